What follows belongs to an exercise in optimizing a design on an open flow for small area, a short achievable clock period and few clock cycles; a production flow would make more cautious choices.
The RTL was checked by simulation tests, not by an equivalence proof against the original design.
Runs are listed by start time; runs that overlapped did not see each other's results, and the first one shown may already differ from the original design.
Not every run is shown, and edits may drop behaviour that the tests do not exercise.
Power is estimated from default activity; no workload was simulated.

==> design.v <==
package dfec_pkg;
    localparam int CFG_INDEX_W = 3;
    localparam int CFG_DATA_W  = 32;
    typedef enum logic [CFG_INDEX_W-1:0] {
        REG_SEPARATOR  = 3'd0,
        REG_TERMINATOR = 3'd1,
        REG_FIELD_SEL  = 3'd2,
        REG_MAX_LEN    = 3'd3,
        REG_DECIMAL    = 3'd4,
        REG_RANGE_MIN  = 3'd5,
        REG_RANGE_MAX  = 3'd6
    } cfg_reg_t;
    typedef enum logic [1:0] {
        PHASE_OPEN = 2'd0,
        PHASE_DONE = 2'd2
    } phase_t;
    localparam logic [7:0]  SEPARATOR_RESET  = 8'd44;
    localparam logic [7:0]  TERMINATOR_RESET = 8'd10;
    localparam logic [15:0] FIELD_SEL_RESET  = 16'd0;
    localparam logic [7:0]  MAX_LEN_RESET    = 8'd32;
    localparam logic [7:0]  CHAR_0     = 8'h30;
    localparam logic [7:0]  CHAR_9     = 8'h39;
    localparam logic [7:0]  CHAR_PLUS  = 8'h2B;
    localparam logic [7:0]  CHAR_MINUS = 8'h2D;
    localparam logic [7:0]  CHAR_POINT = 8'h2E;
    localparam logic [7:0]  CHAR_NUL   = 8'h00;
    localparam int MAG_W = 33;
    localparam int ACC_W = MAG_W + 4;
    localparam logic [MAG_W-1:0] MAG_SAT   = {1'b1, 32'h0000_0000};
    localparam logic [ACC_W-1:0] MAG_LIMIT = {5'd0, 32'hFFFF_FFFF};
    localparam logic [15:0]      SEP_MAX   = 16'hFFFF;
    typedef struct packed {
        logic [7:0]         separator_char;
        logic [7:0]         terminator_char;
        logic [15:0]        field_select;
        logic [7:0]         max_field_len;
        logic               decimal_mode;
        logic signed [33:0] range_min;
        logic signed [33:0] range_max;
        logic signed [33:0] range_min_neg;
        logic signed [33:0] range_max_neg;
    } cfg_t;
    typedef struct packed {
        logic             number_ok;
        logic             point_seen;
        logic             value_negative;
        logic             nul_seen;
        logic [MAG_W-1:0] value_magnitude;
    } numstate_t;
    typedef struct packed {
        logic       is_summary;
        logic [7:0] field_char;
        logic [7:0] field_length;
        logic       overflow;
        logic       number_valid;
        logic       in_range;
    } result_t;
    typedef struct packed {
        logic [1:0] count;
        result_t    first;
        result_t    second;
    } push_t;
endpackage
module dfec_cfg (
    input  logic                               clk,
    input  logic                               rst_n,
    input  logic                               cfg_we,
    input  logic [dfec_pkg::CFG_INDEX_W-1:0]   cfg_index,
    input  logic [dfec_pkg::CFG_DATA_W-1:0]    cfg_wdata,
    output dfec_pkg::cfg_t                     cfg
);
    dfec_pkg::cfg_t     cfg_reg;
    dfec_pkg::cfg_t     cfg_next;
    logic signed [33:0] wdata_sext;
    always_comb
    begin
        wdata_sext = $signed({{2{cfg_wdata[31]}}, cfg_wdata});
        cfg_next   = cfg_reg;
        if (cfg_we)
        begin
            case (cfg_index)
                dfec_pkg::REG_SEPARATOR:  cfg_next.separator_char  = cfg_wdata[7:0];
                dfec_pkg::REG_TERMINATOR: cfg_next.terminator_char = cfg_wdata[7:0];
                dfec_pkg::REG_FIELD_SEL:  cfg_next.field_select    = cfg_wdata[15:0];
                dfec_pkg::REG_MAX_LEN:    cfg_next.max_field_len   = cfg_wdata[7:0];
                dfec_pkg::REG_DECIMAL:    cfg_next.decimal_mode    = cfg_wdata[0];
                dfec_pkg::REG_RANGE_MIN:
                begin
                    cfg_next.range_min     = wdata_sext;
                    cfg_next.range_min_neg = 34'sd0 - wdata_sext;
                end
                dfec_pkg::REG_RANGE_MAX:
                begin
                    cfg_next.range_max     = wdata_sext;
                    cfg_next.range_max_neg = 34'sd0 - wdata_sext;
                end
                default: ;
            endcase
        end
    end
    always_ff @(posedge clk or negedge rst_n)
    begin
        if (!rst_n)
        begin
            cfg_reg.separator_char  <= dfec_pkg::SEPARATOR_RESET;
            cfg_reg.terminator_char <= dfec_pkg::TERMINATOR_RESET;
            cfg_reg.field_select    <= dfec_pkg::FIELD_SEL_RESET;
            cfg_reg.max_field_len   <= dfec_pkg::MAX_LEN_RESET;
            cfg_reg.decimal_mode    <= 1'b0;
            cfg_reg.range_min       <= 34'sd0;
            cfg_reg.range_max       <= 34'sd0;
            cfg_reg.range_min_neg   <= 34'sd0;
            cfg_reg.range_max_neg   <= 34'sd0;
        end
        else
        begin
            cfg_reg <= cfg_next;
        end
    end
    assign cfg = cfg_reg;
endmodule
module dfec_parse (
    input  logic              clk,
    input  logic              rst_n,
    input  dfec_pkg::cfg_t    cfg,
    input  logic              data_valid,
    output logic              data_ready,
    input  logic [7:0]        data_data_byte,
    input  logic              data_end_of_buffer,
    input  logic [1:0]        room,
    output dfec_pkg::push_t   push
);
    logic                  vld_reg;
    logic [7:0]            byte_reg;
    logic                  eob_reg;
    logic [15:0]           seps_reg, seps_next;
    logic [7:0]            chars_reg, chars_next;
    dfec_pkg::phase_t      phase_reg, phase_next;
    dfec_pkg::numstate_t   num_reg, num_next;
    dfec_pkg::numstate_t   num_chk;
    dfec_pkg::result_t     sum_cur, sum_new, char_res;
    logic [7:0]            chars_inc;
    logic [7:0]            lim;
    logic                  active, is_sep, is_term;
    logic                  restart;
    logic [1:0]            n_res;
    logic                  proc;
    logic                  load;
    function automatic dfec_pkg::numstate_t check_char(
        input logic [7:0]          c,
        input logic [7:0]          pos,
        input dfec_pkg::numstate_t s,
        input logic                dec
    );
        dfec_pkg::numstate_t          r;
        logic [dfec_pkg::ACC_W-1:0]   acc;
        r   = s;
        acc = ({4'd0, s.value_magnitude} << 3) + ({4'd0, s.value_magnitude} << 1)
              + {{(dfec_pkg::ACC_W-4){1'b0}}, c[3:0]};
        if (s.number_ok && !s.nul_seen)
        begin
            if (c >= dfec_pkg::CHAR_0 && c <= dfec_pkg::CHAR_9)
            begin
                if (!s.point_seen)
                begin
                    if (acc > dfec_pkg::MAG_LIMIT)
                        r.value_magnitude = dfec_pkg::MAG_SAT;
                    else
                        r.value_magnitude = acc[dfec_pkg::MAG_W-1:0];
                end
            end
            else if (c == dfec_pkg::CHAR_PLUS || c == dfec_pkg::CHAR_MINUS)
            begin
                if (pos != 8'd0)
                    r.number_ok = 1'b0;
                else
                    r.value_negative = (c == dfec_pkg::CHAR_MINUS);
            end
            else if (c == dfec_pkg::CHAR_POINT)
            begin
                if (!dec || pos == 8'd0 || s.point_seen)
                    r.number_ok = 1'b0;
                else
                    r.point_seen = 1'b1;
            end
            else if (c == dfec_pkg::CHAR_NUL)
            begin
                r.nul_seen = 1'b1;
            end
            else
            begin
                r.number_ok = 1'b0;
            end
        end
        check_char = r;
    endfunction
    function automatic dfec_pkg::result_t summary(
        input logic [7:0]          chars,
        input logic [7:0]          limit,
        input dfec_pkg::numstate_t s,
        input dfec_pkg::cfg_t      c
    );
        dfec_pkg::result_t   r;
        logic                ovf;
        logic                valid;
        logic                in_bounds;
        logic signed [33:0]  mag;
        ovf   = chars >= limit;
        valid = ovf || s.number_ok;
        mag   = ovf ? 34'sd0 : $signed({1'b0, s.value_magnitude});
        if (!ovf && s.value_negative)
            in_bounds = (mag <= c.range_min_neg) && (mag >= c.range_max_neg);
        else
            in_bounds = (mag >= c.range_min) && (mag <= c.range_max);
        r.is_summary   = 1'b1;
        r.field_char   = 8'd0;
        r.field_length = ovf ? 8'd0 : chars;
        r.overflow     = ovf;
        r.number_valid = valid;
        r.in_range     = valid && !c.decimal_mode && (c.range_min <= c.range_max)
                         && in_bounds;
        summary = r;
    endfunction
    always_comb
    begin
        lim       = (cfg.max_field_len == 8'd0) ? 8'd1 : cfg.max_field_len;
        active    = (phase_reg != dfec_pkg::PHASE_DONE) && (seps_reg == cfg.field_select);
        is_sep    = byte_reg == cfg.separator_char;
        is_term   = byte_reg == cfg.terminator_char;
        chars_inc = chars_reg + 8'd1;
        num_chk   = check_char(byte_reg, chars_reg, num_reg, cfg.decimal_mode);
        sum_cur   = summary(chars_reg, lim, num_reg, cfg);
        sum_new   = summary(chars_inc, lim, num_chk, cfg);
        char_res.is_summary   = 1'b0;
        char_res.field_char   = byte_reg;
        char_res.field_length = 8'd0;
        char_res.overflow     = 1'b0;
        char_res.number_valid = 1'b0;
        char_res.in_range     = 1'b0;
        n_res       = 2'd0;
        restart     = 1'b0;
        push.first  = sum_cur;
        push.second = sum_new;
        seps_next   = seps_reg;
        chars_next  = chars_reg;
        num_next    = num_reg;
        phase_next  = phase_reg;
        if (phase_reg == dfec_pkg::PHASE_DONE)
        begin
            restart = is_term || eob_reg;
        end
        else if (is_sep)
        begin
            if (seps_reg != dfec_pkg::SEP_MAX)
                seps_next = seps_reg + 16'd1;
            if (active)
            begin
                n_res      = 2'd1;
                phase_next = dfec_pkg::PHASE_DONE;
            end
            if (eob_reg)
            begin
                n_res   = 2'd1;
                restart = 1'b1;
            end
        end
        else if (is_term)
        begin
            n_res   = 2'd1;
            restart = 1'b1;
        end
        else if (active)
        begin
            push.first = char_res;
            num_next   = num_chk;
            chars_next = chars_inc;
            n_res      = (chars_inc >= lim || eob_reg) ? 2'd2 : 2'd1;
            if (chars_inc >= lim)
                phase_next = dfec_pkg::PHASE_DONE;
            restart = eob_reg;
        end
        else if (eob_reg)
        begin
            n_res   = 2'd1;
            restart = 1'b1;
        end
        proc       = vld_reg && (n_res <= room);
        push.count = proc ? n_res : 2'd0;
    end
    assign data_ready = !vld_reg || proc;
    assign load       = data_valid && data_ready;
    always_ff @(posedge clk or negedge rst_n)
    begin
        if (!rst_n)
        begin
            vld_reg <= 1'b0;
        end
        else if (load)
        begin
            vld_reg <= 1'b1;
        end
        else if (proc)
        begin
            vld_reg <= 1'b0;
        end
    end
    always_ff @(posedge clk)
    begin
        if (load)
        begin
            byte_reg <= data_data_byte;
            eob_reg  <= data_end_of_buffer;
        end
    end
    always_ff @(posedge clk or negedge rst_n)
    begin
        if (!rst_n)
        begin
            seps_reg                <= 16'd0;
            chars_reg               <= 8'd0;
            phase_reg               <= dfec_pkg::PHASE_OPEN;
            num_reg.number_ok       <= 1'b1;
            num_reg.point_seen      <= 1'b0;
            num_reg.value_negative  <= 1'b0;
            num_reg.nul_seen        <= 1'b0;
            num_reg.value_magnitude <= '0;
        end
        else if (proc)
        begin
            if (restart)
            begin
                seps_reg                <= 16'd0;
                chars_reg               <= 8'd0;
                phase_reg               <= dfec_pkg::PHASE_OPEN;
                num_reg.number_ok       <= 1'b1;
                num_reg.point_seen      <= 1'b0;
                num_reg.value_negative  <= 1'b0;
                num_reg.nul_seen        <= 1'b0;
                num_reg.value_magnitude <= '0;
            end
            else
            begin
                seps_reg  <= seps_next;
                chars_reg <= chars_next;
                phase_reg <= phase_next;
                num_reg   <= num_next;
            end
        end
    end
endmodule
module dfec_out_buf (
    input  logic              clk,
    input  logic              rst_n,
    input  dfec_pkg::push_t   push,
    output logic [1:0]        room,
    output logic              result_valid,
    input  logic              result_ready,
    output logic              result_is_summary,
    output logic [7:0]        result_field_char,
    output logic [7:0]        result_field_length,
    output logic              result_overflow,
    output logic              result_number_valid,
    output logic              result_in_range
);
    logic [1:0]         cnt_reg, cnt_next;
    logic [1:0]         cnt_after;
    logic               pop;
    dfec_pkg::result_t  slot0_reg, slot0_next;
    dfec_pkg::result_t  slot1_reg, slot1_next;
    always_comb
    begin
        pop        = (cnt_reg != 2'd0) && result_ready;
        cnt_after  = cnt_reg - {1'b0, pop};
        room       = 2'd2 - cnt_after;
        slot0_next = pop ? slot1_reg : slot0_reg;
        slot1_next = slot1_reg;
        if (cnt_after == 2'd0)
        begin
            if (push.count != 2'd0)
                slot0_next = push.first;
            if (push.count == 2'd2)
                slot1_next = push.second;
        end
        else if (cnt_after == 2'd1 && push.count != 2'd0)
        begin
            slot1_next = push.first;
        end
        cnt_next = cnt_after + push.count;
    end
    always_ff @(posedge clk or negedge rst_n)
    begin
        if (!rst_n)
            cnt_reg <= 2'd0;
        else
            cnt_reg <= cnt_next;
    end
    always_ff @(posedge clk)
    begin
        slot0_reg <= slot0_next;
        slot1_reg <= slot1_next;
    end
    assign result_valid        = cnt_reg != 2'd0;
    assign result_is_summary   = slot0_reg.is_summary;
    assign result_field_char   = slot0_reg.field_char;
    assign result_field_length = slot0_reg.field_length;
    assign result_overflow     = slot0_reg.overflow;
    assign result_number_valid = slot0_reg.number_valid;
    assign result_in_range     = slot0_reg.in_range;
endmodule
module delimited_field_extract_check (
    input  logic                               clk,
    input  logic                               rst_n,
    input  logic                               cfg_we,
    input  logic [dfec_pkg::CFG_INDEX_W-1:0]   cfg_index,
    input  logic [dfec_pkg::CFG_DATA_W-1:0]    cfg_wdata,
    input  logic                               data_valid,
    output logic                               data_ready,
    input  logic [7:0]                         data_data_byte,
    input  logic                               data_end_of_buffer,
    output logic                               result_valid,
    input  logic                               result_ready,
    output logic                               result_is_summary,
    output logic [7:0]                         result_field_char,
    output logic [7:0]                         result_field_length,
    output logic                               result_overflow,
    output logic                               result_number_valid,
    output logic                               result_in_range
);
    dfec_pkg::cfg_t   cfg;
    dfec_pkg::push_t  push;
    logic [1:0]       room;
    dfec_cfg u_cfg (
        .clk       (clk),
        .rst_n     (rst_n),
        .cfg_we    (cfg_we),
        .cfg_index (cfg_index),
        .cfg_wdata (cfg_wdata),
        .cfg       (cfg)
    );
    dfec_parse u_parse (
        .clk   (clk),
        .rst_n (rst_n),
        .cfg   (cfg),
        .data_valid         (data_valid),
        .data_ready         (data_ready),
        .data_data_byte     (data_data_byte),
        .data_end_of_buffer (data_end_of_buffer),
        .room  (room),
        .push  (push)
    );
    dfec_out_buf u_out_buf (
        .clk    (clk),
        .rst_n  (rst_n),
        .push   (push),
        .room   (room),
        .result_valid        (result_valid),
        .result_ready        (result_ready),
        .result_is_summary   (result_is_summary),
        .result_field_char   (result_field_char),
        .result_field_length (result_field_length),
        .result_overflow     (result_overflow),
        .result_number_valid (result_number_valid),
        .result_in_range     (result_in_range)
    );
endmodule
==> run.sh <==
#!/bin/bash
# synth_recipe.tcl (not shown) runs the flow's synth.tcl, then flattens the netlist and writes it again
# the make line also repeats each setting of config.mk as NAME=value (left out here)
make -C /OpenROAD-flow-scripts/flow DESIGN_CONFIG=/design/flow/config.mk WORK_HOME=/design/flow/orfs CLKGATE_MAP_FILE= SYNTH_SCRIPT=/design/flow/synth_recipe.tcl finish
==> config.mk <==
export PLATFORM = sky130hd
export DESIGN_NAME = delimited_field_extract_check
export DESIGN_NICKNAME = delimited_field_extract_check
export VERILOG_FILES = /design/flow/design.v
export SDC_FILE = /design/flow/constraint.sdc
export NUM_CORES = 4
export LEC_CHECK = 0
export CAP_MARGIN = 20
export CORE_MARGIN = 2
export CORE_UTILIZATION = 40
export SLEW_MARGIN = 20
==> constraint.sdc <==
create_clock -name core_clock -period 8.5 [get_ports {clk}]
set_input_delay 1.7000 -clock core_clock [delete_from_list [all_inputs] [get_ports {clk}]]
set_output_delay 1.7000 -clock core_clock [all_outputs]
set_load 0.01 [all_outputs]
==> flow_metrics.env, run 1 <==
export IMPL_fp_dieH_um=239.6
export IMPL_ctsResizeCount=0
export IMPL_synthAdderAreaFrac=0.2131
export IMPL_syn_instance_count=2365
export IMPL_critPathArrivalTime_ns=7.43
export IMPL_postSynthAreaPerCell_um2=9.388
export IMPL_yosysUniqueCellTypes=85
export IMPL_drt_first_pass_iters=5
export IMPL_tns_ns=0
export IMPL_ys_seq_elements=283
export IMPL_num_io_pins=71
export IMPL_routed_via_density=5.714
export IMPL_grt_max_degree=99
export IMPL_track_usage=0.2446
export IMPL_slew_violations=0
export IMPL_cpPeakStageDelay_ns=0.62
export IMPL_coreArea_um2=54990
export IMPL_p_leak_nw=11.98
export IMPL_rsz0062_at_grt="false"
export IMPL_remaining_drc_errors=0
export IMPL_muxShareOfSynthArea=0.05979
export IMPL_hold_viol_final=0
export IMPL_yosys_area_top_type="dfrtp_1"
export IMPL_clk_latency_ns=0.58
export IMPL_clkTransAtPathRegs_ns=0.06
export IMPL_synth_edff_count=29
export IMPL_synth_xor_area_share=0.04491
export IMPL_setup_viol=0
export IMPL_grt_remaining_overflow=0
export IMPL_cp_num_buf_inv=2
export IMPL_powerDensity_nw_per_um2=234.8
export IMPL_portBuffers=70
export IMPL_initial_core_util=0.4038
export IMPL_worstPathMaxFanout=32
export IMPL_synth_warnings=3
export IMPL_nets=2840
export IMPL_maxSlewHeadroom=0.2159
export IMPL_area_growth_pct=12.50
export IMPL_dpl_hpwl_um=55210
export IMPL_cts_hold_buf=0
export IMPL_min_period_ns=7.004
export IMPL_multi_input_area_um2=14060
export IMPL_globalplace_congestion=0.9360
export IMPL_worstSetupEndpointType="flip-flop"
export IMPL_cp_depth=23
export IMPL_routedWlPerCell_um=21.72
export IMPL_worstSetupPathType="flip-flop to flip-flop"
export IMPL_path_delay_family="compound AO/OA/AOI/OAI gates"
export IMPL_crit_chain="fa_1 -> inv_1 -> fa_1 -> nor2b_1 -> o31ai_1 -> a211o_1 -> a211oi_2 -> o21ba_2 -> nor2_1 -> or4_4 -> nor3_4 -> buf_4 -> a22oi_1 -> ha_1 -> nor2b_1 -> o21ai_0 -> a2111oi_0 -> nor3_1 -> o21ai_0 -> o21a_1 -> a211o_1 -> a211oi_1 -> o2bb2ai_1"
export IMPL_synth_top_area_frac=0.2558
export IMPL_dieArea_um2=57410
export IMPL_required_ns=8.93
export IMPL_drt_total_wl_um=69330
export IMPL_antenna_found_initial=1
export IMPL_fin_crit_sh=0.8240
export IMPL_async_flop_share=0.8269
export IMPL_worst_pin_slew_ns=1.168
export IMPL_die_w_um=239.6
export IMPL_yosys_most_used_dff="dfrtp_1"
export IMPL_regArea_um2=7136
export IMPL_cts_sinks=283
export IMPL_drtIter0Drc=1236
export IMPL_vias=18238
export IMPL_r2r_cells=23
export IMPL_slowest_stage="fa_1"
export IMPL_max_freq_ghz=0.1428
export IMPL_nFillCells=5282
export IMPL_ant_nets=0
export IMPL_syn_area_um2=22200
export IMPL_cts_tree="done"
export IMPL_yosysSeqAreaShare=0.3214
export IMPL_synth_comb_area_leader="adder cells"
export IMPL_largest_register_ffs=169
export IMPL_synth_area_leaders="dfrtp_1 (26%), ha_1 (21%), mux2_2 (5.1%)"
export IMPL_postCtsSetupRepairBufs=0
export IMPL_status="finished clean"
export IMPL_hold_class="flip-flop to flip-flop"
export IMPL_ir_drop_uv=152.3
export IMPL_clockBufferDepth=3
export IMPL_synth_compound_area_share=0.1718
export IMPL_startpoint_type="flip-flop"
export IMPL_h_tree_depth=2
export IMPL_yosys_area_share_simple=0.1426
export IMPL_rows=86
export IMPL_hold_depth=2
export IMPL_grt_first_pass_wirelength_um=107900
export IMPL_finClkSkew_ns=0.02408
export IMPL_drv_cap=0
export IMPL_cts_root_buf="clkbuf_16"
export IMPL_synthesis_nets=2791
export IMPL_drive_gt1_frac=0.09169
export IMPL_p_total_mw=5.866
export IMPL_cts_buffers=37
export IMPL_grt_pass1_vias=18199
==> power by group <==
group / switching [mW] / internal [mW]
sequential: 0.282 / 1.72
clock: 0.668 / 1.01
combinational: 1.34 / 0.845
total: 2.29 / 3.57
==> per-layer routing <==
layer,vias up,GRT usage,share of wire
met3,98,0.02824,0.040
met5,-,0,0
li1,8773,-,-
met4,0,0.07784,0.030
met2,448,0.3998,0.46
met1,8919,0.3372,0.47
==> layout by cell type (no fill, tap or decap), types with 8 or more instances in the layout <==
cell type,n
ha_1,375
dfrtp_1,227
nand2_1,183
inv_1,180
o21ai_0,179
a21oi_1,127
mux2_2,101
nor2_1,97
nand4_1,70
clkdlybuf4s50_1,69
nand3_1,65
xnor2_1,59
a22o_1,56
xor2_1,53
a21o_1,53
and2_1,48
nor3_1,41
clkbuf_16,37
edfxtp_1,29
a211oi_1,28
nor2b_1,22
buf_4,21
nor4_1,20
dfxtp_1,20
mux2i_1,19
nand2b_1,16
o211ai_1,16
and3_1,15
o21a_1,14
a31oi_1,11
a211o_1,8
clkbuf_1,8
==> metrics by stage <==
stage / cells / worst slack (ns) / utilization / hold WS, ns / area, um2
2_1_floorplan: 2365 / 2.965 / - / 0.4498 / 22200
3_3_place_gp: 3123 / 1.901 / 0.4306 / 0.4637 / 23680
3_5_place_dp: 3123 / 1.696 / 0.4306 / 0.4698 / 23680
4_1_cts: 3191 / 1.670 / 0.4542 / 0.4818 / 24980
5_1_grt: 3192 / 1.277 / 0.4543 / 0.5030 / 24980
6_report: 3192 / 1.496 / 0.4543 / 0.4802 / 24980
==> area by class of cell <==
cell class,instances,area share
flip-flops and latches,283,0.2857
repair buffers,91,0.03456
inverters,180,0.02705
well taps,748,0.03747
diodes,1,0.0001002
clock buffers,46,0.03882
clock inverters,22,0.01322
multi-input cells,1821,0.5631
==> path summary, 6_finish.rpt <==
path / startpoint / to / slack (ns)
worst max-delay path: u_parse.byte_reg[3] / u_out_buf.slot1_reg[0] / 1.50
worst min-delay path: u_cfg.cfg_reg[49] / u_cfg.cfg_reg[49] / 0.48
worst max register to register: u_parse.byte_reg[3] / u_out_buf.slot1_reg[0] / 1.50
worst min register to register: u_cfg.cfg_reg[49] / u_cfg.cfg_reg[49] / 0.48
max in group asynchronous: rst_n / u_parse.chars_reg[5] / 5.90
min in group asynchronous: rst_n / u_cfg.cfg_reg[111] / 1.15
==> Yosys cell counts (19+ instances only) <==
cell / count
a21o_1: 53
nand3_1: 65
xnor2_1: 59
nand4_1: 70
dfxtp_1: 20
ha_1: 375
o21ai_0: 179
a211oi_1: 28
xor2_1: 53
nand2_1: 183
dfrtp_1: 227
a21oi_1: 127
and2_1: 48
nor4_1: 20
nor2_1: 98
nor2b_1: 22
edfxtp_1: 29
nor3_1: 42
mux2_2: 101
mux2i_1: 19
a22o_1: 56
inv_1: 180
clkbuf_1: 69
==> cell families (layout without fill, tap and decap cells) <==
logic type | Yosys count | in the layout
mux | 120 | 120
xor+xnor | 113 | 113
other cells | 0 | 1
flops | 283 | 283
compound gates | 585 | 585
buf+inv | 261 | 339
fa+ha+maj | 377 | 377
simple gates | 626 | 626
==> worst min-delay path, delay by kind of cell, from the launching register on <==
family	cells	cell delay [ns]
flip-flops	1	0.34
AO/OA/AOI/OAI	1	0.06
AND/OR/NAND/NOR	1	0.05
Testbench counts, summed over its fixed seeds: cycles 12,063.
==> run 2, diff against run 1 <==
==> design.v (replaced) <==
package dfec_pkg;
    localparam int CFG_INDEX_W = 3;
    localparam int CFG_DATA_W  = 32;
    localparam logic [2:0]  REG_SEPARATOR  = 3'd0;
    localparam logic [2:0]  REG_TERMINATOR = 3'd1;
    localparam logic [2:0]  REG_FIELD_SEL  = 3'd2;
    localparam logic [2:0]  REG_MAX_LEN    = 3'd3;
    localparam logic [2:0]  REG_DECIMAL    = 3'd4;
    localparam logic [2:0]  REG_RANGE_MIN  = 3'd5;
    localparam logic [2:0]  REG_RANGE_MAX  = 3'd6;
    localparam logic [7:0]  SEPARATOR_RESET  = 8'd44;
    localparam logic [7:0]  TERMINATOR_RESET = 8'd10;
    localparam logic [15:0] FIELD_SEL_RESET  = 16'd0;
    localparam logic [7:0]  MAX_LEN_RESET    = 8'd32;
    localparam logic [7:0]  CHAR_PLUS  = 8'h2B;
    localparam logic [7:0]  CHAR_MINUS = 8'h2D;
    localparam logic [7:0]  CHAR_POINT = 8'h2E;
    localparam logic [7:0]  CHAR_NUL   = 8'h00;
    localparam logic [31:0] MAG_TENTH = 32'h1999_9999;
endpackage
module dfec_cfg (
    input  logic                               clk,
    input  logic                               rst_n,
    input  logic                               cfg_we,
    input  logic [dfec_pkg::CFG_INDEX_W-1:0]   cfg_index,
    input  logic [dfec_pkg::CFG_DATA_W-1:0]    cfg_wdata,
    output logic [7:0]                         sep,
    output logic [7:0]                         term,
    output logic [15:0]                        fsel,
    output logic [7:0]                         lim,
    output logic                               dec,
    output logic [31:0]                        rmin,
    output logic [31:0]                        rmax,
    output logic                               rng_ok,
    output logic                               zero_in
);
    always_ff @(posedge clk or negedge rst_n)
    begin
        if (!rst_n)
        begin
            sep  <= dfec_pkg::SEPARATOR_RESET;
            term <= dfec_pkg::TERMINATOR_RESET;
            fsel <= dfec_pkg::FIELD_SEL_RESET;
            lim  <= dfec_pkg::MAX_LEN_RESET;
            dec  <= 1'b0;
            rmin <= 32'd0;
            rmax <= 32'd0;
        end
        else if (cfg_we)
        begin
            case (cfg_index)
                dfec_pkg::REG_SEPARATOR:  sep  <= cfg_wdata[7:0];
                dfec_pkg::REG_TERMINATOR: term <= cfg_wdata[7:0];
                dfec_pkg::REG_FIELD_SEL:  fsel <= cfg_wdata[15:0];
                dfec_pkg::REG_MAX_LEN:    lim  <= (cfg_wdata[7:0] == 8'd0) ? 8'd1 : cfg_wdata[7:0];
                dfec_pkg::REG_DECIMAL:    dec  <= cfg_wdata[0];
                dfec_pkg::REG_RANGE_MIN:  rmin <= cfg_wdata;
                dfec_pkg::REG_RANGE_MAX:  rmax <= cfg_wdata;
                default: ;
            endcase
        end
    end
    always_ff @(posedge clk or negedge rst_n)
    begin
        if (!rst_n)
        begin
            rng_ok  <= 1'b1;
            zero_in <= 1'b1;
        end
        else
        begin
            rng_ok  <= !dec && ($signed(rmin) <= $signed(rmax));
            zero_in <= !dec && ($signed(rmin) <= $signed(rmax))
                       && (rmin[31] || rmin == 32'd0) && !rmax[31];
        end
    end
endmodule
module dfec_parse (
    input  logic              clk,
    input  logic              rst_n,
    input  logic [7:0]        sep,
    input  logic [7:0]        term,
    input  logic [15:0]       fsel,
    input  logic [7:0]        lim,
    input  logic              dec,
    input  logic [31:0]       rmin,
    input  logic [31:0]       rmax,
    input  logic              rng_ok,
    input  logic              zero_in,
    input  logic              en,
    input  logic              data_valid,
    input  logic [7:0]        data_data_byte,
    input  logic              data_end_of_buffer,
    output logic              push_char,
    output logic              push_sum,
    output logic [7:0]        push_byte,
    output logic [7:0]        sum_len,
    output logic              sum_ovf,
    output logic              sum_nv,
    output logic              sum_ir,
    output logic [1:0]        next_cnt
);
    logic        vld_r;
    logic [7:0]  byte_r;
    logic        eob_r;
    logic        fresh_r;
    logic        done_r;
    logic [15:0] seps_r;
    logic [7:0]  chars_r;
    logic        ok_r, point_r, neg_r, nul_r, sat_r;
    logic [31:0] mag_r;
    logic        s_char_r, s_sum_r;
    logic [7:0]  s_byte_r;
    logic        proc;
    logic        done_e;
    logic [15:0] seps_e;
    logic [7:0]  chars_e, chars_inc;
    logic        ok_e, point_e, neg_e, nul_e, sat_e;
    logic        is_sep, is_term, active, is_char, at_lim, pos0;
    logic        is_digit, live, dig_upd;
    logic [35:0] acc;
    logic        mag_big;
    logic        char_n, sum_n, restart;
    logic        done_n;
    logic [15:0] seps_n;
    logic [7:0]  chars_n;
    logic        ok_n, point_n, neg_n, nul_n, sat_n;
    logic [31:0] mag_n;
    always_ff @(posedge clk or negedge rst_n)
    begin
        if (!rst_n)
            vld_r <= 1'b0;
        else if (en)
            vld_r <= data_valid;
    end
    always_ff @(posedge clk)
    begin
        if (en)
        begin
            byte_r <= data_data_byte;
            eob_r  <= data_end_of_buffer;
        end
    end
    always_comb
    begin
        proc    = en && vld_r;
        done_e  = !fresh_r && done_r;
        seps_e  = fresh_r ? 16'd0 : seps_r;
        chars_e = fresh_r ? 8'd0 : chars_r;
        ok_e    = fresh_r || ok_r;
        point_e = !fresh_r && point_r;
        neg_e   = !fresh_r && neg_r;
        nul_e   = !fresh_r && nul_r;
        sat_e   = !fresh_r && sat_r;
        is_sep    = byte_r == sep;
        is_term   = byte_r == term;
        active    = !done_e && (seps_e == fsel);
        chars_inc = chars_e + 8'd1;
        at_lim    = chars_inc >= lim;
        pos0      = chars_e == 8'd0;
        is_char   = !done_e && !is_sep && !is_term && active;
        char_n  = is_char;
        if (done_e)
            sum_n = 1'b0;
        else if (is_sep)
            sum_n = active || eob_r;
        else if (is_term)
            sum_n = 1'b1;
        else if (active)
            sum_n = at_lim || eob_r;
        else
            sum_n = eob_r;
        restart = (is_term && (done_e || !is_sep)) || eob_r;
        is_digit = byte_r >= 8'h30 && byte_r <= 8'h39;
        live     = is_char && ok_e && !nul_e;
        dig_upd  = live && is_digit && !point_e;
        acc      = ({4'd0, mag_r} << 3) + ({4'd0, mag_r} << 1) + {32'd0, byte_r[3:0]};
        mag_big  = (mag_r > dfec_pkg::MAG_TENTH)
                   || (mag_r == dfec_pkg::MAG_TENTH && byte_r[3:0] >= 4'd6);
        ok_n    = ok_e;
        point_n = point_e;
        neg_n   = neg_e;
        nul_n   = nul_e;
        sat_n   = sat_e;
        if (fresh_r)
            mag_n = dig_upd ? {28'd0, byte_r[3:0]} : 32'd0;
        else
            mag_n = dig_upd ? acc[31:0] : mag_r;
        if (dig_upd && !fresh_r && mag_big)
            sat_n = 1'b1;
        if (live && !is_digit)
        begin
            if (byte_r == dfec_pkg::CHAR_PLUS || byte_r == dfec_pkg::CHAR_MINUS)
            begin
                if (!pos0)
                    ok_n = 1'b0;
                else
                    neg_n = byte_r == dfec_pkg::CHAR_MINUS;
            end
            else if (byte_r == dfec_pkg::CHAR_POINT)
            begin
                if (!dec || pos0 || point_e)
                    ok_n = 1'b0;
                else
                    point_n = 1'b1;
            end
            else if (byte_r == dfec_pkg::CHAR_NUL)
                nul_n = 1'b1;
            else
                ok_n = 1'b0;
        end
        seps_n  = seps_e;
        chars_n = chars_e;
        done_n  = done_e;
        if (!done_e)
        begin
            if (is_sep)
            begin
                if (seps_e != 16'hFFFF)
                    seps_n = seps_e + 16'd1;
                if (active)
                    done_n = 1'b1;
            end
            else if (is_char)
            begin
                chars_n = chars_inc;
                if (at_lim)
                    done_n = 1'b1;
            end
        end
        next_cnt = en ? ((vld_r && char_n) ? (vld_r && sum_n ? 2'd2 : 2'd1) : {1'b0, vld_r && sum_n})
                      : ((s_char_r && s_sum_r) ? 2'd2 : {1'b0, s_char_r || s_sum_r});
    end
    always_ff @(posedge clk or negedge rst_n)
    begin
        if (!rst_n)
            fresh_r <= 1'b1;
        else if (proc)
            fresh_r <= restart;
    end
    always_ff @(posedge clk)
    begin
        if (proc)
        begin
            done_r  <= done_n;
            seps_r  <= seps_n;
            chars_r <= chars_n;
            ok_r    <= ok_n;
            point_r <= point_n;
            neg_r   <= neg_n;
            nul_r   <= nul_n;
            sat_r   <= sat_n;
            mag_r   <= mag_n;
        end
    end
    always_ff @(posedge clk or negedge rst_n)
    begin
        if (!rst_n)
        begin
            s_char_r <= 1'b0;
            s_sum_r  <= 1'b0;
        end
        else if (en)
        begin
            s_char_r <= vld_r && char_n;
            s_sum_r  <= vld_r && sum_n;
        end
    end
    always_ff @(posedge clk)
    begin
        if (en)
            s_byte_r <= byte_r;
    end
    logic        ovf;
    logic [33:0] x;
    logic [34:0] d_lo, d_hi;
    logic        lo_ok, hi_ok;
    always_comb
    begin
        ovf = chars_r >= lim;
        x    = neg_r ? ~{2'b00, mag_r} : {2'b00, mag_r};
        d_lo = {x[33], x} + {{3{~rmin[31]}}, ~rmin} + {33'd0, neg_r, !neg_r};
        d_hi = {{3{rmax[31]}}, rmax} + {~x[33], ~x} + {34'd0, !neg_r};
        lo_ok = !d_lo[34];
        hi_ok = !d_hi[34];
        push_char = en && s_char_r;
        push_sum  = en && s_sum_r;
        push_byte = s_byte_r;
        sum_len   = ovf ? 8'd0 : chars_r;
        sum_ovf   = ovf;
        sum_nv    = ovf || ok_r;
        sum_ir    = ovf ? zero_in : (ok_r && rng_ok && !sat_r && lo_ok && hi_ok);
    end
endmodule
module dfec_out_buf (
    input  logic              clk,
    input  logic              rst_n,
    input  logic              push_char,
    input  logic              push_sum,
    input  logic [7:0]        push_byte,
    input  logic [7:0]        sum_len,
    input  logic              sum_ovf,
    input  logic              sum_nv,
    input  logic              sum_ir,
    input  logic [1:0]        next_cnt,
    output logic              en,
    output logic              result_valid,
    input  logic              result_ready,
    output logic              result_is_summary,
    output logic [7:0]        result_field_char,
    output logic [7:0]        result_field_length,
    output logic              result_overflow,
    output logic              result_number_valid,
    output logic              result_in_range
);
    logic        ov_r, s1v_r;
    logic [19:0] out_r, s1_r;
    logic [19:0] e_char, e_sum, first, second;
    logic        pop, r0v, r1v;
    logic [19:0] r0;
    logic [1:0]  n;
    logic        ov_n, s1v_n;
    logic [19:0] out_n, s1_n;
    always_comb
    begin
        e_char = {1'b0, push_byte, 8'd0, 3'b000};
        e_sum  = {1'b1, 8'd0, sum_len, sum_ovf, sum_nv, sum_ir};
        first  = push_char ? e_char : e_sum;
        second = e_sum;
        n      = {1'b0, push_char} + {1'b0, push_sum};
        pop = ov_r && result_ready;
        r0v = pop ? s1v_r : ov_r;
        r0  = pop ? s1_r : out_r;
        r1v = !pop && s1v_r;
        ov_n  = r0v || (n != 2'd0);
        out_n = r0v ? r0 : first;
        s1v_n = r1v || (r0v && n != 2'd0) || (n == 2'd2);
        if (r1v)
            s1_n = s1_r;
        else if (r0v)
            s1_n = first;
        else
            s1_n = second;
    end
    always_ff @(posedge clk or negedge rst_n)
    begin
        if (!rst_n)
        begin
            ov_r  <= 1'b0;
            s1v_r <= 1'b0;
            en    <= 1'b1;
        end
        else
        begin
            ov_r  <= ov_n;
            s1v_r <= s1v_n;
            en    <= ({1'b0, ov_n} + {1'b0, s1v_n} + next_cnt) <= 3'd2;
        end
    end
    always_ff @(posedge clk)
    begin
        out_r <= out_n;
        s1_r  <= s1_n;
    end
    assign result_valid        = ov_r;
    assign result_is_summary   = out_r[19];
    assign result_field_char   = out_r[18:11];
    assign result_field_length = out_r[10:3];
    assign result_overflow     = out_r[2];
    assign result_number_valid = out_r[1];
    assign result_in_range     = out_r[0];
endmodule
module delimited_field_extract_check (
    input  logic                               clk,
    input  logic                               rst_n,
    input  logic                               cfg_we,
    input  logic [dfec_pkg::CFG_INDEX_W-1:0]   cfg_index,
    input  logic [dfec_pkg::CFG_DATA_W-1:0]    cfg_wdata,
    input  logic                               data_valid,
    output logic                               data_ready,
    input  logic [7:0]                         data_data_byte,
    input  logic                               data_end_of_buffer,
    output logic                               result_valid,
    input  logic                               result_ready,
    output logic                               result_is_summary,
    output logic [7:0]                         result_field_char,
    output logic [7:0]                         result_field_length,
    output logic                               result_overflow,
    output logic                               result_number_valid,
    output logic                               result_in_range
);
    logic [7:0]  sep, term, lim;
    logic [15:0] fsel;
    logic        dec, rng_ok, zero_in;
    logic [31:0] rmin, rmax;
    logic        en;
    logic        push_char, push_sum;
    logic [7:0]  push_byte, sum_len;
    logic        sum_ovf, sum_nv, sum_ir;
    logic [1:0]  next_cnt;
    dfec_cfg u_cfg (
        .clk       (clk),
        .rst_n     (rst_n),
        .cfg_we    (cfg_we),
        .cfg_index (cfg_index),
        .cfg_wdata (cfg_wdata),
        .sep       (sep),
        .term      (term),
        .fsel      (fsel),
        .lim       (lim),
        .dec       (dec),
        .rmin      (rmin),
        .rmax      (rmax),
        .rng_ok    (rng_ok),
        .zero_in   (zero_in)
    );
    dfec_parse u_parse (
        .clk                (clk),
        .rst_n              (rst_n),
        .sep                (sep),
        .term               (term),
        .fsel               (fsel),
        .lim                (lim),
        .dec                (dec),
        .rmin               (rmin),
        .rmax               (rmax),
        .rng_ok             (rng_ok),
        .zero_in            (zero_in),
        .en                 (en),
        .data_valid         (data_valid),
        .data_data_byte     (data_data_byte),
        .data_end_of_buffer (data_end_of_buffer),
        .push_char          (push_char),
        .push_sum           (push_sum),
        .push_byte          (push_byte),
        .sum_len            (sum_len),
        .sum_ovf            (sum_ovf),
        .sum_nv             (sum_nv),
        .sum_ir             (sum_ir),
        .next_cnt           (next_cnt)
    );
    dfec_out_buf u_out_buf (
        .clk                 (clk),
        .rst_n               (rst_n),
        .push_char           (push_char),
        .push_sum            (push_sum),
        .push_byte           (push_byte),
        .sum_len             (sum_len),
        .sum_ovf             (sum_ovf),
        .sum_nv              (sum_nv),
        .sum_ir              (sum_ir),
        .next_cnt            (next_cnt),
        .en                  (en),
        .result_valid        (result_valid),
        .result_ready        (result_ready),
        .result_is_summary   (result_is_summary),
        .result_field_char   (result_field_char),
        .result_field_length (result_field_length),
        .result_overflow     (result_overflow),
        .result_number_valid (result_number_valid),
        .result_in_range     (result_in_range)
    );
    assign data_ready = en;
endmodule
==> flow_metrics.env, run 2 <==
export IMPL_status="finished clean"
export IMPL_yosys_area_share_simple=0.1263
export IMPL_syn_area_um2=15500
export IMPL_synth_most_common_cell="ha_1"
export IMPL_slowest_stage="buf_4"
export IMPL_worstPathMaxFanout=73
export IMPL_synth_area_leaders="edfxtp_1 (23%), dfrtp_1 (17%), ha_1 (17%)"
export IMPL_clockBufferDepth=3
export IMPL_yosysSeqAreaShare=0.4153
export IMPL_synth_warnings=3
export IMPL_postCtsSetupRepairBufs=0
export IMPL_postSynthAreaPerCell_um2=10.57
export IMPL_synthAdderAreaFrac=0.1716
export IMPL_cpPeakStageDelay_ns=0.65
export IMPL_ant_nets=0
export IMPL_path_delay_family="adder cells"
export IMPL_min_period_ns=5.642
export IMPL_met2_length_um=16860
export IMPL_grt_max_degree=74
export IMPL_fp_dieH_um=200.9
export IMPL_initial_core_util=0.4030
export IMPL_worstSetupEndpointType="flip-flop"
export IMPL_ir_drop_uv=206.1
export IMPL_antenna_found_initial=1
export IMPL_finClkSkew_ns=0.01428
export IMPL_yosys_most_used_dff="edfxtp_1"
export IMPL_cp_num_buf_inv=3
export IMPL_max_freq_ghz=0.1773
export IMPL_cts_root_buf="clkbuf_16"
export IMPL_routedWlPerCell_um=18.19
export IMPL_remaining_drc_errors=0
export IMPL_wl_met3_um=1446
export IMPL_cts_buffers=27
export IMPL_tns_ns=0
export IMPL_synth_edff_count=119
export IMPL_synthesis_nets=1726
export IMPL_drt_first_pass_iters=5
export IMPL_routed_via_density=5.371
export IMPL_dpl_hpwl_um=28220
export IMPL_synth_xor_area_share=0.05762
export IMPL_clk_latency_ns=0.57
export IMPL_top_layer_used="met5"
export IMPL_async_flop_share=0.4893
export IMPL_grt_pass1_vias=11086
export IMPL_synth_comb_area_leader="adder cells"
export IMPL_hold_class="flip-flop to flip-flop"
export IMPL_track_usage=0.1901
export IMPL_drive_gt1_frac=0.1152
export IMPL_maxSlewHeadroom=0.4034
export IMPL_yosys_area_top_type="edfxtp_1"
export IMPL_cts_hold_buf=0
export IMPL_nets=1800
export IMPL_required_ns=8.98
export IMPL_powerDensity_nw_per_um2=381.8
export IMPL_detail_route_wirelength_met1_um=18700
export IMPL_rows=72
export IMPL_critPathArrivalTime_ns=6.13
export IMPL_coreArea_um2=38470
export IMPL_die_w_um=200.9
export IMPL_clkTransAtPathRegs_ns=0.06
export IMPL_ctsResizeCount=0
export IMPL_crit_chain="buf_4 -> inv_1 -> nand2_1 -> inv_1 -> ha_1 -> ha_1 -> a21o_1 -> a21o_1 -> a21o_1 -> a21o_1 -> a21oi_1 -> o211ai_1 -> a221oi_1 -> nor3_1 -> ha_1 -> mux2_2 -> ha_1 -> fa_1 -> a21oi_1"
export IMPL_vias=11172
export IMPL_ys_seq_elements=233
export IMPL_worst_pin_slew_ns=0.8868
export IMPL_cts_tree="done"
export IMPL_cts_sinks=233
export IMPL_area_growth_pct=14.27
export IMPL_dieArea_um2=40350
export IMPL_worstSetupPathType="flip-flop to flip-flop"
export IMPL_grt_first_pass_wirelength_um=61630
export IMPL_fin_crit_sh=0.6637
export IMPL_mostFrequentLayoutCells="ha_1 (207), inv_1 (130), edfxtp_1 (119)"
export IMPL_yosysUniqueCellTypes=62
export IMPL_antennaDiodeCount=0
export IMPL_synth_top_area_frac=0.2305
export IMPL_drt_total_wl_um=37840
export IMPL_setup_viol=0
export IMPL_globalplace_congestion=0.8781
export IMPL_hold_viol_final=0
export IMPL_stdcell_count=2080
export IMPL_drv_cap=0
export IMPL_synth_common_cells="ha_1 (207), inv_1 (130), edfxtp_1 (119)"
export IMPL_final_common_cell="ha_1"
export IMPL_grt_remaining_overflow=0
export IMPL_muxShareOfSynthArea=0.08119
export IMPL_rsz0062_at_grt="false"
export IMPL_portBuffers=70
export IMPL_drtIter0Drc=649
export IMPL_h_tree_depth=1
export IMPL_startpoint_type="flip-flop"
export IMPL_dp_cells=2029
export IMPL_num_io_pins=71
export IMPL_p_leak_nw=7.898
export IMPL_slew_violations=0
export IMPL_synth_compound_area_share=0.1069
export IMPL_syn_instance_count=1467
==> run 2: cell count changes after synthesis, moves of 39 or more <==
cell	change
a22o_1	-47
dfrtp_1	-123
nand4_1	-39
a21oi_1	-66
and2_1	-42
inv_1	-50
nand2_1	-101
o21ai_0	-122
edfxtp_1	+90
ha_1	-168
==> run 2: layer usage <==
metal,global-route usage,up-vias
met5,0,-
met4,0.05000,2
met3,0.02549,50
met2,0.2989,194
met1,0.2753,5411
li1,-,5515
==> run 2: cells by family after synthesis <==
kind of cell	count (synthesis)
AO/OA/AOI/OAI	254
adder cells (fa/ha/maj)	211
XOR/XNOR	102
AND/OR/NAND/NOR	387
flip-flops	233
buffers and inverters	168
multiplexers	112
==> run 2: final cells by class <==
type                       instances  area, um2
timing repair buffer              83      799.5
clock inverter                    15      176.4
fill                            3574      20750
sequential                       233       6439
multi-input combinational       1066       8439
inverter                         130      488.0
tap                              518      648.1
clock buffer                      35      725.7
==> run 2: path summary, 6_finish.rpt <==
check                           slack [ns]       startpoint  depth (start not counted)              to
worst min-delay path                  0.49        u_cfg.dec                          1    u_cfg.rng_ok
max in group asynchronous             5.99            rst_n                          2    u_cfg.lim[1]
worst min register to register        0.49        u_cfg.dec                          1    u_cfg.rng_ok
worst max-delay path                  2.86  u_parse.fresh_r                         19    u_out_buf.en
worst max register to register        2.86  u_parse.fresh_r                         19    u_out_buf.en
min in group asynchronous             1.20            rst_n                          1  u_cfg.rmax[14]
==> run 2: stage by stage <==
step	util	total power [mW]	cell area, um2	setup slack (ns)	hold slack [ns]
6_report	0.4605	6.765	17720	2.858	0.4918
5_1_grt	0.4605	7.417	17720	2.488	0.5186
4_1_cts	0.4601	6.811	17700	2.805	0.4958
3_5_place_dp	0.4367	5.577	16800	2.827	0.4727
3_3_place_gp	0.4367	5.493	16800	2.925	0.4780
2_1_floorplan	-	4.599	15500	3.707	0.4024
==> run 2: where the power goes <==
| part | switching (mW) | leakage [nW] | internal [mW] |
|---|---|---|---|
| clock network | 0.491 | 0.439 | 0.699 |
| logic | 1.97 | 4.88 | 1.57 |
| registers | 0.375 | 2.58 | 1.66 |
| total | 2.83 | 7.90 | 3.93 |
==> run 2: worst register-to-register path: cells and delay by family, from the launching register on <==
family | cells | cell delay (ns)
AO/OA/AOI/OAI | 8 | 1.50
AND/OR/NAND/NOR | 2 | 0.38
flip-flops | 1 | 0.51
buffers and inverters | 3 | 1.36
multiplexers | 1 | 0.27
adder cells (fa/ha/maj) | 5 | 1.53
Testbench counts for the RTL of run 2, summed over its fixed seeds: cycles 12,073.
==> run 3, diff against run 2 <==
--- a/design.v
+++ b/design.v
@@ -28,9 +28,8 @@
     output logic [7:0]                         term,
     output logic [15:0]                        fsel,
-    output logic [7:0]                         lim,
+    output logic [7:0]                         lm1,
     output logic                               dec,
     output logic [31:0]                        rmin,
     output logic [31:0]                        rmax,
-    output logic                               rng_ok,
     output logic                               zero_in
 );
@@ -42,5 +41,5 @@
             term <= dfec_pkg::TERMINATOR_RESET;
             fsel <= dfec_pkg::FIELD_SEL_RESET;
-            lim  <= dfec_pkg::MAX_LEN_RESET;
+            lm1  <= dfec_pkg::MAX_LEN_RESET - 8'd1;
             dec  <= 1'b0;
             rmin <= 32'd0;
@@ -53,5 +52,5 @@
                 dfec_pkg::REG_TERMINATOR: term <= cfg_wdata[7:0];
                 dfec_pkg::REG_FIELD_SEL:  fsel <= cfg_wdata[15:0];
-                dfec_pkg::REG_MAX_LEN:    lim  <= (cfg_wdata[7:0] == 8'd0) ? 8'd1 : cfg_wdata[7:0];
+                dfec_pkg::REG_MAX_LEN:    lm1  <= (cfg_wdata[7:0] == 8'd0) ? 8'd0 : cfg_wdata[7:0] - 8'd1;
                 dfec_pkg::REG_DECIMAL:    dec  <= cfg_wdata[0];
                 dfec_pkg::REG_RANGE_MIN:  rmin <= cfg_wdata;
@@ -61,18 +60,5 @@
         end
     end
-    always_ff @(posedge clk or negedge rst_n)
-    begin
-        if (!rst_n)
-        begin
-            rng_ok  <= 1'b1;
-            zero_in <= 1'b1;
-        end
-        else
-        begin
-            rng_ok  <= !dec && ($signed(rmin) <= $signed(rmax));
-            zero_in <= !dec && ($signed(rmin) <= $signed(rmax))
-                       && (rmin[31] || rmin == 32'd0) && !rmax[31];
-        end
-    end
+    assign zero_in = !dec && (rmin[31] || rmin == 32'd0) && !rmax[31];
 endmodule
 module dfec_parse (
@@ -82,9 +68,8 @@
     input  logic [7:0]        term,
     input  logic [15:0]       fsel,
-    input  logic [7:0]        lim,
+    input  logic [7:0]        lm1,
     input  logic              dec,
     input  logic [31:0]       rmin,
     input  logic [31:0]       rmax,
-    input  logic              rng_ok,
     input  logic              zero_in,
     input  logic              en,
@@ -99,5 +84,6 @@
     output logic              sum_nv,
     output logic              sum_ir,
-    output logic [1:0]        next_cnt
+    output logic              nxt_char,
+    output logic              nxt_sum
 );
     logic        vld_r;
@@ -115,9 +101,9 @@
     logic        done_e;
     logic [15:0] seps_e;
-    logic [7:0]  chars_e, chars_inc;
+    logic [7:0]  chars_e;
     logic        ok_e, point_e, neg_e, nul_e, sat_e;
     logic        is_sep, is_term, active, is_char, at_lim, pos0;
     logic        is_digit, live, dig_upd;
-    logic [35:0] acc;
+    logic [31:0] acc;
     logic        mag_big;
     logic        char_n, sum_n, restart;
@@ -153,11 +139,10 @@
         nul_e   = !fresh_r && nul_r;
         sat_e   = !fresh_r && sat_r;
-        is_sep    = byte_r == sep;
-        is_term   = byte_r == term;
-        active    = !done_e && (seps_e == fsel);
-        chars_inc = chars_e + 8'd1;
-        at_lim    = chars_inc >= lim;
-        pos0      = chars_e == 8'd0;
-        is_char   = !done_e && !is_sep && !is_term && active;
+        is_sep  = byte_r == sep;
+        is_term = byte_r == term;
+        active  = fresh_r ? (fsel == 16'd0) : (!done_r && seps_r == fsel);
+        at_lim  = fresh_r ? (lm1 == 8'd0) : (chars_r >= lm1);
+        pos0    = fresh_r || chars_r == 8'd0;
+        is_char = !done_e && !is_sep && !is_term && active;
         char_n  = is_char;
         if (done_e)
@@ -175,5 +160,5 @@
         live     = is_char && ok_e && !nul_e;
         dig_upd  = live && is_digit && !point_e;
-        acc      = ({4'd0, mag_r} << 3) + ({4'd0, mag_r} << 1) + {32'd0, byte_r[3:0]};
+        acc      = (mag_r << 3) + (mag_r << 1) + {28'd0, byte_r[3:0]};
         mag_big  = (mag_r > dfec_pkg::MAG_TENTH)
                    || (mag_r == dfec_pkg::MAG_TENTH && byte_r[3:0] >= 4'd6);
@@ -186,5 +171,5 @@
             mag_n = dig_upd ? {28'd0, byte_r[3:0]} : 32'd0;
         else
-            mag_n = dig_upd ? acc[31:0] : mag_r;
+            mag_n = dig_upd ? acc : mag_r;
         if (dig_upd && !fresh_r && mag_big)
             sat_n = 1'b1;
@@ -224,11 +209,11 @@
             else if (is_char)
             begin
-                chars_n = chars_inc;
+                chars_n = chars_e + 8'd1;
                 if (at_lim)
                     done_n = 1'b1;
             end
         end
-        next_cnt = en ? ((vld_r && char_n) ? (vld_r && sum_n ? 2'd2 : 2'd1) : {1'b0, vld_r && sum_n})
-                      : ((s_char_r && s_sum_r) ? 2'd2 : {1'b0, s_char_r || s_sum_r});
+        nxt_char = en ? (vld_r && char_n) : s_char_r;
+        nxt_sum  = en ? (vld_r && sum_n) : s_sum_r;
     end
     always_ff @(posedge clk or negedge rst_n)
@@ -261,8 +246,8 @@
             s_sum_r  <= 1'b0;
         end
-        else if (en)
+        else
         begin
-            s_char_r <= vld_r && char_n;
-            s_sum_r  <= vld_r && sum_n;
+            s_char_r <= nxt_char;
+            s_sum_r  <= nxt_sum;
         end
     end
@@ -278,5 +263,5 @@
     always_comb
     begin
-        ovf = chars_r >= lim;
+        ovf = chars_r > lm1;
         x    = neg_r ? ~{2'b00, mag_r} : {2'b00, mag_r};
         d_lo = {x[33], x} + {{3{~rmin[31]}}, ~rmin} + {33'd0, neg_r, !neg_r};
@@ -290,5 +275,5 @@
         sum_ovf   = ovf;
         sum_nv    = ovf || ok_r;
-        sum_ir    = ovf ? zero_in : (ok_r && rng_ok && !sat_r && lo_ok && hi_ok);
+        sum_ir    = ovf ? zero_in : (!dec && ok_r && !sat_r && lo_ok && hi_ok);
     end
 endmodule
@@ -303,5 +288,6 @@
     input  logic              sum_nv,
     input  logic              sum_ir,
-    input  logic [1:0]        next_cnt,
+    input  logic              nxt_char,
+    input  logic              nxt_sum,
     output logic              en,
     output logic              result_valid,
@@ -321,4 +307,6 @@
     logic [1:0]  n;
     logic        ov_n, s1v_n;
+    logic [2:0]  need;
+    logic        en_pop, en_hold;
     logic [19:0] out_n, s1_n;
     always_comb
@@ -336,4 +324,7 @@
         out_n = r0v ? r0 : first;
         s1v_n = r1v || (r0v && n != 2'd0) || (n == 2'd2);
+        need    = {1'b0, s1v_r} + {1'b0, n} + {2'b0, nxt_char} + {2'b0, nxt_sum};
+        en_pop  = need <= 3'd2;
+        en_hold = !ov_r && en_pop || ov_r && need <= 3'd1;
         if (r1v)
             s1_n = s1_r;
@@ -355,5 +346,5 @@
             ov_r  <= ov_n;
             s1v_r <= s1v_n;
-            en    <= ({1'b0, ov_n} + {1'b0, s1v_n} + next_cnt) <= 3'd2;
+            en    <= pop ? en_pop : en_hold;
         end
     end
@@ -390,7 +381,7 @@
     output logic                               result_in_range
 );
-    logic [7:0]  sep, term, lim;
+    logic [7:0]  sep, term, lm1;
     logic [15:0] fsel;
-    logic        dec, rng_ok, zero_in;
+    logic        dec, zero_in;
     logic [31:0] rmin, rmax;
     logic        en;
@@ -398,5 +389,5 @@
     logic [7:0]  push_byte, sum_len;
     logic        sum_ovf, sum_nv, sum_ir;
-    logic [1:0]  next_cnt;
+    logic        nxt_char, nxt_sum;
     dfec_cfg u_cfg (
         .clk       (clk),
@@ -408,9 +399,8 @@
         .term      (term),
         .fsel      (fsel),
-        .lim       (lim),
+        .lm1       (lm1),
         .dec       (dec),
         .rmin      (rmin),
         .rmax      (rmax),
-        .rng_ok    (rng_ok),
         .zero_in   (zero_in)
     );
@@ -421,9 +411,8 @@
         .term               (term),
         .fsel               (fsel),
-        .lim                (lim),
+        .lm1                (lm1),
         .dec                (dec),
         .rmin               (rmin),
         .rmax               (rmax),
-        .rng_ok             (rng_ok),
         .zero_in            (zero_in),
         .en                 (en),
@@ -438,5 +427,6 @@
         .sum_nv             (sum_nv),
         .sum_ir             (sum_ir),
-        .next_cnt           (next_cnt)
+        .nxt_char           (nxt_char),
+        .nxt_sum            (nxt_sum)
     );
     dfec_out_buf u_out_buf (
@@ -450,5 +440,6 @@
         .sum_nv              (sum_nv),
         .sum_ir              (sum_ir),
-        .next_cnt            (next_cnt),
+        .nxt_char            (nxt_char),
+        .nxt_sum             (nxt_sum),
         .en                  (en),
         .result_valid        (result_valid),
==> flow_metrics.env, run 3 <==
export IMPL_drt_total_wl_um=34990
export IMPL_critPathArrivalTime_ns=5.01
export IMPL_maxSlewHeadroom=0.3003
export IMPL_finClkSkew_ns=0.01181
export IMPL_min_period_ns=4.526
export IMPL_cts_sinks=231
export IMPL_yosysUniqueCellTypes=78
export IMPL_slew_violations=0
export IMPL_grt_first_pass_wirelength_um=56970
export IMPL_fin_area_um2=16620
export IMPL_initial_core_util=0.4080
export IMPL_area_growth_pct=14.24
export IMPL_synth_edff_count=119
export IMPL_clk_latency_ns=0.55
export IMPL_cp_num_buf_inv=4
export IMPL_coreArea_um2=35660
export IMPL_fp_dieH_um=194.7
export IMPL_syn_area_um2=14550
export IMPL_use_met3=0.02290
export IMPL_clockBufferDepth=3
export IMPL_dpl_cell_area_um2=15720
export IMPL_yosysSeqAreaShare=0.4393
export IMPL_synth_area_leaders="edfxtp_1 (25%), dfrtp_1 (17%), ha_1 (14%)"
export IMPL_ys_seq_elements=231
export IMPL_synth_warnings=3
export IMPL_track_usage=0.1874
export IMPL_ctsResizeCount=0
export IMPL_cts_hold_buf=0
export IMPL_tns_ns=0
export IMPL_ant_nets=0
export IMPL_rows=69
export IMPL_use_met2=0.3003
export IMPL_drt_first_pass_iters=7
export IMPL_gr_usage_met1=0.2715
export IMPL_slowest_stage="dfstp_2"
export IMPL_required_ns=8.98
export IMPL_worst_pin_slew_ns=1.043
export IMPL_die_w_um=194.7
export IMPL_vias=10341
export IMPL_cp_depth=13
export IMPL_ir_drop_uv=149.9
export IMPL_yosys_area_share_simple=0.1287
export IMPL_path_delay_family="buffers and inverters"
export IMPL_h_tree_depth=1
export IMPL_worstPathMaxFanout=52
export IMPL_synth_comb_area_leader="adder cells"
export IMPL_syn_instance_count=1342
export IMPL_drv_cap=0
export IMPL_dpl_hpwl_um=26050
export IMPL_synth_most_common_cell="ha_1"
export IMPL_cpPeakStageDelay_ns=0.67
export IMPL_portBuffers=70
export IMPL_grt_remaining_overflow=0
export IMPL_clkTransAtPathRegs_ns=0.06
export IMPL_crit_chain="buf_4 -> inv_1 -> nand2_1 -> nand2_1 -> nor3_2 -> nand2_1 -> o21a_1 -> fa_1 -> inv_1 -> ha_1 -> inv_1 -> fa_1 -> o21a_1"
export IMPL_rr_endpoint="u_out_buf.en"
export IMPL_reg2reg_slack_ns=3.97
export IMPL_synthAdderAreaFrac=0.1483
export IMPL_setup_viol=0
export IMPL_synth_common_cells="ha_1 (166), edfxtp_1 (119), dfrtp_1 (100), inv_1 (100), mux2_2 (96)"
export IMPL_postSynthAreaPerCell_um2=10.84
export IMPL_dieArea_um2=37910
export IMPL_synth_top_area_frac=0.2456
export IMPL_async_flop_share=0.4848
export IMPL_antenna_found_initial=0
export IMPL_rsz0062_at_grt="false"
export IMPL_remaining_drc_errors=0
export IMPL_nFillCells=3331
export IMPL_routed_via_density=5.471
export IMPL_startpoint="u_parse.fresh_r"
export IMPL_yosys_most_used_dff="edfxtp_1"
export IMPL_num_io_pins=71
export IMPL_muxShareOfSynthArea=0.07637
export IMPL_cts_tree="done"
export IMPL_yosys_area_top_type="edfxtp_1"
export IMPL_fin_hold_ws_ns=0.4736
export IMPL_synth_compound_area_share=0.1036
export IMPL_startpoint_type="flip-flop"
export IMPL_postCtsSetupRepairBufs=0
export IMPL_synthesis_nets=1561
export IMPL_drtIter0Drc=655
export IMPL_synth_xor_area_share=0.06562
export IMPL_grt_pass1_vias=10425
export IMPL_nets=1628
export IMPL_cts_root_buf="clkbuf_16"
export IMPL_cts_buffers=26
export IMPL_worstSetupEndpointType="flip-flop"
export IMPL_globalplace_congestion=0.8345
export IMPL_worstSetupPathType="flip-flop to flip-flop"
export IMPL_antennaDiodeCount=0
export IMPL_hold_class="flip-flop to flip-flop"
export IMPL_p_leak_nw=7.123
export IMPL_r2r_cells=13
export IMPL_busiest_layer="met2"
export IMPL_drive_gt1_frac=0.1267
export IMPL_mostFrequentLayoutCells="ha_1 (166), edfxtp_1 (119), inv_1 (100), dfrtp_1 (100), mux2_2 (96)"
export IMPL_powerDensity_nw_per_um2=324.3
export IMPL_hold_viol_final=0
export IMPL_fin_crit_sh=0.5325
export IMPL_worstReg2RegStart="u_parse.fresh_r"
export IMPL_crit_path_end="u_out_buf.en"
export IMPL_final_common_cell="ha_1"
export IMPL_max_freq_ghz=0.2209
export IMPL_grt_max_degree=65
export IMPL_status="finished clean"
export IMPL_routedWlPerCell_um=18.51
==> run 3: changes by cell type after synthesis, moves of 14 or more <==
| cell | previous run | this run |
|---|---|---|
| mux2_2 | 110 | 96 |
| inv_1 | 130 | 100 |
| ha_1 | 207 | 166 |
| and3_1 | 30 | 13 |
| xnor2_1 | 33 | 52 |
==> run 3: where the power goes <==
group	internal, mW	switching (mW)
clock network	0.675	0.479
logic	1.07	1.33
registers	1.54	0.289
total	3.29	2.10
==> run 3: cells by family (layout without fill, tap and decap cells) <==
kind of cell    Yosys count  after routing
buf+inv                 141            228
fa+ha+maj               170            170
xor+xnor                109            109
simple gates            366            366
compound gates          226            226
flops                   231            231
mux                      99             99
==> run 3: final cells by class <==
type | count | area, um2 | area share
repair buffers | 80 | 773.2 | 0.04653
clock inverters | 13 | 113.9 | 0.006851
multi-input cells | 970 | 7612 | 0.4580
flip-flops and latches | 231 | 6391 | 0.3846
inverters | 100 | 375.4 | 0.02259
well taps | 461 | 576.8 | 0.03471
clock buffers | 35 | 777.0 | 0.04675
==> run 3: worst min-delay path: cells and delay by family, from the launching register on <==
family | cells | cell delay (ns)
flops | 1 | 0.34
compound gates | 1 | 0.06
simple gates | 1 | 0.04
==> run 3: worst min-delay path by stage <==
| stage | start | to | cells after the start | slack, ns |
|---|---|---|---|---|
| after detailed placement | u_cfg.rmax[0] | u_cfg.rmax[0] | 2 | 0.47 |
| final | u_cfg.rmax[0] | u_cfg.rmax[0] | 2 | 0.47 |
| after global routing | u_cfg.lm1[0] | u_cfg.lm1[0] | 2 | 0.51 |
| after floorplan | u_cfg.rmax[0] | u_cfg.rmax[0] | 2 | 0.44 |
| after global placement | u_cfg.rmax[0] | u_cfg.rmax[0] | 2 | 0.46 |
| after CTS | u_cfg.rmax[0] | u_cfg.rmax[0] | 2 | 0.48 |
==> run 3: per-stage QoR <==
step / total power, mW / utilization / std cells / setup WS [ns]
after floorplan: 3.556 / - / 1342 / 4.882
final: 5.389 / 0.4661 / 1890 / 3.974
after CTS: 5.416 / 0.4660 / 1890 / 3.936
after global placement: 4.182 / 0.4410 / 1842 / 4.030
after detailed placement: 4.239 / 0.4410 / 1842 / 3.957
after global routing: 5.841 / 0.4661 / 1890 / 3.630
==> run 3: per-layer routing <==
metal / vias to the layer above / wire length, um
met3: 36 / 1544
met4: 0 / 536
li1: 5028 / -
met1: 5067 / 17620
met2: 210 / 15290
met5: - / 0
Testbench counts for the RTL of run 3, summed over its fixed seeds: cycles 12,073.
==> run 4, diff against run 3 <==
--- a/config.mk
+++ b/config.mk
@@ -9,3 +9,4 @@
 export CORE_MARGIN = 2
 export CORE_UTILIZATION = 40
+export SETUP_SLACK_MARGIN = 5
 export SLEW_MARGIN = 20
==> flow_metrics.env, run 4 <==
export IMPL_status="finished clean"
export IMPL_slew_violations=0
export IMPL_dpl_hpwl_um=25810
export IMPL_die_w_um=194.7
export IMPL_cts_hold_buf=0
export IMPL_remaining_drc_errors=0
export IMPL_track_usage=0.1924
export IMPL_dp_cells=1842
export IMPL_synth_most_common_cell="ha_1"
export IMPL_nFillCells=3223
export IMPL_vias=10460
export IMPL_grt_max_degree=65
export IMPL_yosys_most_used_dff="edfxtp_1"
export IMPL_clkTransAtPathRegs_ns=0.06
export IMPL_path_delay_family="compound AO/OA/AOI/OAI gates"
export IMPL_tns_ns=0
export IMPL_nets=1660
export IMPL_synth_common_cells="ha_1 (166), edfxtp_1 (119), dfrtp_1 (100), inv_1 (100), mux2_2 (96)"
export IMPL_synth_edff_count=119
export IMPL_grt_first_pass_wirelength_um=58150
export IMPL_p_leak_nw=7.382
export IMPL_synth_top_area_frac=0.2456
export IMPL_min_period_ns=3.580
export IMPL_cpPeakStageDelay_ns=0.50
export IMPL_fin_crit_sh=0.4211
export IMPL_postSynthAreaPerCell_um2=10.84
export IMPL_yosysUniqueCellTypes=78
export IMPL_synth_warnings=3
export IMPL_routed_via_density=5.442
export IMPL_rsz0062_at_grt="true"
export IMPL_ys_seq_elements=231
export IMPL_initial_core_util=0.4080
export IMPL_async_flop_share=0.4848
export IMPL_maxSlewHeadroom=0.4030
export IMPL_antennaDiodeCount=0
export IMPL_yosysSeqAreaShare=0.4393
export IMPL_worstPathMaxFanout=9
export IMPL_drv_cap=0
export IMPL_reg2reg_slack_ns=4.92
export IMPL_critPathArrivalTime_ns=3.87
export IMPL_area_growth_pct=18.37
export IMPL_worst_pin_slew_ns=0.8933
export IMPL_crit_chain="buf_4 -> clkbuf_16 -> xor2_2 -> ha_1 -> ha_4 -> nand4_1 -> a2111oi_0 -> o311ai_2 -> o2111ai_2 -> a221oi_2 -> mux2_4 -> a32oi_4 -> o21ai_2"
export IMPL_drt_total_wl_um=36700
export IMPL_drive_gt1_frac=0.1670
export IMPL_stdcell_count=1922
export IMPL_setup_viol=0
export IMPL_dieArea_um2=37910
export IMPL_portBuffers=70
export IMPL_clockBufferDepth=3
export IMPL_rows=69
export IMPL_coreArea_um2=35660
export IMPL_hold_viol_final=0
export IMPL_final_common_cell="ha_1"
export IMPL_grt_pass1_vias=10370
export IMPL_drtIter0Drc=629
export IMPL_cts_tree="done"
export IMPL_worstSetupPathType="flip-flop to flip-flop"
export IMPL_worstSetupEndpointType="flip-flop"
export IMPL_cts_sinks=231
export IMPL_ir_drop_uv=138.0
export IMPL_cts_buffers=26
export IMPL_cp_num_buf_inv=2
export IMPL_globalplace_congestion=0.8299
export IMPL_required_ns=8.79
export IMPL_syn_area_um2=14550
export IMPL_mostFrequentLayoutCells="ha_1 (165), edfxtp_1 (119), dfrtp_1 (100)"
export IMPL_powerDensity_nw_per_um2=324.4
export IMPL_synthesis_nets=1561
export IMPL_drt_first_pass_iters=5
export IMPL_fp_dieH_um=194.7
export IMPL_hold_class="flip-flop to flip-flop"
export IMPL_grt_remaining_overflow=0
export IMPL_cts_root_buf="clkbuf_16"
export IMPL_startpoint_type="flip-flop"
export IMPL_slowest_stage="a2111oi_0"
export IMPL_antenna_found_initial=0
export IMPL_routedWlPerCell_um=19.09
export IMPL_synth_area_leaders="edfxtp_1 (25%), dfrtp_1 (17%), ha_1 (14%)"
export IMPL_ant_nets=0
export IMPL_num_io_pins=71
export IMPL_clk_latency_ns=0.54
export IMPL_max_freq_ghz=0.2794
export IMPL_h_tree_depth=1
export IMPL_yosys_area_top_type="edfxtp_1"
export IMPL_finClkSkew_ns=0.01303
export IMPL_syn_instance_count=1342
## run 4: cell counts after synthesis
Identical to the previous run, type by type.
## run 4: layout make-up
class,count,area [um2],area share
clock buffers,38,803.3,0.04665
clock inverters,10,78.83,0.004577
inverters,100,382.9,0.02223
multi-input cells,970,7873,0.4572
flip-flops and latches,231,6399,0.3716
well taps,461,576.8,0.03350
repair buffers,111,1102,0.06401
repair inverters,1,5.005,0.0002906
## run 4: path summary, 6_finish.rpt
path / startpoint / endpoint / cells after the start
setup / recovery: u_parse.neg_r / u_out_buf.out_r[0] / 13
hold / removal: u_cfg.rmax[0] / u_cfg.rmax[0] / 2
setup reg to reg: u_parse.neg_r / u_out_buf.out_r[0] / 13
hold reg to reg: u_cfg.rmax[0] / u_cfg.rmax[0] / 2
max in group asynchronous: rst_n / u_cfg.sep[0] / 2
min in group asynchronous: rst_n / u_cfg.rmax[12] / 1
## run 4: where the power goes
group	internal (mW)	total, mW	switching (mW)	leakage, nW
Clock	0.686	1.15	0.466	0.440
Sequential	1.54	1.83	0.282	2.57
Combinational	1.18	2.61	1.43	4.37
Total	3.41	5.59	2.18	7.38
## run 4: layer usage
layer | GRT usage | share of wire | up-vias
met4 | 0.05271 | 0.022 | 0
li1 | - | - | 5099
met3 | 0.02256 | 0.041 | 43
met1 | 0.2823 | 0.49 | 5124
met5 | 0 | 0 | -
met2 | 0.3001 | 0.44 | 194
## run 4: cells by family (layout without fill, tap and decap cells)
| group | after synthesis | in the layout | share of synthesized area |
|---|---|---|---|
| and+or+nand+nor | 366 | 366 | 0.1287 |
| DFF | 231 | 231 | 0.4393 |
| AOI/OAI and AO/OA | 226 | 226 | 0.1036 |
| adders and majority gates | 170 | 170 | 0.1483 |
| buffers and inverters | 141 | 260 | 0.03810 |
| xor gates and xnor gates | 109 | 109 | 0.06562 |
| muxes | 99 | 99 | 0.07637 |
## run 4: tightest hold or removal path, cell delays in order, from the launching register on
cell,delay [ns]
dfrtp_1,0.33
nand2_1,0.05
o21ai_0,0.06
## run 4: through the flow
stage | util | setup slack (ns) | total power [mW] | hold slack (ns) | cell area, um2
2_1_floorplan | - | 5.002 | 3.557 | 0.4413 | 14550
3_3_place_gp | 0.4410 | 4.044 | 4.182 | 0.4571 | 15720
3_5_place_dp | 0.4411 | 3.876 | 4.228 | 0.4661 | 15730
4_1_cts | 0.4722 | 4.938 | 5.475 | 0.4810 | 16840
5_1_grt | 0.4830 | 4.831 | 6.046 | 0.5132 | 17220
6_report | 0.4830 | 4.920 | 5.586 | 0.4777 | 17220
## run 4: repair_timing
action / CTS / global route
resized for setup: 19 / 38
setup buffers: 12 / 16
pin swaps: 3 / 21
cloned: 2 / 2
endpoints found under the setup margin: 62 / 13
==> run 5, diff against run 4 <==
--- a/design.v
+++ b/design.v
@@ -19,4 +19,29 @@
     localparam logic [31:0] MAG_TENTH = 32'h1999_9999;
 endpackage
+module dfec_add #(parameter int N = 32) (
+    input  logic [N-1:0] a,
+    input  logic [N-1:0] b,
+    input  logic         cin,
+    output logic [N-1:0] s
+);
+    logic [N-1:0] g, p, h;
+    always_comb
+    begin
+        g    = a & b;
+        p    = a ^ b;
+        h    = p;
+        g[0] = g[0] | (p[0] & cin);
+        for (int d = 1; d < N; d = d * 2)
+            for (int i = 0; i < N; i++)
+                if ((i / d) % 2 == 1)
+                begin
+                    g[i] = g[i] | (p[i] & g[(i / d) * d - 1]);
+                    p[i] = p[i] & p[(i / d) * d - 1];
+                end
+        s[0] = h[0] ^ cin;
+        for (int i = 1; i < N; i++)
+            s[i] = h[i] ^ g[i - 1];
+    end
+endmodule
 module dfec_cfg (
     input  logic                               clk,
@@ -105,5 +130,5 @@
     logic        is_sep, is_term, active, is_char, at_lim, pos0;
     logic        is_digit, live, dig_upd;
-    logic [31:0] acc;
+    logic [31:0] acc, acc_a, acc_b;
     logic        mag_big;
     logic        char_n, sum_n, restart;
@@ -160,5 +185,4 @@
         live     = is_char && ok_e && !nul_e;
         dig_upd  = live && is_digit && !point_e;
-        acc      = (mag_r << 3) + (mag_r << 1) + {28'd0, byte_r[3:0]};
         mag_big  = (mag_r > dfec_pkg::MAG_TENTH)
                    || (mag_r == dfec_pkg::MAG_TENTH && byte_r[3:0] >= 4'd6);
@@ -217,4 +241,12 @@
         nxt_sum  = en ? (vld_r && sum_n) : s_sum_r;
     end
+    assign acc_a = {mag_r[28:0], byte_r[3] ? 3'b111 : byte_r[2:0]};
+    assign acc_b = {mag_r[30:0], byte_r[3] & byte_r[0]};
+    dfec_add #(32) u_acc (
+        .a   (acc_a),
+        .b   (acc_b),
+        .cin (byte_r[3]),
+        .s   (acc)
+    );
     always_ff @(posedge clk or negedge rst_n)
     begin
==> flow_metrics.env, run 5 <==
export IMPL_hold_viol_final=0
export IMPL_synthesis_nets=1477
export IMPL_syn_area_um2=14040
export IMPL_coreArea_um2=34540
export IMPL_fp_dieH_um=191.4
export IMPL_synth_xor_area_share=0.06175
export IMPL_seq_power_share=0.327
export IMPL_drt_first_pass_iters=4
export IMPL_track_usage=0.1814
export IMPL_routedWlPerCell_um=17.71
export IMPL_yosysSeqAreaShare=0.4552
export IMPL_setup_viol=0
export IMPL_worst_slack_ns=5.109
export IMPL_maxSlewHeadroom=0.3522
export IMPL_grt_max_degree=74
export IMPL_cts_buffers=26
export IMPL_min_from="u_cfg.lm1[2]"
export IMPL_globalplace_congestion=0.8338
export IMPL_worstSetupEndpointType="primary output"
export IMPL_status="finished clean"
export IMPL_dpl_hpwl_um=23290
export IMPL_dieArea_um2=36620
export IMPL_stdcell_count=1850
export IMPL_reg2reg_slack_ns=5.16
export IMPL_p_switching_mw=2.649
export IMPL_hold_class="flip-flop to flip-flop"
export IMPL_min_period_ns=3.391
export IMPL_synth_most_common_cell="ha_1"
export IMPL_synthAdderAreaFrac=0.1347
export IMPL_synth_edff_count=119
export IMPL_combPwrFrac=0.495
export IMPL_fin_area_um2=16460
export IMPL_clockBufferDepth=3
export IMPL_max_freq_ghz=0.2949
export IMPL_clkPwrFrac=0.178
export IMPL_num_io_pins=71
export IMPL_ant_nets=0
export IMPL_path_delay_family="flip-flops"
export IMPL_nets=1571
export IMPL_rsz0062_at_grt="false"
export IMPL_worstReg2RegStart="u_parse.neg_r"
export IMPL_syn_instance_count=1281
export IMPL_post_place_ws_ns=4.210
export IMPL_synth_common_cells="ha_1 (140), edfxtp_1 (119), inv_1 (109)"
export IMPL_cts_sinks=231
export IMPL_worst_pin_slew_ns=0.9717
export IMPL_initial_core_util=0.4065
export IMPL_synth_top_area_frac=0.2545
export IMPL_worstPathMaxFanout=2
export IMPL_h_tree_depth=1
export IMPL_remaining_drc_errors=0
export IMPL_slew_violations=0
export IMPL_multi_input_area_um2=7148
export IMPL_p_int_mw=3.944
export IMPL_synth_warnings=4
export IMPL_drv_cap=0
export IMPL_cts_root_buf="clkbuf_16"
export IMPL_required_ns=6.80
export IMPL_die_w_um=191.4
export IMPL_cts_hold_buf=0
export IMPL_nFillCells=3215
export IMPL_ir_drop_uv=212.8
export IMPL_routed_via_density=5.295
export IMPL_p_sw_frac=0.4018
export IMPL_critPathArrivalTime_ns=1.69
export IMPL_finClkSkew_ns=0.01753
export IMPL_rows=68
export IMPL_vias=9795
export IMPL_synth_compound_area_share=0.09758
export IMPL_area_growth_pct=17.23
export IMPL_portBuffers=70
export IMPL_cts_tree="done"
export IMPL_slowest_stage="dfstp_4"
export IMPL_clk_latency_ns=0.54
export IMPL_tns_ns=0
export IMPL_yosys_area_top_type="edfxtp_1"
export IMPL_yosys_most_used_dff="edfxtp_1"
export IMPL_startpoint="u_out_buf.en"
export IMPL_clkTransAtPathRegs_ns=0.06
export IMPL_synth_area_leaders="edfxtp_1 (25%), dfrtp_1 (18%), ha_1 (12%)"
export IMPL_cpPeakStageDelay_ns=0.62
export IMPL_grt_first_pass_wirelength_um=53190
export IMPL_drive_gt1_frac=0.1520
export IMPL_fin_crit_sh=0.3989
export IMPL_antenna_found_initial=0
export IMPL_yosysUniqueCellTypes=72
export IMPL_antennaDiodeCount=0
export IMPL_startpoint_type="flip-flop"
export IMPL_drt_total_wl_um=32770
export IMPL_cp_num_buf_inv=1
export IMPL_drtIter0Drc=611
export IMPL_synth_comb_area_leader="adder cells"
export IMPL_grt_pass1_vias=9827
export IMPL_mostFrequentLayoutCells="ha_1 (140), edfxtp_1 (119), inv_1 (109)"
export IMPL_grt_remaining_overflow=0
export IMPL_postSynthAreaPerCell_um2=10.96
export IMPL_crit_chain="clkdlybuf4s50_1"
export IMPL_dp_cells=1777
export IMPL_ys_seq_elements=231
export IMPL_async_flop_share=0.4848
export IMPL_powerDensity_nw_per_um2=400.5
export IMPL_regArea_um2=6399
export IMPL_worstSetupPathType="flip-flop to primary output"
export IMPL_muxShareOfSynthArea=0.07851
export IMPL_dpl_cell_area_um2=15240
export IMPL_yosys_area_share_simple=0.1317
export IMPL_p_leak_nw=7.088
export IMPL_final_common_cell="ha_1"
-- run 5: power by group through the flow --
stage | Combinational, mW | Sequential, mW | Clock, mW
5_1_grt | 3.73 | 2.21 | 1.25
3_3_place_gp | 2.96 | 2.22 | 0
3_5_place_dp | 3.02 | 2.22 | 0
4_1_cts | 3.16 | 2.17 | 1.20
6_report | 3.26 | 2.15 | 1.18
2_1_floorplan | 2.34 | 2.02 | 0
-- run 5: metal layers --
metal  vias to the layer above  GRT usage  part of all wire
li1                       4823          -                 -
met1                      4763     0.2596              0.49
met2                       166     0.2920              0.46
met3                        43    0.02148             0.039
met4                         0    0.04467             0.019
met5                         -          0                 0
-- run 5: metrics by stage --
stage	total power, mW	util	hold slack (ns)
finish	6.593	0.4765	0.4904
detailed placement	5.245	0.4413	0.4810
CTS	6.536	0.4710	0.4900
global placement	5.175	0.4412	0.4806
floorplan	4.360	-	0.4206
global route	7.199	0.4765	0.5113
-- run 5: cell families after synthesis --
logic type	Yosys count
AOI/OAI and AO/OA	202
xor gates and xnor gates	99
adders and majority gates	147
buffers and inverters	149
DFF	231
muxes	98
and+or+nand+nor	355
-- run 5: timing repair --
item,CTS,global route
setup buffers,11,13
pin swaps,2,2
setup endpoints to repair,51,49
gates cloned,0,1
gates resized for setup,8,13
-- run 5: layout make-up --
cell class | count | share of cell area
Clock buffer | 35 | 0.04340
Clock inverter | 13 | 0.01079
Inverter | 109 | 0.02486
Multi-Input combinational cell | 901 | 0.4343
Sequential cell | 231 | 0.3887
Tap cell | 455 | 0.03458
Timing Repair Buffer | 106 | 0.06339
-- run 5: worst paths after layout --
kind,to,depth (start not counted)
worst max-delay path,data_ready,1
worst min-delay path,u_cfg.lm1[2],2
worst max register to register,u_out_buf.out_r[0],12
worst min register to register,u_cfg.lm1[2],2
max in group asynchronous,u_cfg.fsel[3],2
min in group asynchronous,u_cfg.rmax[15],1
Testbench counts for the RTL of run 5, summed over its fixed seeds: cycles 12,073.
==> run 6, diff against run 5 <==
--- a/design.v
+++ b/design.v
@@ -323,4 +323,5 @@
     input  logic              nxt_sum,
     output logic              en,
+    output logic              data_ready,
     output logic              result_valid,
     input  logic              result_ready,
@@ -332,37 +333,49 @@
     output logic              result_in_range
 );
-    logic        ov_r, s1v_r;
-    logic [19:0] out_r, s1_r;
-    logic [19:0] e_char, e_sum, first, second;
-    logic        pop, r0v, r1v;
-    logic [19:0] r0;
-    logic [1:0]  n;
-    logic        ov_n, s1v_n;
-    logic [2:0]  need;
-    logic        en_pop, en_hold;
-    logic [19:0] out_n, s1_n;
+    logic        ov_r, ov_o, en_o;
+    logic [19:0] out_r;
+    logic        s1v_r;
+    logic [11:0] s1_r;
+    logic [11:0] c_first, c_sum;
+    logic [19:0] p_first, p_s1;
+    logic        pop, ov_n, s1v_n;
+    logic [19:0] out_n;
+    logic [11:0] s1_n;
+    logic        k0, k1, k2, h0, h1, h2, c0, c1, c2;
+    logic        en_pop, en_hold, en_n;
     always_comb
     begin
-        e_char = {1'b0, push_byte, 8'd0, 3'b000};
-        e_sum  = {1'b1, 8'd0, sum_len, sum_ovf, sum_nv, sum_ir};
-        first  = push_char ? e_char : e_sum;
-        second = e_sum;
-        n      = {1'b0, push_char} + {1'b0, push_sum};
+        c_sum   = {1'b1, sum_len, sum_ovf, sum_nv, sum_ir};
+        c_first = push_char ? {1'b0, push_byte, 3'b000} : c_sum;
+        p_first = push_char ? {1'b0, push_byte, 8'd0, 3'b000}
+                            : {1'b1, 8'd0, sum_len, sum_ovf, sum_nv, sum_ir};
+        p_s1    = {s1_r[11], s1_r[11] ? 8'd0 : s1_r[10:3], s1_r[11] ? s1_r[10:3] : 8'd0, s1_r[2:0]};
         pop = ov_r && result_ready;
-        r0v = pop ? s1v_r : ov_r;
-        r0  = pop ? s1_r : out_r;
-        r1v = !pop && s1v_r;
-        ov_n  = r0v || (n != 2'd0);
-        out_n = r0v ? r0 : first;
-        s1v_n = r1v || (r0v && n != 2'd0) || (n == 2'd2);
-        need    = {1'b0, s1v_r} + {1'b0, n} + {2'b0, nxt_char} + {2'b0, nxt_sum};
-        en_pop  = need <= 3'd2;
-        en_hold = !ov_r && en_pop || ov_r && need <= 3'd1;
-        if (r1v)
-            s1_n = s1_r;
-        else if (r0v)
-            s1_n = first;
+        if (pop)
+        begin
+            ov_n  = s1v_r || push_char || push_sum;
+            out_n = s1v_r ? p_s1 : p_first;
+            s1v_n = (s1v_r && (push_char || push_sum)) || (push_char && push_sum);
+            s1_n  = s1v_r ? c_first : c_sum;
+        end
         else
-            s1_n = second;
+        begin
+            ov_n  = ov_r || push_char || push_sum;
+            out_n = ov_r ? out_r : p_first;
+            s1v_n = s1v_r || (ov_r && (push_char || push_sum)) || (push_char && push_sum);
+            s1_n  = s1v_r ? s1_r : (ov_r ? c_first : c_sum);
+        end
+        k0 = !s1v_r && !push_char && !push_sum;
+        k1 = (s1v_r ^ push_char ^ push_sum) && !(s1v_r && push_char && push_sum);
+        k2 = !k0 && !k1 && !(s1v_r && push_char && push_sum);
+        h0 = !ov_r && k0;
+        h1 = ov_r ? k0 : k1;
+        h2 = ov_r ? k1 : k2;
+        c0 = !nxt_char && !nxt_sum;
+        c2 = nxt_char && nxt_sum;
+        c1 = !c0 && !c2;
+        en_pop  = c0 && (k0 || k1 || k2) || c1 && (k0 || k1) || c2 && k0;
+        en_hold = c0 && (h0 || h1 || h2) || c1 && (h0 || h1) || c2 && h0;
+        en_n    = pop ? en_pop : en_hold;
     end
     always_ff @(posedge clk or negedge rst_n)
@@ -371,12 +384,16 @@
         begin
             ov_r  <= 1'b0;
+            ov_o  <= 1'b0;
             s1v_r <= 1'b0;
             en    <= 1'b1;
+            en_o  <= 1'b1;
         end
         else
         begin
             ov_r  <= ov_n;
+            ov_o  <= ov_n;
             s1v_r <= s1v_n;
-            en    <= pop ? en_pop : en_hold;
+            en    <= en_n;
+            en_o  <= en_n;
         end
     end
@@ -386,5 +403,6 @@
         s1_r  <= s1_n;
     end
-    assign result_valid        = ov_r;
+    assign data_ready          = en_o;
+    assign result_valid        = ov_o;
     assign result_is_summary   = out_r[19];
     assign result_field_char   = out_r[18:11];
@@ -475,4 +493,5 @@
         .nxt_sum             (nxt_sum),
         .en                  (en),
+        .data_ready          (data_ready),
         .result_valid        (result_valid),
         .result_ready        (result_ready),
@@ -484,4 +503,3 @@
         .result_in_range     (result_in_range)
     );
-    assign data_ready = en;
 endmodule
==> flow_metrics.env, run 6 <==
export IMPL_hold_class="flip-flop to flip-flop"
export IMPL_die_w_um=189.1
export IMPL_yosys_most_used_dff="edfxtp_1"
export IMPL_synth_top_area_frac=0.2431
export IMPL_drtIter0Drc=560
export IMPL_remaining_drc_errors=0
export IMPL_ys_seq_elements=223
export IMPL_synthesis_nets=1478
export IMPL_fin_area_um2=16050
export IMPL_synth_common_cells="ha_1 (139), edfxtp_1 (111), dfrtp_1 (100)"
export IMPL_track_usage=0.1803
export IMPL_cp_num_buf_inv=1
export IMPL_antennaDiodeCount=0
export IMPL_vias=9759
export IMPL_grt_remaining_overflow=0
export IMPL_drive_gt1_frac=0.1423
export IMPL_worst_slack_ns=5.131
export IMPL_p_leak_nw=6.688
export IMPL_routed_via_density=5.307
export IMPL_slowest_stage="dfstp_4"
export IMPL_dp_cells=1777
export IMPL_slew_violations=0
export IMPL_h_tree_depth=1
export IMPL_reg2reg_slack_ns=5.14
export IMPL_ant_nets=0
export IMPL_max_freq_ghz=0.2968
export IMPL_worstSetupEndpointType="primary output"
export IMPL_mostFrequentLayoutCells="ha_1 (139), edfxtp_1 (111), dfrtp_1 (100)"
export IMPL_grt_pass1_vias=9797
export IMPL_syn_area_um2=13710
export IMPL_cts_tree="done"
export IMPL_tns_ns=0
export IMPL_powerDensity_nw_per_um2=370.5
export IMPL_min_from="u_cfg.lm1[2]"
export IMPL_critPathArrivalTime_ns=1.67
export IMPL_grt_first_pass_wirelength_um=52050
export IMPL_drt_first_pass_iters=5
export IMPL_grt_max_degree=66
export IMPL_min_period_ns=3.369
export IMPL_path_delay_family="flip-flops"
export IMPL_nFillCells=3059
export IMPL_cts_buffers=26
export IMPL_hold_depth=2
export IMPL_crit_chain="clkdlybuf4s50_1"
export IMPL_min_to="u_cfg.lm1[2]"
export IMPL_ir_drop_uv=159.4
export IMPL_dpl_hpwl_um=23290
export IMPL_nets=1565
export IMPL_initial_core_util=0.4078
export IMPL_portBuffers=70
export IMPL_synth_most_common_cell="ha_1"
export IMPL_rows=67
export IMPL_cts_root_buf="clkbuf_16"
export IMPL_syn_instance_count=1284
export IMPL_cpPeakStageDelay_ns=0.61
export IMPL_globalplace_congestion=0.8729
export IMPL_synth_edff_count=111
export IMPL_regArea_um2=6155
export IMPL_status="finished clean"
export IMPL_r2r_cells=14
export IMPL_postSynthAreaPerCell_um2=10.68
export IMPL_area_growth_pct=17.05
export IMPL_worstPathMaxFanout=2
export IMPL_clkTransAtPathRegs_ns=0.06
export IMPL_multi_input_area_um2=7122
export IMPL_num_io_pins=71
export IMPL_routedWlPerCell_um=17.53
export IMPL_required_ns=6.80
export IMPL_fin_crit_sh=0.3964
export IMPL_hold_viol_final=0
export IMPL_rsz0062_at_grt="true"
export IMPL_maxSlewHeadroom=0.3227
export IMPL_worst_pin_slew_ns=1.012
export IMPL_synth_warnings=4
export IMPL_setup_viol=0
export IMPL_stdcell_count=1839
export IMPL_yosys_area_top_type="edfxtp_1"
export IMPL_dpl_cell_area_um2=14900
export IMPL_final_common_cell="ha_1"
export IMPL_async_flop_share=0.5022
export IMPL_drt_total_wl_um=32250
export IMPL_yosysSeqAreaShare=0.4487
export IMPL_coreArea_um2=33620
export IMPL_worstSetupPathType="flip-flop to primary output"
export IMPL_clk_latency_ns=0.54
export IMPL_drv_cap=0
export IMPL_fp_dieH_um=189.1
export IMPL_synth_area_leaders="edfxtp_1 (24%), dfrtp_1 (18%), ha_1 (13%)"
export IMPL_finClkSkew_ns=0.008036
export IMPL_yosysUniqueCellTypes=63
export IMPL_worstReg2RegStart="u_parse.fresh_r"
export IMPL_p_total_mw=5.946
export IMPL_startpoint_type="flip-flop"
export IMPL_rr_endpoint="u_out_buf.en"
export IMPL_cts_sinks=223
export IMPL_antenna_found_initial=0
export IMPL_dieArea_um2=35770
export IMPL_post_place_ws_ns=4.525
export IMPL_clockBufferDepth=3
## run 6: cells by family (layout without fill, tap and decap cells)
group	count (synthesis)	in the layout	share of synthesized area
multiplexers	99	99	0.08114
buffers and inverters	134	241	0.03815
XOR/XNOR	112	112	0.07155
flip-flops	223	223	0.4487
adder cells (fa/ha/maj)	145	145	0.1356
AND/OR/NAND/NOR	363	363	0.1322
AO/OA/AOI/OAI	208	208	0.09273
## run 6: area by class of cell
type                            count  share of cell area
Clock buffer                       40             0.05170
Sequential cell                   223              0.3835
Clock inverter                      8            0.004756
Multi-Input combinational cell    927              0.4438
Inverter                          100             0.02339
Tap cell                          448             0.03493
Timing Repair Buffer               93             0.05786
## run 6: where the power goes
group,internal [mW],switching (mW),leakage (nW)
combinational,1.29,1.54,3.79
clock,0.704,0.454,0.441
sequential,1.59,0.365,2.46
total,3.58,2.36,6.69
## run 6: how the worst max path moves through the flow
stage | startpoint | to | cells after the start | slack, ns
floorplan | u_parse.fresh_r | u_parse.mag_r[0] | 10 | 5.03
global placement | u_parse.fresh_r | u_parse.mag_r[14] | 10 | 4.59
detailed placement | u_parse.fresh_r | u_parse.mag_r[15] | 10 | 4.52
CTS | u_parse.fresh_r | u_parse.mag_r[14] | 10 | 5.01
global route | u_parse.fresh_r | u_out_buf.en | 14 | 4.83
finish | u_out_buf.en | data_ready | 1 | 5.13
## run 6: routing by layer
layer  routed length (um)  track usage
met1                15170       0.2485
met2                15220       0.3032
met3                 1292      0.02391
met4                  571      0.03816
met5                    0            0
## run 6: worst min-delay path, cell delays in order, from the launching register on
cell     delay, ns
dfstp_2       0.37
nand2_1       0.04
o21ai_0       0.07
## run 6: through the flow
stage / hold WS [ns] / utilization
after global placement: 0.4731 / 0.4431
after global routing: 0.5247 / 0.4774
final: 0.4937 / 0.4774
after CTS: 0.4987 / 0.4714
after detailed placement: 0.4883 / 0.4431
after floorplan: 0.4206 / -
## run 6: repair_timing
action | CTS | global route
pin swaps | 0 | 4
gates cloned | 0 | 1
setup buffers | 2 | 11
setup endpoints to repair | 40 | 50
resized for setup | 6 | 20
hold buffers | 0 | 0
Testbench counts for the RTL of run 6, summed over its fixed seeds: cycles 12,073.
==> run 7, diff against run 6 <==
==> flow/run.sh (new file) <==
#!/bin/bash
set -euo pipefail
bash standard.sh SETUP_SLACK_MARGIN=5.5 finish > flow_standard.log 2>&1
==> standard.sh (new file) <==
#!/bin/bash
# synth_recipe.tcl (not shown) runs the flow's synth.tcl, then flattens the netlist and writes it again
# the make line also repeats each setting of config.mk as NAME=value (left out here)
make -C /OpenROAD-flow-scripts/flow DESIGN_CONFIG=/design/flow/config.mk WORK_HOME=/design/flow/orfs CLKGATE_MAP_FILE= SYNTH_SCRIPT=/design/flow/synth_recipe.tcl "${@:-finish}"
--- a/config.mk
+++ b/config.mk
@@ -9,4 +9,3 @@
 export CORE_MARGIN = 2
 export CORE_UTILIZATION = 40
-export SETUP_SLACK_MARGIN = 5
 export SLEW_MARGIN = 20
removed: run.sh
==> flow_metrics.env, run 7 <==
export IMPL_p_sw_frac=0.4071
export IMPL_drt_first_pass_iters=5
export IMPL_synth_area_leaders="edfxtp_1 (24%), dfrtp_1 (18%), ha_1 (13%)"
export IMPL_powerDensity_nw_per_um2=376.9
export IMPL_nFillCells=2939
export IMPL_combPwrFrac=0.518
export IMPL_max_freq_ghz=0.3135
export IMPL_slew_violations=0
export IMPL_p_int_mw=3.786
export IMPL_dpl_hpwl_um=23560
export IMPL_grt_first_pass_wirelength_um=55240
export IMPL_fin_hold_ws_ns=0.4913
export IMPL_routedWlPerCell_um=18.41
export IMPL_hold_depth=2
export IMPL_fp_dieH_um=189.1
export IMPL_nets=1604
export IMPL_initial_core_util=0.4078
export IMPL_synth_edff_count=111
export IMPL_drv_cap=0
export IMPL_postSynthAreaPerCell_um2=10.68
export IMPL_seq_power_share=0.307
export IMPL_die_w_um=189.1
export IMPL_rsz0062_at_grt="true"
export IMPL_setup_viol=0
export IMPL_mostFrequentLayoutCells="ha_1 (126), edfxtp_1 (111), dfrtp_1 (99)"
export IMPL_worstSetupEndpointType="flip-flop"
export IMPL_dieArea_um2=35770
export IMPL_required_ns=8.78
export IMPL_grt_remaining_overflow=0
export IMPL_ys_seq_elements=223
export IMPL_portBuffers=70
export IMPL_final_common_cell="ha_1"
export IMPL_drive_gt1_frac=0.2222
export IMPL_remaining_drc_errors=0
export IMPL_coreArea_um2=33620
export IMPL_p_switching_mw=2.600
export IMPL_p_leak_nw=7.082
export IMPL_cts_hold_buf=0
export IMPL_vias=10163
export IMPL_cp_depth=14
export IMPL_critPathArrivalTime_ns=3.47
export IMPL_yosysUniqueCellTypes=63
export IMPL_synth_most_common_cell="ha_1"
export IMPL_ir_drop_uv=156.2
export IMPL_synth_common_cells="ha_1 (139), edfxtp_1 (111), dfrtp_1 (100)"
export IMPL_yosysSeqAreaShare=0.4487
export IMPL_h_tree_depth=1
export IMPL_worst_pin_slew_ns=0.8478
export IMPL_antenna_found_initial=0
export IMPL_hold_viol_final=0
export IMPL_yosys_area_top_type="edfxtp_1"
export IMPL_cts_sinks=223
export IMPL_syn_instance_count=1284
export IMPL_clockBufferDepth=3
export IMPL_globalplace_congestion=0.8529
export IMPL_hold_class="flip-flop to flip-flop"
export IMPL_tns_ns=0
export IMPL_synth_warnings=4
export IMPL_maxSlewHeadroom=0.4348
export IMPL_clk_latency_ns=0.56
export IMPL_area_growth_pct=23.61
export IMPL_min_period_ns=3.190
export IMPL_cts_root_buf="clkbuf_16"
export IMPL_clkPwrFrac=0.175
export IMPL_routed_via_density=5.409
export IMPL_synthesis_nets=1478
export IMPL_synth_top_area_frac=0.2431
export IMPL_drtIter0Drc=556
export IMPL_r2r_cells=14
export IMPL_num_io_pins=71
export IMPL_rows=67
export IMPL_status="finished clean"
export IMPL_p_total_mw=6.386
export IMPL_async_flop_share=0.5022
export IMPL_track_usage=0.1937
export IMPL_yosys_most_used_dff="edfxtp_1"
export IMPL_ant_nets=0
export IMPL_antennaDiodeCount=0
export IMPL_path_delay_family="compound AO/OA/AOI/OAI gates"
export IMPL_worstPathMaxFanout=5
export IMPL_crit_chain="buf_6 -> buf_12 -> xor2_4 -> ha_4 -> ha_4 -> a211oi_2 -> o21ai_1 -> o211ai_1 -> a21oi_2 -> nor4_4 -> o21ai_2 -> xor2_1 -> a31oi_1 -> o21ai_1"
export IMPL_clkTransAtPathRegs_ns=0.06
export IMPL_grt_pass1_vias=10296
export IMPL_worstSetupPathType="flip-flop to flip-flop"
export IMPL_syn_area_um2=13710
export IMPL_fin_crit_sh=0.3753
export IMPL_drt_total_wl_um=34590
export IMPL_cts_tree="done"
export IMPL_startpoint_type="flip-flop"
export IMPL_cts_buffers=27
export IMPL_cp_num_buf_inv=2
export IMPL_slowest_stage="edfxtp_1"
export IMPL_grt_max_degree=66
export IMPL_cpPeakStageDelay_ns=0.41
export IMPL_finClkSkew_ns=0.02473
-- run 7: cell counts after synthesis --
No cell type changed its count.
-- run 7: what timing repair did --
| item | CTS | global route |
|---|---|---|
| pin swaps | 23 | 40 |
| setup buffers | 30 | 21 |
| gates cloned | 4 | 0 |
| gates resized for setup | 97 | 73 |
| setup endpoints to repair | 150 | 149 |
-- run 7: final timing paths --
| kind | start | to | slack, ns |
|---|---|---|---|
| worst min-delay path | u_cfg.lm1[4] | u_cfg.lm1[4] | 0.49 |
| min in group asynchronous | rst_n | u_cfg.rmin[14] | 1.17 |
| worst min register to register | u_cfg.lm1[4] | u_cfg.lm1[4] | 0.49 |
| worst max-delay path | u_parse.neg_r | u_out_buf.out_r[0] | 5.31 |
| worst max register to register | u_parse.neg_r | u_out_buf.out_r[0] | 5.31 |
| max in group asynchronous | rst_n | u_out_buf.ov_r | 6.00 |
-- run 7: metrics by stage --
stage	util	cells	worst slack, ns	area [um2]
finish	0.5041	1879	5.310	16950
global route	0.5041	1879	5.152	16950
CTS	0.4871	1858	5.279	16370
detailed placement	0.4437	1774	4.223	14910
global placement	0.4437	1774	4.219	14910
floorplan	-	1284	5.452	13770
-- run 7: logic make-up (layout without fill, tap and decap cells) --
family / Yosys count / in the layout / share of synthesized area
buffers and inverters: 134 / 280 / 0.03815
flip-flops: 223 / 223 / 0.4487
multiplexers: 99 / 99 / 0.08114
AND/OR/NAND/NOR: 363 / 364 / 0.1322
adder cells (fa/ha/maj): 145 / 145 / 0.1356
AO/OA/AOI/OAI: 208 / 208 / 0.09273
XOR/XNOR: 112 / 112 / 0.07155
-- run 7: cell type report --
class / instances / area [um2] / area share
clock buffers: 30 / 686.9 / 0.04053
clock inverters: 20 / 171.4 / 0.01012
inverters: 100 / 382.9 / 0.02259
multi-input cells: 928 / 7710 / 0.4550
flip-flops and latches: 223 / 6156 / 0.3633
well taps: 448 / 560.5 / 0.03308
repair buffers: 130 / 1279 / 0.07546
-- run 7: worst min-delay path: stages (launching register included) --
cell and delay (ns):
dfstp_2 0.37, nand2_1 0.05, o21ai_0 0.07
-- run 7: power by group through the flow --
stage	logic, mW	registers (mW)	clock network [mW]
final	3.31	1.96	1.12
after global routing	3.70	2.01	1.18
after CTS	2.99	1.95	1.14
after detailed placement	2.66	2.00	0
after global placement	2.60	2.00	0
after floorplan	2.06	1.86	0
-- run 7: metal layers --
metal	GRT usage	share of wire
met5	0	0
met4	0.05619	0.024
met3	0.02465	0.042
met2	0.3201	0.47
met1	0.2667	0.46
==> run 8, diff against run 7 <==
==> flow/run.sh (replaced) <==
#!/bin/bash
set -euo pipefail
bash standard.sh "BUFFER_PORTS_ARGS=-buffer_cell sky130_fd_sc_hd__buf_2" finish > flow_standard.log 2>&1
--- a/config.mk
+++ b/config.mk
@@ -8,4 +8,7 @@
 export CAP_MARGIN = 20
 export CORE_MARGIN = 2
-export CORE_UTILIZATION = 40
+export CORE_UTILIZATION = 70
+export CTS_CLUSTER_DIAMETER = 150
+export CTS_CLUSTER_SIZE = 25
+export SETUP_SLACK_MARGIN = 5
 export SLEW_MARGIN = 20
==> flow_metrics.env, run 8 <==
export IMPL_clkTransAtPathRegs_ns=0.11
export IMPL_fp_dieH_um=143.9
export IMPL_nets=1551
export IMPL_cts_root_buf="clkbuf_16"
export IMPL_rr_endpoint="u_out_buf.out_r[0]"
export IMPL_tns_ns=0
export IMPL_ys_seq_elements=223
export IMPL_slew_violations=0
export IMPL_clockBufferDepth=3
export IMPL_hold_depth=2
export IMPL_drt_first_pass_iters=5
export IMPL_worstSetupPathType="flip-flop to flip-flop"
export IMPL_cp_common_cell="a31oi_1"
export IMPL_cts_sinks=223
export IMPL_p_leak_nw=6.430
export IMPL_synth_edff_count=111
export IMPL_cts_hold_buf=0
export IMPL_required_ns=8.73
export IMPL_initial_core_util=0.7091
export IMPL_synthesis_nets=1478
export IMPL_async_flop_share=0.5022
export IMPL_dieArea_um2=20720
export IMPL_num_io_pins=71
export IMPL_clk_latency_ns=0.48
export IMPL_startpoint="u_parse.neg_r"
export IMPL_fin_hold_ws_ns=0.4924
export IMPL_mostFrequentLayoutCells="ha_1 (138), edfxtp_1 (111), dfrtp_1 (100)"
export IMPL_critPathArrivalTime_ns=3.63
export IMPL_startpoint_type="flip-flop"
export IMPL_h_tree_depth=1
export IMPL_routedWlPerCell_um=18.56
export IMPL_maxSlewHeadroom=0.2644
export IMPL_ir_drop_uv=266.4
export IMPL_worstPathMaxFanout=5
export IMPL_setup_viol=0
export IMPL_cts_tree="done"
export IMPL_synth_area_leaders="edfxtp_1 (24%), dfrtp_1 (18%), ha_1 (13%)"
export IMPL_worst_pin_slew_ns=1.095
export IMPL_track_usage=0.2964
export IMPL_portBuffers=70
export IMPL_synth_warnings=4
export IMPL_worstSetupEndpointType="flip-flop"
export IMPL_drive_gt1_frac=0.1805
export IMPL_drt_total_wl_um=30240
export IMPL_cpPeakStageDelay_ns=0.50
export IMPL_dpl_hpwl_um=22060
export IMPL_fin_area_um2=14920
export IMPL_final_common_cell="ha_1"
export IMPL_reg2reg_slack_ns=5.10
export IMPL_routed_via_density=6.091
export IMPL_drv_cap=0
export IMPL_fin_crit_sh=0.4001
export IMPL_syn_instance_count=1284
export IMPL_rows=51
export IMPL_synth_most_common_cell="ha_1"
export IMPL_cts_buffers=12
export IMPL_vias=9923
export IMPL_nFillCells=1372
export IMPL_remaining_drc_errors=0
export IMPL_coreArea_um2=19330
export IMPL_yosysSeqAreaShare=0.4487
export IMPL_grt_remaining_overflow=0
export IMPL_hold_viol_final=0
export IMPL_area_growth_pct=8.835
export IMPL_antenna_found_initial=2
export IMPL_syn_area_um2=13710
export IMPL_max_freq_ghz=0.2940
export IMPL_grt_max_degree=75
export IMPL_worstReg2RegStart="u_parse.neg_r"
export IMPL_yosys_most_used_dff="edfxtp_1"
export IMPL_crit_path_end="u_out_buf.out_r[0]"
export IMPL_synth_common_cells="ha_1 (139), edfxtp_1 (111), dfrtp_1 (100)"
export IMPL_yosys_area_top_type="edfxtp_1"
export IMPL_hold_class="flip-flop to flip-flop"
export IMPL_globalplace_congestion=0.9122
export IMPL_finClkSkew_ns=0.02099
export IMPL_min_period_ns=3.401
export IMPL_drtIter0Drc=603
export IMPL_synth_top_area_frac=0.2431
export IMPL_r2r_cells=13
export IMPL_postSynthAreaPerCell_um2=10.68
export IMPL_slowest_stage="or4_1"
export IMPL_grt_first_pass_wirelength_um=48550
export IMPL_status="finished clean"
export IMPL_yosysUniqueCellTypes=63
export IMPL_ant_nets=0
export IMPL_crit_chain="buf_4 -> xor2_2 -> inv_1 -> ha_1 -> or4_1 -> a21oi_1 -> o21ai_1 -> a211oi_2 -> nor3_2 -> o31ai_2 -> a31oi_1 -> a31oi_1 -> o21ai_0"
export IMPL_dpl_cell_area_um2=14300
export IMPL_rsz0062_at_grt="true"
export IMPL_powerDensity_nw_per_um2=360.0
export IMPL_grt_pass1_vias=9642
export IMPL_die_w_um=143.9
run 8: worst max-delay path: cells and delay by family (launching register included):
family,cells,cell delay [ns]
compound gates,7,1.41
simple gates,2,0.60
flops,1,0.49
buf+inv,2,0.27
fa+ha+maj,1,0.21
xor+xnor,1,0.18
run 8: per-layer routing:
layer / part of all wire / vias to the layer above / routed length (um) / global-route usage
met5: 0.00043 / - / 13 / 0
met4: 0.019 / 2 / 574 / 0.07379
met3: 0.053 / 42 / 1600 / 0.04165
met2: 0.47 / 274 / 14160 / 0.4865
met1: 0.46 / 4835 / 13890 / 0.4195
li1: - / 4770 / - / -
run 8: final cells by class:
cell class | count | area, um2 | area share
well taps | 265 | 331.6 | 0.02222
multi-input cells | 927 | 7142 | 0.4787
diodes | 1 | 2.502 | 0.0001677
repair buffers | 93 | 553.0 | 0.03706
clock buffers | 20 | 361.6 | 0.02423
flip-flops and latches | 223 | 6151 | 0.4122
inverters | 100 | 379.1 | 0.02541
run 8: where the power goes:
part	internal (mW)	switching [mW]	total (mW)
Clock	0.295	0.335	0.630
Combinational	1.24	1.52	2.76
Sequential	1.59	0.389	1.98
Total	3.13	2.24	5.37
run 8: timing repair:
action                     in CTS  in global routing
setup endpoints to repair      36                 41
pin swaps                       0                  8
setup buffers                   6                 11
resized for setup               2                 20
run 8: cell families after synthesis:
| logic type | Yosys count | share of synthesized area |
|---|---|---|
| and+or+nand+nor | 363 | 0.1322 |
| DFF | 223 | 0.4487 |
| AOI/OAI and AO/OA | 208 | 0.09273 |
| adders and majority gates | 145 | 0.1356 |
| buffers and inverters | 134 | 0.03815 |
| xor gates and xnor gates | 112 | 0.07155 |
| muxes | 99 | 0.08114 |
run 8: worst min-delay path by stage:
stage,start,to,slack (ns)
finish,u_cfg.lm1[2],u_cfg.lm1[2],0.49
global placement,u_cfg.lm1[4],u_cfg.lm1[4],0.47
floorplan,u_parse.byte_r[1],u_parse.s_byte_r[1],0.42
detailed placement,u_cfg.lm1[4],u_cfg.lm1[4],0.48
global route,u_cfg.lm1[4],u_cfg.lm1[4],0.52
CTS,u_cfg.lm1[4],u_cfg.lm1[4],0.49
run 8: metrics by stage:
stage	total power, mW	util	setup WS, ns	instances
floorplan	3.906	-	5.031	1284
global placement	4.490	0.7395	4.715	1591
detailed placement	4.588	0.7395	4.599	1591
CTS	5.260	0.7617	4.999	1617
global route	5.836	0.7717	4.950	1629
finish	5.371	0.7717	5.099	1629
==> run 9, diff against run 8 <==
==> flow/run.sh (replaced) <==
#!/bin/bash
set -euo pipefail
bash standard.sh "BUFFER_PORTS_ARGS=-buffer_cell sky130_fd_sc_hd__buf_2" SETUP_SLACK_MARGIN=5.3 finish > flow_standard.log 2>&1
--- a/config.mk
+++ b/config.mk
@@ -6,4 +6,5 @@
 export NUM_CORES = 4
 export LEC_CHECK = 0
+export ABC_AREA = 1
 export CAP_MARGIN = 20
 export CORE_MARGIN = 2
==> flow_metrics.env, run 9 <==
export IMPL_status="finished clean"
export IMPL_synth_top_area_frac=0.2338
export IMPL_area_growth_pct=8.881
export IMPL_post_place_ws_ns=4.497
export IMPL_dp_cells=1965
export IMPL_routedWlPerCell_um=16.29
export IMPL_startpoint_type="flip-flop"
export IMPL_slew_violations=0
export IMPL_setup_viol=0
export IMPL_crit_chain="buf_2"
export IMPL_antenna_found_initial=0
export IMPL_drv_cap=0
export IMPL_rr_endpoint="u_out_buf.s1_r[0]"
export IMPL_rows=52
export IMPL_drtIter0Drc=943
export IMPL_die_w_um=146.7
export IMPL_postSynthAreaPerCell_um2=8.594
export IMPL_tns_ns=0
export IMPL_clkTransAtPathRegs_ns=0.10
export IMPL_path_delay_family="flip-flops"
export IMPL_synth_most_common_cell="nand2_1"
export IMPL_h_tree_depth=1
export IMPL_drive_gt1_frac=0.1190
export IMPL_dpl_hpwl_um=23590
export IMPL_rsz0062_at_grt="false"
export IMPL_cts_tree="done"
export IMPL_clk_latency_ns=0.48
export IMPL_cpPeakStageDelay_ns=0.73
export IMPL_ant_nets=0
export IMPL_cp_num_buf_inv=1
export IMPL_maxSlewHeadroom=0.3399
export IMPL_hold_class="flip-flop to flip-flop"
export IMPL_dieArea_um2=21530
export IMPL_syn_instance_count=1659
export IMPL_stdcell_count=2001
export IMPL_nFillCells=1483
export IMPL_postLayoutCoreUtil=0.7722
export IMPL_ir_drop_uv=264.5
export IMPL_powerDensity_nw_per_um2=346.3
export IMPL_fp_dieH_um=146.7
export IMPL_globalplace_congestion=0.9001
export IMPL_routed_via_density=5.728
export IMPL_worst_slack_ns=5.440
export IMPL_worst_pin_slew_ns=0.9877
export IMPL_nets=1919
export IMPL_final_common_cell="nand2_1"
export IMPL_antennaDiodeCount=0
export IMPL_hold_viol_final=0
export IMPL_remaining_drc_errors=0
export IMPL_p_leak_nw=7.428
export IMPL_yosysUniqueCellTypes=57
export IMPL_grt_pass1_vias=10757
export IMPL_synth_common_cells="nand2_1 (343), inv_1 (240), o21ai_0 (140)"
export IMPL_yosys_area_top_type="edfxtp_1"
export IMPL_worstReg2RegStart="u_parse.neg_r"
export IMPL_synth_area_leaders="edfxtp_1 (23%), dfrtp_1 (18%), ha_1 (12%)"
export IMPL_fin_hold_ws_ns=0.4871
export IMPL_ys_seq_elements=223
export IMPL_synth_warnings=4
export IMPL_yosysSeqAreaShare=0.4314
export IMPL_critPathArrivalTime_ns=1.36
export IMPL_slowest_stage="dfstp_4"
export IMPL_cts_sinks=223
export IMPL_yosys_most_used_dff="edfxtp_1"
export IMPL_drt_total_wl_um=32600
export IMPL_synthesis_nets=1853
export IMPL_mostFrequentLayoutCells="nand2_1 (340), inv_1 (239), ha_1 (139)"
export IMPL_worstSetupPathType="flip-flop to primary output"
export IMPL_vias=11461
export IMPL_finClkSkew_ns=0.02088
export IMPL_initial_core_util=0.7092
export IMPL_worstPathMaxFanout=13
export IMPL_startpoint="u_out_buf.en"
export IMPL_cp_depth=1
export IMPL_reg2reg_slack_ns=5.44
export IMPL_grt_first_pass_wirelength_um=52990
export IMPL_required_ns=6.80
export IMPL_cts_root_buf="clkbuf_16"
export IMPL_max_freq_ghz=0.3268
export IMPL_min_period_ns=3.060
export IMPL_r2r_cells=16
export IMPL_syn_area_um2=14260
export IMPL_async_flop_share=0.5022
export IMPL_coreArea_um2=20100
export IMPL_clockBufferDepth=3
export IMPL_grt_remaining_overflow=0
export IMPL_drt_first_pass_iters=5
export IMPL_grt_max_degree=69
export IMPL_crit_path_end="data_ready"
export IMPL_num_io_pins=71
export IMPL_fin_crit_sh=0.3600
export IMPL_worstSetupEndpointType="primary output"
export IMPL_portBuffers=70
export IMPL_track_usage=0.3019
export IMPL_cts_buffers=12
export IMPL_synth_edff_count=111
run 9: worst min path at each step:
stage | start | end | cells past startpoint
3_3_place_gp | u_parse.vld_r | u_parse.vld_r | 2
4_1_cts | u_parse.vld_r | u_parse.vld_r | 2
2_1_floorplan | u_parse.byte_r[1] | u_parse.s_byte_r[1] | 0
3_5_place_dp | u_parse.vld_r | u_parse.vld_r | 2
6_report | u_parse.vld_r | u_parse.vld_r | 2
5_1_grt | u_parse.vld_r | u_parse.vld_r | 2
run 9: cell type report:
| type | count | area, um2 | share of cell area |
|---|---|---|---|
| Multi-Input combinational cell | 1149 | 7131 | 0.4593 |
| Timing Repair Buffer | 89 | 593.1 | 0.03820 |
| Inverter | 250 | 945.9 | 0.06093 |
| Sequential cell | 223 | 6155 | 0.3965 |
| Tap cell | 270 | 337.8 | 0.02176 |
| Clock buffer | 20 | 361.6 | 0.02329 |
run 9: kinds of logic (layout without fill, tap and decap cells):
kind of cell	count (synthesis)	in the layout	share of synthesized area
buffers and inverters	288	359	0.07863
and+or+nand+nor	638	638	0.2010
DFF	223	223	0.4314
AOI/OAI and AO/OA	287	288	0.1105
xor gates and xnor gates	77	77	0.04730
adders and majority gates	145	145	0.1304
muxes	1	1	0.0007898
run 9: report_power, final:
| part | internal (mW) | total (mW) | switching [mW] |
|---|---|---|---|
| combinational | 1.13 | 2.84 | 1.71 |
| clock | 0.295 | 0.638 | 0.343 |
| sequential | 1.59 | 1.90 | 0.309 |
| total | 3.01 | 5.38 | 2.37 |
run 9: per-stage QoR:
stage | power, mW | instance area (um2)
finish | 5.376 | 15520
global route | 5.873 | 15520
CTS | 5.192 | 15210
detailed placement | 4.526 | 14820
global placement | 4.402 | 14820
floorplan | 3.872 | 14260
run 9: what timing repair did:
| action | in CTS | in global routing |
|---|---|---|
| hold buffers | 0 | 0 |
| setup buffers | 0 | 11 |
| endpoints found under the setup margin | 45 | 55 |
| gates cloned | 1 | 3 |
| pin swaps | 1 | 7 |
| gates resized for setup | 6 | 25 |
run 9: layer usage:
metal  vias up  global-route usage  share of wire
met3        45             0.03820          0.062
met1      5408              0.4353           0.45
met2       369              0.4960           0.46
li1       5639                   -              -
met5         -                   0              0
met4         0             0.06699          0.021
==> run 10, diff against run 9 <==
--- a/design.v
+++ b/design.v
@@ -334,11 +334,10 @@
 );
     logic        ov_r, ov_o, en_o;
-    logic [19:0] out_r;
+    logic [11:0] out_r;
     logic        s1v_r;
     logic [11:0] s1_r;
     logic [11:0] c_first, c_sum;
-    logic [19:0] p_first, p_s1;
     logic        pop, ov_n, s1v_n;
-    logic [19:0] out_n;
+    logic [11:0] out_n;
     logic [11:0] s1_n;
     logic        k0, k1, k2, h0, h1, h2, c0, c1, c2;
@@ -348,12 +347,9 @@
         c_sum   = {1'b1, sum_len, sum_ovf, sum_nv, sum_ir};
         c_first = push_char ? {1'b0, push_byte, 3'b000} : c_sum;
-        p_first = push_char ? {1'b0, push_byte, 8'd0, 3'b000}
-                            : {1'b1, 8'd0, sum_len, sum_ovf, sum_nv, sum_ir};
-        p_s1    = {s1_r[11], s1_r[11] ? 8'd0 : s1_r[10:3], s1_r[11] ? s1_r[10:3] : 8'd0, s1_r[2:0]};
         pop = ov_r && result_ready;
         if (pop)
         begin
             ov_n  = s1v_r || push_char || push_sum;
-            out_n = s1v_r ? p_s1 : p_first;
+            out_n = s1v_r ? s1_r : c_first;
             s1v_n = (s1v_r && (push_char || push_sum)) || (push_char && push_sum);
             s1_n  = s1v_r ? c_first : c_sum;
@@ -362,5 +358,5 @@
         begin
             ov_n  = ov_r || push_char || push_sum;
-            out_n = ov_r ? out_r : p_first;
+            out_n = ov_r ? out_r : c_first;
             s1v_n = s1v_r || (ov_r && (push_char || push_sum)) || (push_char && push_sum);
             s1_n  = s1v_r ? s1_r : (ov_r ? c_first : c_sum);
@@ -405,7 +401,7 @@
     assign data_ready          = en_o;
     assign result_valid        = ov_o;
-    assign result_is_summary   = out_r[19];
-    assign result_field_char   = out_r[18:11];
-    assign result_field_length = out_r[10:3];
+    assign result_is_summary   = out_r[11];
+    assign result_field_char   = out_r[11] ? 8'd0 : out_r[10:3];
+    assign result_field_length = out_r[11] ? out_r[10:3] : 8'd0;
     assign result_overflow     = out_r[2];
     assign result_number_valid = out_r[1];
==> flow_metrics.env, run 10 <==
export IMPL_synth_edff_count=103
export IMPL_busiest_layer="met2"
export IMPL_routed_via_density=5.805
export IMPL_hold_class="flip-flop to flip-flop"
export IMPL_rows=52
export IMPL_globalplace_congestion=0.9191
export IMPL_synth_common_cells="nand2_1 (378), inv_1 (243), nor2_1 (170)"
export IMPL_slew_violations=0
export IMPL_worst_pin_slew_ns=0.9908
export IMPL_dpl_hpwl_um=26400
export IMPL_mostFrequentLayoutCells="nand2_1 (376), inv_1 (242), nor2_1 (168)"
export IMPL_synth_warnings=4
export IMPL_yosys_area_top_type="edfxtp_1"
export IMPL_fp_dieH_um=147.0
export IMPL_fin_hold_ws_ns=0.5079
export IMPL_max_freq_ghz=0.3229
export IMPL_required_ns=6.80
export IMPL_worst_slack_ns=5.403
export IMPL_min_from="u_cfg.rmax[25]"
export IMPL_worstReg2RegStart="u_parse.neg_r"
export IMPL_use_met2=0.5117
export IMPL_seq_power_share=0.349
export IMPL_vias=12022
export IMPL_startpoint_type="flip-flop"
export IMPL_combPwrFrac=0.531
export IMPL_clkTransAtPathRegs_ns=0.10
export IMPL_cts_root_buf="clkbuf_16"
export IMPL_post_place_ws_ns=4.940
export IMPL_dieArea_um2=21620
export IMPL_syn_instance_count=1734
export IMPL_cpPeakStageDelay_ns=0.73
export IMPL_path_delay_family="flip-flops"
export IMPL_syn_area_um2=14320
export IMPL_synth_most_common_cell="nand2_1"
export IMPL_rr_endpoint="u_out_buf.s1_r[0]"
export IMPL_die_w_um=147.0
export IMPL_yosys_most_used_dff="edfxtp_1"
export IMPL_synthesis_nets=1928
export IMPL_async_flop_share=0.5209
export IMPL_worstSetupPathType="flip-flop to primary output"
export IMPL_critPathArrivalTime_ns=1.40
export IMPL_coreArea_um2=20170
export IMPL_synth_area_leaders="edfxtp_1 (22%), dfrtp_1 (17%), ha_1 (12%)"
export IMPL_postLayoutCoreUtil=0.7675
export IMPL_routedWlPerCell_um=17.18
export IMPL_ys_seq_elements=215
export IMPL_setup_viol=0
export IMPL_drtIter0Drc=978
export IMPL_r2r_cells=14
export IMPL_status="finished clean"
export IMPL_final_common_cell="nand2_1"
export IMPL_drt_first_pass_iters=5
export IMPL_drive_gt1_frac=0.1099
export IMPL_p_leak_nw=7.493
export IMPL_grt_pass1_vias=11216
export IMPL_initial_core_util=0.7100
export IMPL_grt_first_pass_wirelength_um=57470
export IMPL_slowest_stage="dfstp_4"
export IMPL_antenna_found_initial=0
export IMPL_postSynthAreaPerCell_um2=8.258
export IMPL_antennaDiodeCount=0
export IMPL_area_growth_pct=8.099
export IMPL_p_int_mw=2.938
export IMPL_num_io_pins=71
export IMPL_ir_drop_uv=260.7
export IMPL_drt_total_wl_um=35590
export IMPL_p_sw_frac=0.4555
export IMPL_p_switching_mw=2.458
export IMPL_h_tree_depth=1
export IMPL_portBuffers=70
export IMPL_hold_depth=2
export IMPL_worstPathMaxFanout=13
export IMPL_startpoint="u_out_buf.en"
export IMPL_grt_remaining_overflow=0
export IMPL_finClkSkew_ns=0.02638
export IMPL_cts_sinks=215
export IMPL_use_met3=0.04534
export IMPL_nets=1989
export IMPL_reg2reg_slack_ns=5.42
export IMPL_ant_nets=0
export IMPL_clk_latency_ns=0.50
export IMPL_maxSlewHeadroom=0.3394
export IMPL_cts_buffers=12
export IMPL_fin_crit_sh=0.3643
export IMPL_min_period_ns=3.097
export IMPL_synth_top_area_frac=0.2160
export IMPL_remaining_drc_errors=0
export IMPL_gr_usage_met1=0.5026
export IMPL_crit_chain="buf_2"
export IMPL_grt_max_degree=77
export IMPL_min_to="u_cfg.rmax[25]"
export IMPL_cp_num_buf_inv=1
export IMPL_yosysSeqAreaShare=0.4128
export IMPL_worstSetupEndpointType="primary output"
export IMPL_clkPwrFrac=0.120
export IMPL_rsz0062_at_grt="true"
export IMPL_powerDensity_nw_per_um2=348.6
export IMPL_clockBufferDepth=3
export IMPL_cts_tree="done"
export IMPL_hold_viol_final=0
export IMPL_p_total_mw=5.396
export IMPL_yosysUniqueCellTypes=60
export IMPL_tns_ns=0
export IMPL_track_usage=0.3308
export IMPL_drv_cap=0
[run 10: timing repair]
item                                    in CTS  in global routing
cloned                                       1                  0
gates resized for setup                      3                 18
endpoints found under the setup margin      36                 47
pin swaps                                    1                  3
setup buffers                                1                  9
hold buffers                                 0                  0
hold endpoints to repair                     0                  0
[run 10: how the worst max path moves through the flow]
stage | endpoint | slack (ns) | cells after the start
after global routing | u_out_buf.out_r[0] | 5.20 | 19
after detailed placement | u_cfg.lm1[7] | 4.94 | 6
after floorplan | u_cfg.lm1[7] | 5.45 | 5
after CTS | u_parse.mag_r[20] | 5.22 | 9
final | data_ready | 5.40 | 1
after global placement | u_cfg.lm1[7] | 5.04 | 6
[run 10: per-stage QoR]
stage / area, um2 / std cells
floorplan: 14320 / 1734
global placement: 14880 / 2040
detailed placement: 14880 / 2040
CTS: 15270 / 2062
global route: 15480 / 2071
finish: 15480 / 2071
[run 10: metal layers]
metal  routed length, um  vias to the layer above
met5                   0                        -
li1                    -                     5810
met3                2808                       59
met4                 798                        0
met2               15730                      448
met1               16250                     5705
[run 10: kinds of logic after synthesis]
group	synth area share
DFF	0.4128
and+or+nand+nor	0.2160
adders and majority gates	0.1298
buffers and inverters	0.07995
muxes	0.002272
AOI/OAI and AO/OA	0.1115
xor gates and xnor gates	0.04771
[run 10: final cells by class]
type	count	area, um2
clock buffers	19	347.8
flip-flops and latches	215	5914
repair buffers	85	503.0
clock inverters	1	11.26
well taps	270	337.8
inverters	257	968.4
fillers	1442	4690
multi-input cells	1224	7397
[run 10: power by group through the flow]
stage | Combinational, mW | Clock [mW] | Sequential, mW
2_1_floorplan | 2.13 | 0 | 1.75
3_3_place_gp | 2.58 | 0 | 1.89
3_5_place_dp | 2.71 | 0 | 1.90
4_1_cts | 2.76 | 0.648 | 1.88
5_1_grt | 3.30 | 0.676 | 1.91
6_report | 2.87 | 0.646 | 1.88
Testbench counts for the RTL of run 10, summed over its fixed seeds: cycles 12,073.

[separate check: timing with driven ports]
No port has a modelled driver above. Below, the same layouts with a new extraction and two added sets of constraints.
Step 1 assumes that a clkbuf_16 drives the clock port and a buf_2 every other input.
Step 2, shift: input delay + t, output delay - t, t = (earliest + latest rising clock arrival at the registers) / 2. This alone moves slack from input paths to output paths.
Three values: no drivers, after step 1, after step 2; two values: the first two.
| run | t, ns | setup slack, ns | worst slew at a driven data input, ns |
|---|---|---|---|
| run 1 | 0.625 | 1.496 / 1.496 / 1.496 | 0.09 |
| run 2 | 0.613 | 2.858 / 2.858 / 2.858 | 0.07 |
| run 3 | 0.593 | 3.974 / 3.974 / 3.974 | 0.04 |
| run 4 | 0.588 | 4.920 / 4.920 / 4.702 | 0.05 |
| run 5 | 0.582 | 5.109 / 5.059 / 4.623 | 0.04 |
| run 6 | 0.583 | 5.131 / 5.081 / 4.609 | 0.04 |
| run 7 | 0.597 | 5.310 / 5.310 / 5.011 | 0.04 |
| run 8 | 0.522 | 5.099 / 5.099 / 4.931 | 0.05 |
| run 9 | 0.522 | 5.440 / 5.390 / 4.968 | 0.04 |
| run 10 | 0.536 | 5.403 / 5.353 / 5.128 | 0.04 |
After both steps every run listed still meets setup and hold. For run 6, which loses most, drivers alone change the setup slack by -0.050 ns; drivers and shift together by -0.522 ns.
